This design comes from an exercise in tuning for small area and a short achievable clock period on the open sky130 flow, not from production work.
At most, simulation tests tie the RTL to the original design; equivalence was not proved.
Runs are listed by start time; runs that overlapped did not see each other's results, and the first one shown may already differ from the original design.
Not every run is shown, and edits may drop behaviour that the tests do not exercise.
Only the layout flow was run in runs 3 to 8; the RTL was not checked for function there. The flow treats the clock pin as an ideal source, which a real chip does not have.

==> design/flow/design.v <==
`default_nettype none
package xbar_pkg;
	localparam int PORT_COUNT = 4;
	localparam int PORT_WIDTH = 2;
	localparam int CTRL_WIDTH = 8;
	localparam int DATA_WIDTH = 32;
	localparam int DEST_LSB = 0;
	localparam int QUEUE_DEPTH = 8;
	localparam int PTR_WIDTH = $clog2(QUEUE_DEPTH);
	localparam int COUNT_WIDTH = PTR_WIDTH + 1;
	localparam logic [COUNT_WIDTH-1:0] QUEUE_FULL_COUNT = COUNT_WIDTH'(QUEUE_DEPTH);
	localparam int WORD_WIDTH = CTRL_WIDTH + DATA_WIDTH;
	localparam int CTRL_LSB = DATA_WIDTH;
	localparam int BEAT_WIDTH = WORD_WIDTH + 1;
	localparam int VALID_BIT = WORD_WIDTH;
	localparam int GRANT_WIDTH = PORT_WIDTH + 1;
	localparam int GRANT_VALID_BIT = PORT_WIDTH;
endpackage
`default_nettype wire
`default_nettype none
module ingress_queue (
	input  wire logic                            clk,
	input  wire logic                            rst,
	input  wire logic                            write,
	input  wire logic [xbar_pkg::WORD_WIDTH-1:0] word_in,
	input  wire logic                            pop,
	output logic [xbar_pkg::WORD_WIDTH-1:0]      head,
	output logic                                 empty
);
	logic [xbar_pkg::WORD_WIDTH-1:0] mem [xbar_pkg::QUEUE_DEPTH];
	logic [xbar_pkg::PTR_WIDTH-1:0]   rd_ptr;
	logic [xbar_pkg::PTR_WIDTH-1:0]   wr_ptr;
	logic [xbar_pkg::COUNT_WIDTH-1:0] count;
	logic full;
	logic do_write;
	logic do_pop;
	assign full  = (count == xbar_pkg::QUEUE_FULL_COUNT);
	assign empty = (count == '0);
	assign do_write = write & ~full;
	assign do_pop   = pop & ~empty;
	assign head = mem[rd_ptr];
	always_ff @(posedge clk) begin
		if (do_write) begin
			mem[wr_ptr] <= word_in;
		end
	end
	always_ff @(posedge clk or negedge rst) begin
		if (!rst) begin
			wr_ptr <= '0;
		end else if (do_write) begin
			wr_ptr <= wr_ptr + 1'b1;
		end
	end
	always_ff @(posedge clk or negedge rst) begin
		if (!rst) begin
			rd_ptr <= '0;
		end else if (do_pop) begin
			rd_ptr <= rd_ptr + 1'b1;
		end
	end
	always_ff @(posedge clk or negedge rst) begin
		if (!rst) begin
			count <= '0;
		end else begin
			case ({do_write, do_pop})
				2'b10: begin
					count <= count + 1'b1;
				end
				2'b01: begin
					count <= count - 1'b1;
				end
				default: begin
					count <= count;
				end
			endcase
		end
	end
endmodule
`default_nettype wire
`default_nettype none
module port_allocator (
	input  wire logic [xbar_pkg::PORT_COUNT*xbar_pkg::WORD_WIDTH-1:0] head,
	input  wire logic [xbar_pkg::PORT_COUNT-1:0]                      empty,
	output logic [xbar_pkg::PORT_COUNT-1:0]                           pop,
	output logic [xbar_pkg::PORT_COUNT*xbar_pkg::GRANT_WIDTH-1:0]     grant
);
	logic [xbar_pkg::PORT_WIDTH-1:0] dest [xbar_pkg::PORT_COUNT];
	logic [xbar_pkg::PORT_COUNT-1:0][xbar_pkg::PORT_COUNT-1:0] req;
	logic [xbar_pkg::PORT_COUNT-1:0] grant_valid;
	logic [xbar_pkg::PORT_WIDTH-1:0] grant_src [xbar_pkg::PORT_COUNT];
	always_comb begin
		for (int i = 0; i < xbar_pkg::PORT_COUNT; i++) begin
			dest[i] = head[i*xbar_pkg::WORD_WIDTH + xbar_pkg::CTRL_LSB + xbar_pkg::DEST_LSB +: xbar_pkg::PORT_WIDTH];
		end
	end
	always_comb begin
		req = '0;
		for (int i = 0; i < xbar_pkg::PORT_COUNT; i++) begin
			if (!empty[i]) begin
				req[dest[i]][i] = 1'b1;
			end
		end
	end
	always_comb begin
		for (int p = 0; p < xbar_pkg::PORT_COUNT; p++) begin
			grant_valid[p] = 1'b0;
			grant_src[p]   = '0;
			for (int i = 0; i < xbar_pkg::PORT_COUNT; i++) begin
				if (req[p][i] && !grant_valid[p]) begin
					grant_valid[p] = 1'b1;
					grant_src[p]   = i[xbar_pkg::PORT_WIDTH-1:0];
				end
			end
		end
	end
	always_comb begin
		for (int p = 0; p < xbar_pkg::PORT_COUNT; p++) begin
			grant[p*xbar_pkg::GRANT_WIDTH +: xbar_pkg::GRANT_WIDTH] = {grant_valid[p], grant_src[p]};
		end
	end
	always_comb begin
		pop = '0;
		for (int p = 0; p < xbar_pkg::PORT_COUNT; p++) begin
			if (grant_valid[p]) begin
				pop[grant_src[p]] = 1'b1;
			end
		end
	end
endmodule
`default_nettype wire
`default_nettype none
module output_switch (
	input  wire logic                                                 clk,
	input  wire logic                                                 rst,
	input  wire logic [xbar_pkg::PORT_COUNT*xbar_pkg::GRANT_WIDTH-1:0] grant,
	input  wire logic [xbar_pkg::PORT_COUNT*xbar_pkg::WORD_WIDTH-1:0]  head,
	output logic [xbar_pkg::PORT_COUNT*xbar_pkg::BEAT_WIDTH-1:0]       egress
);
	for (genvar p = 0; p < xbar_pkg::PORT_COUNT; p++) begin : g_egress
		logic                            grant_valid;
		logic [xbar_pkg::PORT_WIDTH-1:0] grant_src;
		logic [xbar_pkg::WORD_WIDTH-1:0] selected;
		assign grant_valid = grant[p*xbar_pkg::GRANT_WIDTH + xbar_pkg::GRANT_VALID_BIT];
		assign grant_src   = grant[p*xbar_pkg::GRANT_WIDTH +: xbar_pkg::PORT_WIDTH];
		assign selected = head[grant_src*xbar_pkg::WORD_WIDTH +: xbar_pkg::WORD_WIDTH];
		always_ff @(posedge clk or negedge rst) begin
			if (!rst) begin
				egress[p*xbar_pkg::BEAT_WIDTH + xbar_pkg::VALID_BIT] <= 1'b0;
			end else begin
				egress[p*xbar_pkg::BEAT_WIDTH + xbar_pkg::VALID_BIT] <= grant_valid;
			end
		end
		always_ff @(posedge clk or negedge rst) begin
			if (!rst) begin
				egress[p*xbar_pkg::BEAT_WIDTH +: xbar_pkg::WORD_WIDTH] <= '0;
			end else if (grant_valid) begin
				egress[p*xbar_pkg::BEAT_WIDTH +: xbar_pkg::WORD_WIDTH] <= selected;
			end
		end
	end
endmodule
`default_nettype wire
`default_nettype none
module xbar_top (
	input  wire logic                                                 clk,
	input  wire logic                                                 rst,
	input  wire logic [xbar_pkg::PORT_COUNT*xbar_pkg::BEAT_WIDTH-1:0] ingress,
	output wire logic [xbar_pkg::PORT_COUNT*xbar_pkg::BEAT_WIDTH-1:0] egress
);
	wire logic [xbar_pkg::PORT_COUNT*xbar_pkg::WORD_WIDTH-1:0] head;
	wire logic [xbar_pkg::PORT_COUNT-1:0]                      empty;
	wire logic [xbar_pkg::PORT_COUNT-1:0]                       pop;
	wire logic [xbar_pkg::PORT_COUNT*xbar_pkg::GRANT_WIDTH-1:0] grant;
	for (genvar i = 0; i < xbar_pkg::PORT_COUNT; i++) begin : g_queue
		ingress_queue u_ingress_queue (
			.clk     (clk),
			.rst     (rst),
			.write   (ingress[i*xbar_pkg::BEAT_WIDTH + xbar_pkg::VALID_BIT]),
			.word_in (ingress[i*xbar_pkg::BEAT_WIDTH +: xbar_pkg::WORD_WIDTH]),
			.pop     (pop[i]),
			.head    (head[i*xbar_pkg::WORD_WIDTH +: xbar_pkg::WORD_WIDTH]),
			.empty   (empty[i])
		);
	end
	port_allocator u_port_allocator (
		.head  (head),
		.empty (empty),
		.pop   (pop),
		.grant (grant)
	);
	output_switch u_output_switch (
		.clk    (clk),
		.rst    (rst),
		.grant  (grant),
		.head   (head),
		.egress (egress)
	);
endmodule
`default_nettype wire
==> design/flow/run.sh <==
#!/bin/bash
# synth_recipe.tcl (not shown) runs the flow's synth.tcl, then flattens the netlist and writes it again
# the make line also repeats each setting of config.mk as NAME=value (left out here)
make -C /OpenROAD-flow-scripts/flow DESIGN_CONFIG=/design/flow/config.mk WORK_HOME=/design/flow/orfs CLKGATE_MAP_FILE= SYNTH_SCRIPT=/design/flow/synth_recipe.tcl finish
==> design/flow/config.mk <==
export PLATFORM = sky130hd
export DESIGN_NAME = xbar_top
export DESIGN_NICKNAME = xbar_top
export VERILOG_FILES = /design/flow/design.v
export SDC_FILE = /design/flow/constraint.sdc
export NUM_CORES = 4
export LEC_CHECK = 0
export CAP_MARGIN = 20
export CORE_MARGIN = 2
export CORE_UTILIZATION = 40
export SLEW_MARGIN = 20
==> design/flow/constraint.sdc <==
create_clock -name core_clock -period 4.2 [get_ports {clk}]
set_input_delay 0.8400 -clock core_clock [delete_from_list [all_inputs] [get_ports {clk}]]
set_output_delay 0.8400 -clock core_clock [all_outputs]
set_load 0.01 [all_outputs]
==> results of run 1 <==
==> state kept, by name, indices dropped and copies added (netlist names) <==
name / count
g_queue.u_ingress_queue.count: 16
g_queue.u_ingress_queue.mem: 1280
g_queue.u_ingress_queue.rd_ptr: 12
g_queue.u_ingress_queue.wr_ptr: 12
u_output_switch.egress: 164
==> path summary, 6_finish.rpt <==
path | startpoint | to | slack [ns] | cells after the start
setup reg to reg | g_queue[2].u_ingress_queue.rd_ptr[0] | g_queue[3].u_ingress_queue.count[3] | 0.21 | 12
max in group asynchronous | rst | g_queue[3].u_ingress_queue.rd_ptr[1] | 2.99 | 2
hold reg to reg | u_output_switch.egress[156] | u_output_switch.egress[156] | 0.46 | 1
hold / removal | rst | u_output_switch.egress[114] | 0.05 | 1
setup / recovery | g_queue[2].u_ingress_queue.rd_ptr[0] | g_queue[3].u_ingress_queue.count[3] | 0.21 | 12
min in group core_clock | u_output_switch.egress[156] | u_output_switch.egress[156] | 0.46 | 1
==> logic make-up after synthesis <==
kind of cell / count (synthesis) / share of synthesized area
mux: 502 / 0.153
compound gates: 465 / 0.0518
xor+xnor: 33 / 0.00483
simple gates: 527 / 0.0385
flops: 1484 / 0.728
buf+inv: 285 / 0.0187
fa+ha+maj: 24 / 0.00552
==> metal layers <==
metal	track usage	up-vias	part of all wire
met1	0.325	17700	0.41
li1	-	14200	-
met5	0	-	0.00061
met3	0.0689	273	0.11
met4	0.0673	18	0.027
met2	0.337	1630	0.45
==> area by class of cell <==
| class | count | area, sq um | area share |
|---|---|---|---|
| repair buffers | 471 | 4700 | 0.0657 |
| clock buffers | 218 | 4370 | 0.0610 |
| multi-input cells | 1551 | 15500 | 0.217 |
| flip-flops and latches | 1484 | 43600 | 0.609 |
| clock inverters | 68 | 704 | 0.00984 |
| diodes | 6 | 15.0 | 0.000210 |
| well taps | 1930 | 2410 | 0.0337 |
| inverters | 80 | 300 | 0.00419 |
==> cells in the mapped netlist (25+ instances only) <==
library cell / instances
a221o_1: 38
buf_2: 25
dfrtp_1: 204
mux2i_1: 117
a211oi_1: 59
mux4_2: 320
o22ai_1: 75
o21ai_0: 99
a22oi_1: 38
edfxtp_1: 1280
mux2_2: 62
nor2_1: 217
nand2_1: 166
clkbuf_1: 139
inv_1: 77
a21oi_1: 82
o211ai_1: 38
buf_1: 39
nor3_1: 58
==> critical path, delay by kind of cell (launching register included) <==
kind            cells  cell delay [ns]
compound gates      4             1.32
simple gates        3             0.57
fa+ha+maj           2             0.55
mux                 1             0.62
flops               1             0.51
xor+xnor            2             0.28
==> placed cells by master, fill, tap and decap left out, types with 25 or more instances in the layout <==
cell,instances
clkbuf_1,41
o211ai_1,38
mux2i_1,117
nor2_1,202
buf_4,115
o21ai_0,99
nor3_1,44
a22oi_1,38
mux2_2,62
a221o_1,38
buf_12,27
edfxtp_1,1280
clkdlybuf4s50_1,328
a21oi_1,81
dfrtp_1,192
clkbuf_16,158
a211oi_1,59
o22ai_1,74
mux4_2,320
clkinv_1,25
nand2_1,162
inv_1,77
==> through the flow <==
stage | setup slack (ns) | util | hold slack [ns] | std cells | instance area (sq um)
final | 0.206 | 0.484 | 0.0482 | 5808 | 71600
after CTS | 0.211 | 0.483 | 0.0499 | 5801 | 71600
after floorplan | -0.304 | - | 0.456 | 3320 | 59800
after global placement | 0.337 | 0.449 | 0.448 | 5515 | 66500
after detailed placement | 0.270 | 0.449 | 0.455 | 5515 | 66500
after global routing | 0.0362 | 0.484 | 0.0993 | 5804 | 71600
==> impl_metrics.toml, run 1 <==
[outcome]
status = "no timing/DRC/antenna violations"

[synth]
synthDistinctLibCells = 53
ys.flop_type = "edfxtp_1"
syn-instance-count = 3320
yosysWarnings = 5
async_flop_share = 0.137
syn-cell-area_sq_um = 59800
syn_area_per_cell_sq_um = 18.0
yosysTopAreaCell = "edfxtp_1"
synth_edf_count = 1280
synth-seq-area-share = 0.728
synth-seq-cells = 1484
synth_area_leaders = "edfxtp_1, mux4_2, dfrtp_1"
synth_nets = 3510
synth_top_area_share = 0.643

[critical_path]
criticalPathCategory = "reg -> reg"
worstSetupEndpointType = "register"
critical_path_arrival_ns = 4.65
crit_top_cell = "ha_1"
cp.required_ns = 4.85
slowest_stage = "o31ai_1"
cp_cell_sequence = "mux4_2, o31ai_1, nor2b_4, a2bb2o_4, or3_4, ha_1, ha_1, a21o_1, a21oi_1, xnor2_1, nor2_1, xor2_1"
crit_path_max_incr_delay_ns = 0.72
crit_path_start_kind = "register"
path_max_fanout = 7

[clock_tree]
cts_root_buf = "clkbuf_16"
numCtsBuffers = 156
cts_sinks = 1484
clk-insertion-delay-late_ns = 0.79
clk_path_buf_depth = 3
clk_pin_slew_ns = 0.06
ctsHtreeMaxLevel = 4
cts_tree = "built"
cts_hold_buf = 0
cts.repair.resized = 0
cts_setup_buffers = 0

[placement]
numPortBuffers = 329
hpwl_microns = 111000
gp_congestion = 0.866

[timing]
fin_crit_sh = 0.951
setup_viol = 0
grt_setup_unrepaired = "no"
fmax_ghz = 0.250
tightestPinTransition_ns = 1.16
skew_ns = 0.0314
hold_viol = 0
relSlewSlack = 0.224
fin_crit_ns = 3.99
setup_tns_ns = 0
maxSlewViolCount = 0

[layout]
fin_nets = 3934
syn2layout_area_growth_pct = 19.7
drive_above_1_share = 0.212
n_fill_cell = 12200

[routing]
drtIter0Drc = 3870
wirelength_microns = 175000
detail_route.wl_per_cell_microns = 30.1
drc = 0
drt-pass1-iter-count = 7
viasPerCell = 5.81
vias = 33800
detail-route-antenna-nets = 0

[grt]
grt_max_degree = 87
track_usage = 0.228
grt_pass1_vias = 32700
grt.overflow.total = 0
grt_pass1_wl_microns = 246000
antenna_found_initial = 33

[floorplan]
core_region_area_sq_um = 148000
row_count = 141
die_area_sq_um = 153000
die_y_microns = 391
dieWidth_microns = 391
ios = 330
initial_utilization = 0.404

[hold_path]
min_path_type = "in -> async"

[job]
max_cap_violations = 0
Power of run 1 is not shown: the default activity estimate is doubtful for this run.
==> run 2: changes to the inputs <==
==> design/flow/design.v (replaced) <==
`default_nettype none
package xbar_pkg;
	localparam int PORT_COUNT = 4;
	localparam int PORT_WIDTH = 2;
	localparam int CTRL_WIDTH = 8;
	localparam int DATA_WIDTH = 32;
	localparam int DEST_LSB = 0;
	localparam int QUEUE_DEPTH = 8;
	localparam int PTR_WIDTH = $clog2(QUEUE_DEPTH);
	localparam int COUNT_WIDTH = PTR_WIDTH + 1;
	localparam logic [COUNT_WIDTH-1:0] QUEUE_FULL_COUNT = COUNT_WIDTH'(QUEUE_DEPTH);
	localparam int WORD_WIDTH = CTRL_WIDTH + DATA_WIDTH;
	localparam int CTRL_LSB = DATA_WIDTH;
	localparam int BEAT_WIDTH = WORD_WIDTH + 1;
	localparam int VALID_BIT = WORD_WIDTH;
	localparam int GRANT_WIDTH = PORT_WIDTH + 1;
	localparam int GRANT_VALID_BIT = PORT_WIDTH;
endpackage
`default_nettype wire
`default_nettype none
module ingress_queue (
	input  wire logic                            clk,
	input  wire logic                            rst,
	input  wire logic                            write,
	input  wire logic [xbar_pkg::WORD_WIDTH-1:0] word_in,
	input  wire logic                            pop,
	output logic [xbar_pkg::WORD_WIDTH-1:0]      head,
	output logic [xbar_pkg::PORT_COUNT-1:0]      req
);
	localparam int D  = xbar_pkg::QUEUE_DEPTH;
	localparam int W  = xbar_pkg::WORD_WIDTH;
	localparam int P  = xbar_pkg::PORT_COUNT;
	localparam int DL = xbar_pkg::CTRL_LSB + xbar_pkg::DEST_LSB;
	logic [D-1:0][W-1:0] mem;
	logic [D-1:0]                     rd_oh;
	logic [D-1:0]                     wr_oh;
	logic [xbar_pkg::COUNT_WIDTH-1:0] count;
	logic full;
	logic empty;
	logic more;
	logic do_write;
	assign full  = count[xbar_pkg::COUNT_WIDTH-1];
	assign empty = (count == '0);
	assign more  = |count[xbar_pkg::COUNT_WIDTH-1:1];
	assign do_write = write & ~full;
	always_ff @(posedge clk) begin
		for (int k = 0; k < D; k++) begin
			if (wr_oh[k] & ~full) begin
				mem[k] <= word_in;
			end
		end
	end
	always_comb begin
		head = '0;
		for (int k = 0; k < D; k++) begin
			head = head | ({W{rd_oh[k]}} & mem[k]);
		end
	end
	logic [xbar_pkg::PORT_WIDTH-1:0] next_dest;
	always_comb begin
		next_dest = '0;
		for (int k = 0; k < D; k++) begin
			next_dest = next_dest | ({xbar_pkg::PORT_WIDTH{rd_oh[(k + D - 1) % D]}} & mem[k][DL +: xbar_pkg::PORT_WIDTH]);
		end
	end
	logic [P-1:0] in_req;
	logic [P-1:0] next_req;
	always_comb begin
		in_req  = '0;
		next_req = '0;
		in_req[word_in[DL +: xbar_pkg::PORT_WIDTH]] = do_write;
		next_req[next_dest] = 1'b1;
	end
	always_ff @(posedge clk or negedge rst) begin
		if (!rst) begin
			wr_oh <= D'(1);
		end else if (do_write) begin
			wr_oh <= {wr_oh[D-2:0], wr_oh[D-1]};
		end
	end
	always_ff @(posedge clk or negedge rst) begin
		if (!rst) begin
			rd_oh <= D'(1);
		end else if (pop) begin
			rd_oh <= {rd_oh[D-2:0], rd_oh[D-1]};
		end
	end
	always_ff @(posedge clk or negedge rst) begin
		if (!rst) begin
			count <= '0;
		end else begin
			case ({do_write, pop})
				2'b10: count <= count + 1'b1;
				2'b01: count <= count - 1'b1;
				default: count <= count;
			endcase
		end
	end
	always_ff @(posedge clk or negedge rst) begin
		if (!rst) begin
			req <= '0;
		end else if (pop) begin
			req <= more ? next_req : in_req;
		end else if (empty) begin
			req <= in_req;
		end
	end
endmodule
`default_nettype wire
`default_nettype none
module port_allocator (
	input  wire logic [xbar_pkg::PORT_COUNT*xbar_pkg::PORT_COUNT-1:0] req,
	output logic [xbar_pkg::PORT_COUNT-1:0]                           pop,
	output logic [xbar_pkg::PORT_COUNT*xbar_pkg::PORT_COUNT-1:0]      grant,
	output logic [xbar_pkg::PORT_COUNT-1:0]                           grant_valid
);
	localparam int P = xbar_pkg::PORT_COUNT;
	always_comb begin
		pop = '0;
		for (int p = 0; p < P; p++) begin
			logic taken;
			taken = 1'b0;
			for (int i = 0; i < P; i++) begin
				grant[p*P + i] = req[i*P + p] & ~taken;
				taken = taken | req[i*P + p];
				pop[i] = pop[i] | grant[p*P + i];
			end
			grant_valid[p] = taken;
		end
	end
endmodule
`default_nettype wire
`default_nettype none
module output_switch (
	input  wire logic                                                 clk,
	input  wire logic                                                 rst,
	input  wire logic [xbar_pkg::PORT_COUNT*xbar_pkg::PORT_COUNT-1:0] grant,
	input  wire logic [xbar_pkg::PORT_COUNT-1:0]                      grant_valid,
	input  wire logic [xbar_pkg::PORT_COUNT*xbar_pkg::WORD_WIDTH-1:0] head,
	output logic [xbar_pkg::PORT_COUNT*xbar_pkg::BEAT_WIDTH-1:0]      egress
);
	localparam int P = xbar_pkg::PORT_COUNT;
	localparam int W = xbar_pkg::WORD_WIDTH;
	for (genvar p = 0; p < P; p++) begin : g_egress
		logic [W-1:0] selected;
		always_comb begin
			selected = '0;
			for (int i = 0; i < P; i++) begin
				selected = selected | ({W{grant[p*P + i]}} & head[i*W +: W]);
			end
		end
		always_ff @(posedge clk or negedge rst) begin
			if (!rst) begin
				egress[p*xbar_pkg::BEAT_WIDTH + xbar_pkg::VALID_BIT] <= 1'b0;
			end else begin
				egress[p*xbar_pkg::BEAT_WIDTH + xbar_pkg::VALID_BIT] <= grant_valid[p];
			end
		end
		always_ff @(posedge clk) begin
			egress[p*xbar_pkg::BEAT_WIDTH +: W] <= selected;
		end
	end
endmodule
`default_nettype wire
`default_nettype none
module xbar_top (
	input  wire logic                                                 clk,
	input  wire logic                                                 rst,
	input  wire logic [xbar_pkg::PORT_COUNT*xbar_pkg::BEAT_WIDTH-1:0] ingress,
	output wire logic [xbar_pkg::PORT_COUNT*xbar_pkg::BEAT_WIDTH-1:0] egress
);
	localparam int P = xbar_pkg::PORT_COUNT;
	wire logic [P*xbar_pkg::WORD_WIDTH-1:0] head;
	wire logic [P*P-1:0]                    req;
	wire logic [P-1:0]                      pop;
	wire logic [P*P-1:0]                    grant;
	wire logic [P-1:0]                      grant_valid;
	for (genvar i = 0; i < P; i++) begin : g_queue
		ingress_queue u_ingress_queue (
			.clk     (clk),
			.rst     (rst),
			.write   (ingress[i*xbar_pkg::BEAT_WIDTH + xbar_pkg::VALID_BIT]),
			.word_in (ingress[i*xbar_pkg::BEAT_WIDTH +: xbar_pkg::WORD_WIDTH]),
			.pop     (pop[i]),
			.head    (head[i*xbar_pkg::WORD_WIDTH +: xbar_pkg::WORD_WIDTH]),
			.req     (req[i*P +: P])
		);
	end
	port_allocator u_port_allocator (
		.req         (req),
		.pop         (pop),
		.grant       (grant),
		.grant_valid (grant_valid)
	);
	output_switch u_output_switch (
		.clk         (clk),
		.rst         (rst),
		.grant       (grant),
		.grant_valid (grant_valid),
		.head        (head),
		.egress      (egress)
	);
endmodule
`default_nettype wire
==> run 2 against run 1 <==
Compared with the run above: still clean; via count grew 6.1%; hold slack gained 0.072 ns; cell area shrank 5.4%; register-to-register slack gained 0.60 ns; synthesized cell count grew 4.6%; die area shrank 5.3%; sequential cell count grew 56; critical path type unchanged; critical endpoint is now g_queue[1].u_ingress_queue.count[3]; highest routed layer unchanged.
==> impl_metrics.toml, run 2 <==
[critical_path]
path_max_fanout = 20
worstRegToRegCells = 10
crit_path_max_incr_delay_ns = 0.78
critical_path_buf_inv_count = 2
reg2reg_from = "g_queue[0].u_ingress_queue.req[3]"
criticalPathCategory = "reg -> reg"
slowest_stage = "dfrtp_2"
crit_top_cell = "ha_1"
crit_path_start_kind = "register"
r2r_slack_ns = 0.81
crit_family = "flip-flops"
cp_cell_sequence = "buf_4, nor2b_4, nor4_4, inv_2, ha_1, ha_1, a21o_1, a21oi_1, mux2i_1, xnor2_1"
r2r-end = "g_queue[1].u_ingress_queue.count[3]"
cp.required_ns = 4.85
worstSetupEndpointType = "register"
critical_path_arrival_ns = 4.05

[synth]
ys.flop_type = "edfxtp_1"
synth_adder_area_share = 0.00424
syn_area_per_cell_sq_um = 16.3
synth_comb_area_leader = "compound AO/OA/AOI/OAI gates"
synth_most_common_cell = "edfxtp_1"
synth-seq-cells = 1540
async_flop_share = 0.0649
synth_nets = 3657
synthSimpleGateAreaFrac = 0.0509
syn-instance-count = 3473
syn-cell-area_sq_um = 56600
muxShareOfSynthArea = 0.00732
yosysWarnings = 3
synth-seq-area-share = 0.780
synth_area_leaders = "edfxtp_1, a22oi_1, dfxtp_1"
synthDistinctLibCells = 55
synth_compound_area_frac = 0.137
synth_top_area_share = 0.679
synth_edf_count = 1280
ys_top_cells_by_count = "edfxtp_1, a22oi_1, nand2_1"
yosysTopAreaCell = "edfxtp_1"
synth_xor_xnor_area_share = 0.00248

[clock_tree]
numCtsBuffers = 159
ctsHtreeMaxLevel = 4
cts_hold_buf = 0
cts_setup_buffers = 0
cts_sinks = 1540
clk_path_buf_depth = 3
cts_root_buf = "clkbuf_16"
clk-insertion-delay-late_ns = 0.80
cts_tree = "built"
clk_pin_slew_ns = 0.06
cts.repair.resized = 0

[layout]
final_common_cell = "edfxtp_1"
fin_util = 0.480
final_cell_mix = "edfxtp_1, a22oi_1, clkdlybuf4s50_1, nand2_1, nand4_1"
fin_nets = 4001
multiInputGateArea_sq_um = 11800
syn2layout_area_growth_pct = 19.7
n_fill_cell = 12000
drive_above_1_share = 0.114
top_register = "g_queue.u_ingress_queue.mem"
largest_register_ff_count = 1280
regArea_sq_um = 44200
largestRegisters = "g_queue.u_ingress_queue.mem (1280), u_output_switch.egress (164)"

[floorplan]
die_y_microns = 380
core_region_area_sq_um = 141000
initial_utilization = 0.401
dieWidth_microns = 380
ios = 330
row_count = 138
die_area_sq_um = 145000

[routing]
wl_met3_microns = 21400
vias = 35800
viasPerCell = 6.12
drt-pass1-iter-count = 7
wirelength_microns = 183000
detail-route-antenna-nets = 0
wl_met2_microns = 79300
detail_route.wl_per_cell_microns = 31.3
drtIter0Drc = 5411
maxUsedRoutingLayer = "met5"
wl_met1_microns = 75500
drc = 0

[outcome]
status = "no timing/DRC/antenna violations"

[placement]
dp_slack_ns = 0.727
hpwl_microns = 115000
numPortBuffers = 329
gp_congestion = 0.884

[timing]
setup_viol = 0
setup_ws_ns = 0.805
relSlewSlack = 0.297
fin_crit_sh = 0.808
skew_ns = 0.0468
fmax_ghz = 0.295
tightestPinTransition_ns = 1.05
setup_tns_ns = 0
maxSlewViolCount = 0
fin_crit_ns = 3.39
grt_setup_unrepaired = "no"
hold_viol = 0

[grt]
grt.overflow.total = 0
grt_pass1_wl_microns = 257000
track_usage = 0.248
antenna_found_initial = 32
grt_pass1_vias = 33800
grt_max_degree = 54

[hold_path]
min_path_type = "in -> async"

[job]
max_cap_violations = 0
[run 2: stage by stage]
step,hold WS (ns),instances,cell area [sq um]
finish,0.120,5850,67700
global route,0.137,5844,67700
CTS,0.101,5841,67700
detailed placement,0.457,5545,62400
global placement,0.449,5545,62400
floorplan,0.444,3473,56600
[run 2: layer usage]
metal	vias up	GRT usage
li1	14900	-
met1	18400	0.353
met2	2129	0.354
met3	308	0.0772
met4	36	0.0933
met5	-	0
[run 2: cells by family after synthesis]
group,count (synthesis)
xor+xnor,16
mux,37
compound gates,1037
simple gates,557
fa+ha+maj,18
flops,1540
buf+inv,268
[run 2: worst max-delay path by stage]
stage / start / endpoint / slack (ns) / cells past startpoint
2_1_floorplan: g_queue[3].u_ingress_queue.count[3] / g_queue[3].u_ingress_queue.mem[0] / 1.36 / 2
3_3_place_gp: ingress[81] / g_queue[1].u_ingress_queue.count[3] / 0.71 / 9
3_5_place_dp: ingress[81] / g_queue[1].u_ingress_queue.count[3] / 0.73 / 9
4_1_cts: g_queue[0].u_ingress_queue.req[3] / g_queue[1].u_ingress_queue.count[3] / 0.91 / 10
5_1_grt: g_queue[0].u_ingress_queue.req[3] / g_queue[1].u_ingress_queue.count[3] / 0.69 / 10
6_report: g_queue[0].u_ingress_queue.req[3] / g_queue[1].u_ingress_queue.count[3] / 0.81 / 10
[run 2: final cells by class]
type,count,share of cell area
clock buffer,221,0.0644
multi-input combinational,1665,0.174
antenna,8,0.000296
inverter,21,0.00116
timing repair buffer,430,0.0603
clock inverter,75,0.0131
sequential,1540,0.652
tap,1890,0.0349
Power of run 2 is not shown: the default activity estimate is doubtful for this run.
==> run 3: changes to the inputs <==
--- a/design/flow/design.v
+++ b/design/flow/design.v
@@ -87,2 +87,10 @@
 	end
+	logic [xbar_pkg::COUNT_WIDTH-1:0] count_up;
+	logic [xbar_pkg::COUNT_WIDTH-1:0] count_down;
+	logic [xbar_pkg::COUNT_WIDTH-1:0] count_keep;
+	logic [xbar_pkg::COUNT_WIDTH-1:0] count_pop;
+	assign count_up   = count + 1'b1;
+	assign count_down = count - 1'b1;
+	assign count_keep = do_write ? count_up : count;
+	assign count_pop  = do_write ? count : count_down;
 	always_ff @(posedge clk or negedge rst) begin
@@ -91,7 +99,3 @@
 		end else begin
-			case ({do_write, pop})
-				2'b10: count <= count + 1'b1;
-				2'b01: count <= count - 1'b1;
-				default: count <= count;
-			endcase
+			count <= pop ? count_pop : count_keep;
 		end
@@ -141,6 +145,10 @@
 );
-	localparam int P = xbar_pkg::PORT_COUNT;
-	localparam int W = xbar_pkg::WORD_WIDTH;
+	localparam int P  = xbar_pkg::PORT_COUNT;
+	localparam int W  = xbar_pkg::WORD_WIDTH;
+	localparam int DL = xbar_pkg::CTRL_LSB + xbar_pkg::DEST_LSB;
+	localparam int DH = DL + xbar_pkg::PORT_WIDTH;
 	for (genvar p = 0; p < P; p++) begin : g_egress
 		logic [W-1:0] selected;
+		logic         valid_q;
+		logic [W-1:0] word_q;
 		always_comb begin
@@ -153,5 +161,5 @@
 			if (!rst) begin
-				egress[p*xbar_pkg::BEAT_WIDTH + xbar_pkg::VALID_BIT] <= 1'b0;
+				valid_q <= 1'b0;
 			end else begin
-				egress[p*xbar_pkg::BEAT_WIDTH + xbar_pkg::VALID_BIT] <= grant_valid[p];
+				valid_q <= grant_valid[p];
 			end
@@ -159,4 +167,9 @@
 		always_ff @(posedge clk) begin
-			egress[p*xbar_pkg::BEAT_WIDTH +: W] <= selected;
-		end
+			word_q <= selected;
+		end
+		logic [xbar_pkg::PORT_WIDTH-1:0] dest;
+		for (genvar b = 0; b < xbar_pkg::PORT_WIDTH; b++) begin : g_dest
+			assign dest[b] = (((p >> b) & 1) != 0) ? valid_q : ~valid_q;
+		end
+		assign egress[p*xbar_pkg::BEAT_WIDTH +: xbar_pkg::BEAT_WIDTH] = {valid_q, word_q[W-1:DH], dest, word_q[DL-1:0]};
 	end
--- a/design/flow/config.mk
+++ b/design/flow/config.mk
@@ -10,2 +10,3 @@
 export CORE_UTILIZATION = 40
+export SETUP_SLACK_MARGIN = 1.5
 export SLEW_MARGIN = 20
==> run 3 against run 2 <==
Compared with the run above: the layout now fails its checks (antenna violations); die area down 0.84%; clock skew is 0.0022 ns lower; setup slack gained 0.72 ns; sequential share of layout area rose by 0.41 points; first-iteration DRC count is 9.5% lower; critical path depth down 9; non-clock buffer count increased by 10; utilization grew 0.14 points; register-to-register slack better by 0.75 ns; critical endpoint is now egress[92].
==> impl_metrics.toml, run 3 <==
[outcome]
status = "failed layout checks"
check-failures = "antenna violations"

[floorplan]
die_area_sq_um = 143000
row_count = 137
ios = 330
initial_utilization = 0.403
dieWidth_microns = 379
die_y_microns = 379
core_region_area_sq_um = 139000

[critical_path]
critical_path_arrival_ns = 1.83
worstSetupEndpointType = "output pin"
crit_path_start_kind = "register"
cp.required_ns = 3.36
criticalPathCategory = "reg -> out"
slowest_stage = "clkdlybuf4s50_1"
critical_path_buf_inv_count = 1
path_max_fanout = 1
cp_cell_sequence = "clkdlybuf4s50_1"
crit_family = "buffers and inverters"
crit_path_max_incr_delay_ns = 0.59

[timing]
maxSlewViolCount = 0
setup_tns_ns = 0
fin_crit_sh = 0.636
skew_ns = 0.0446
tightestPinTransition_ns = 1.08
fin_crit_ns = 2.67
fmax_ghz = 0.375
setup_viol = 0
relSlewSlack = 0.275
hold_viol = 0
grt_setup_unrepaired = "yes"

[grt]
antenna_found_initial = 27
grt.overflow.total = 0
grt_pass1_wl_microns = 250000
grt_max_degree = 58
track_usage = 0.246
grt_pass1_vias = 32300

[placement]
place_area_sq_um = 61900
numPortBuffers = 329
hpwl_microns = 113000
gp_congestion = 0.859

[job]
max_cap_violations = 0

[routing]
detail-route-antenna-nets = 1
viasPerCell = 6.10
drtIter0Drc = 4896
wirelength_microns = 180000
vias = 35000
drc = 0
detail_route.wl_per_cell_microns = 31.4
drt-pass1-iter-count = 6

[synth]
synth_area_leaders = "edfxtp_1, a22oi_1, dfxtp_1"
syn-cell-area_sq_um = 56100
syn_area_per_cell_sq_um = 16.7
synth_most_common_cell = "edfxtp_1"
synthDistinctLibCells = 57
syn-instance-count = 3370
synth_edf_count = 1280
async_flop_share = 0.0653
synth_nets = 3552
yosysTopAreaCell = "edfxtp_1"
ys.flop_type = "edfxtp_1"
synth_top_area_share = 0.685
ys_top_cells_by_count = "edfxtp_1, a22oi_1, nand2_1"
synth-seq-area-share = 0.784
yosysWarnings = 3
synth-seq-cells = 1532

[clock_tree]
cts_root_buf = "clkbuf_16"
clk-insertion-delay-late_ns = 0.82
numCtsBuffers = 155
cts_tree = "built"
clk_pin_slew_ns = 0.06
cts_sinks = 1532
clk_path_buf_depth = 3
ctsHtreeMaxLevel = 4

[layout]
fin_util = 0.482
final_common_cell = "edfxtp_1"
largest_register_ff_count = 1280
largestRegisters = "g_queue.u_ingress_queue.mem (1280), u_output_switch.g_egress.word_q (152)"
fin_area_sq_um = 67100
drive_above_1_share = 0.125
top_register = "g_queue.u_ingress_queue.mem"
syn2layout_area_growth_pct = 19.6
fin_nets = 3898
final_cell_mix = "edfxtp_1, a22oi_1, clkdlybuf4s50_1, nand2_1, nand4_1"
n_fill_cell = 11600

[hold_path]
min_path_type = "in -> async"
[run 3: changes by cell type after synthesis, sizes merged, moves of 8 or more]
cell	previous run	this run
a22oi	993	944
buf	8	49
nand2	263	227
clkbuf	239	204
mux2	35	47
nand4	172	161
a21oi	12	4
dfxtp	160	152
[run 3: logic make-up after synthesis]
kind of cell               Yosys count  synth area share
xor gates and xnor gates            12           0.00241
DFF                               1532             0.784
muxes                               47           0.00943
buffers and inverters              273            0.0196
and+or+nand+nor                    504            0.0484
adders and majority gates           16           0.00410
AOI/OAI and AO/OA                  986             0.132
[run 3: final cells by class]
type	count	area, sq um	area share
Timing Repair Buffer	440	4190	0.0624
Tap cell	1876	2350	0.0350
Sequential cell	1532	44100	0.656
Multi-Input combinational cell	1567	11400	0.169
Antenna cell	17	42.5	0.000634
Inverter	20	82.6	0.00123
Clock buffer	218	4260	0.0634
Clock inverter	69	788	0.0117
[run 3: what timing repair did]
item,4_1_cts,5_1_grt
setup buffers,5,0
pin swaps,1,1
hold buffers,0,0
gates resized for setup,41,15
endpoints found under the setup margin,35,10
gates cloned,1,1
[run 3: final timing paths]
path                                                             start                             endpoint  slack (ns)  depth (start not counted)
worst max-delay path            u_output_switch.g_egress[2].word_q[10]                           egress[92]        1.53                          1
worst min-delay path                                               rst  u_output_switch.g_egress[3].valid_q        0.08                          1
worst max register to register       g_queue[0].u_ingress_queue.req[2]  g_queue[1].u_ingress_queue.count[3]        1.56                          9
worst min register to register     g_queue[3].u_ingress_queue.wr_oh[6]  g_queue[3].u_ingress_queue.wr_oh[7]        0.53                          1
max in group asynchronous                                          rst  g_queue[1].u_ingress_queue.wr_oh[0]        3.25                          2
min in group core_clock            g_queue[3].u_ingress_queue.wr_oh[6]  g_queue[3].u_ingress_queue.wr_oh[7]        0.53                          1
[run 3: metal layers]
metal	global-route usage	share of wire	vias up
met4	0.0798	0.031	18
met2	0.353	0.44	2171
li1	-	-	14500
met1	0.362	0.42	18000
met5	0	0.00064	-
met3	0.0652	0.11	317
[run 3: metrics by stage]
step / hold WS (ns) / setup slack (ns) / cells
after global placement: 0.516 / 0.919 / 5428
after floorplan: 0.459 / 1.39 / 3370
after global routing: 0.105 / 1.46 / 5726
after detailed placement: 0.518 / 0.935 / 5428
final: 0.0814 / 1.53 / 5739
after CTS: 0.0551 / 1.32 / 5721
Power of run 3 is not shown: the default activity estimate is doubtful for this run.
==> run 4: changes to the inputs <==
--- a/design/flow/config.mk
+++ b/design/flow/config.mk
@@ -7,2 +7,3 @@
 export LEC_CHECK = 0
+export ABC_CLOCK_PERIOD_IN_PS = 2000
 export CAP_MARGIN = 20
@@ -10,3 +11,3 @@
 export CORE_UTILIZATION = 40
-export SETUP_SLACK_MARGIN = 1.5
+export SETUP_SLACK_MARGIN = 2.0
 export SLEW_MARGIN = 20
==> run 4 against run 3 <==
Compared with the run above: now clean on timing, DRC and antenna; register-to-register slack improved by 0.24 ns; maximum frequency increased by 11%; first-iteration DRC count increased by 8.4%; critical path type is now reg -> reg; largest cell class unchanged.
==> impl_metrics.toml, run 4 <==
[grt]
antenna_found_initial = 27
track_usage = 0.250
grt_pass1_vias = 33300
grt_max_degree = 55
grt_pass1_wl_microns = 254000
grt.overflow.total = 0

[critical_path]
worstSetupEndpointType = "register"
cp.required_ns = 4.86
r2r-end = "g_queue[2].u_ingress_queue.count[2]"
criticalPathCategory = "reg -> reg"
worstSetupEndpoint = "g_queue[2].u_ingress_queue.count[2]"
worstRegToRegCells = 9
reg2reg_from = "g_queue[0].u_ingress_queue.req[0]"
crit_path_start_kind = "register"
critical_path_arrival_ns = 3.06
crit_path_start = "g_queue[0].u_ingress_queue.req[0]"
slowest_stage = "dfrtp_2"
path_max_fanout = 6
cp_cell_sequence = "buf_4, nor3b_4, nor4_4, bufinv_8, buf_6, buf_6, fa_2, xor2_1, mux2_4"
r2r_slack_ns = 1.80
crit_top_cell = "buf_6"
crit_path_max_incr_delay_ns = 0.50

[synth]
syn-instance-count = 3370
syn-cell-area_sq_um = 56100
syn_area_per_cell_sq_um = 16.7
synth_top_area_share = 0.685
synth_area_leaders = "edfxtp_1, a22oi_1, dfxtp_1"
async_flop_share = 0.0653
synth_edf_count = 1280
yosysWarnings = 3
ys.flop_type = "edfxtp_1"
synth_nets = 3552
synthDistinctLibCells = 57
synth-seq-area-share = 0.784
yosysTopAreaCell = "edfxtp_1"
ys_top_cells_by_count = "edfxtp_1, a22oi_1, nand2_1"
synth-seq-cells = 1532
synth_most_common_cell = "edfxtp_1"

[layout]
top_register = "g_queue.u_ingress_queue.mem"
largest_register_ff_count = 1280
regArea_sq_um = 44400
largestRegisters = "g_queue.u_ingress_queue.mem (1280), u_output_switch.g_egress.word_q (152)"
multiInputGateArea_sq_um = 11400
final_cell_mix = "edfxtp_1, a22oi_1, nand2_1, buf_4, clkbuf_16"
n_fill_cell = 11600
fin_nets = 4020
final_common_cell = "edfxtp_1"
syn2layout_area_growth_pct = 21.0
drive_above_1_share = 0.225

[clock_tree]
numCtsBuffers = 154
clk_pin_slew_ns = 0.06
ctsHtreeMaxLevel = 4
clk-insertion-delay-late_ns = 0.79
clk_path_buf_depth = 3
cts_root_buf = "clkbuf_16"
cts_hold_buf = 0
cts_sinks = 1532
cts_tree = "built"

[routing]
detail-route-antenna-nets = 0
viasPerCell = 6.08
drtIter0Drc = 5307
drt-pass1-iter-count = 7
vias = 35600
wirelength_microns = 184000
detail_route.wl_per_cell_microns = 31.4
drc = 0

[timing]
fin_crit_sh = 0.572
maxSlewViolCount = 0
grt_setup_unrepaired = "yes"
skew_ns = 0.0230
setup_ws_ns = 1.80
fin_crit_ns = 2.40
tightestPinTransition_ns = 1.06
fmax_ghz = 0.416
hold_viol = 0
setup_viol = 0
relSlewSlack = 0.290
setup_tns_ns = 0

[floorplan]
initial_utilization = 0.403
ios = 330
core_region_area_sq_um = 139000
row_count = 137
die_y_microns = 379
dieWidth_microns = 379
die_area_sq_um = 143000

[placement]
hpwl_microns = 113000
numPortBuffers = 329
dp_slack_ns = 1.15
gp_congestion = 0.859

[outcome]
status = "no timing/DRC/antenna violations"

[hold_path]
min_path_type = "in -> async"

[job]
max_cap_violations = 0
## run 4: cell types whose count changed in the layout (fill, tap and decap cells not counted), sizes merged, moves of 2 or more
cell,delta
clkdlybuf4s50,-161
diode,-9
nor2b,+6
and2b,-2
buf,+259
clkbuf,+18
bufbuf,+2
clkdlybuf4s15,+16
dlygate4sd2,-4
clkinv,-15
clkinvlp,-3
inv,+3
## run 4: through the flow
stage / instances / utilization / hold slack [ns] / instance area (sq um)
after floorplan: 3370 / - / 0.459 / 56200
after global placement: 5431 / 0.445 / 0.510 / 62000
after detailed placement: 5432 / 0.445 / 0.518 / 62000
after CTS: 5794 / 0.484 / 0.126 / 67400
after global routing: 5843 / 0.487 / 0.156 / 67900
final: 5851 / 0.487 / 0.125 / 67900
## run 4: layout make-up
class                      count  area share
multi-input combinational   1571       0.169
clock buffer                 230      0.0666
tap                         1876      0.0346
timing repair buffer         559      0.0682
sequential                  1532       0.653
antenna                        8    0.000295
inverter                      20     0.00153
clock inverter                55     0.00689
## run 4: repair_timing
item | CTS | global route
pin swaps | 52 | 36
endpoints found under the setup margin | 641 | 165
cloned | 7 | 2
resized for setup | 860 | 37
setup buffers | 70 | 47
## run 4: per-layer routing
| metal | up-vias | track usage | routed length (microns) |
|---|---|---|---|
| li1 | 14800 | - | - |
| met1 | 18200 | 0.362 | 74800 |
| met2 | 2239 | 0.360 | 79900 |
| met3 | 302 | 0.0736 | 22700 |
| met4 | 28 | 0.0846 | 6010 |
| met5 | - | 0 | 184 |
## run 4: how the worst min path moves through the flow
stage | from | to | slack, ns | cells past startpoint
after floorplan | g_queue[3].u_ingress_queue.req[3] | u_output_switch.g_egress[3].valid_q | 0.46 | 1
after global placement | g_queue[3].u_ingress_queue.wr_oh[6] | g_queue[3].u_ingress_queue.wr_oh[7] | 0.51 | 1
after detailed placement | g_queue[2].u_ingress_queue.wr_oh[3] | g_queue[2].u_ingress_queue.wr_oh[4] | 0.52 | 1
after CTS | rst | u_output_switch.g_egress[0].valid_q | 0.13 | 1
after global routing | rst | u_output_switch.g_egress[0].valid_q | 0.16 | 1
final | rst | u_output_switch.g_egress[0].valid_q | 0.12 | 1
## run 4: kinds of logic after synthesis
kind of cell,after synthesis,synth area share
xor+xnor,12,0.00241
fa+ha+maj,16,0.00410
compound gates,986,0.132
mux,47,0.00943
buf+inv,273,0.0196
flops,1532,0.784
simple gates,504,0.0484
## run 4: worst max-delay path, delay by kind of cell, from the launching register on
kind | cells | cell delay (ns)
XOR/XNOR | 1 | 0.15
adder cells (fa/ha/maj) | 1 | 0.35
buffers and inverters | 4 | 0.65
flip-flops | 1 | 0.50
multiplexers | 1 | 0.26
AND/OR/NAND/NOR | 2 | 0.37
Power of run 4 is not shown: the default activity estimate is doubtful for this run.
==> run 5: changes to the inputs <==
--- a/design/flow/design.v
+++ b/design/flow/design.v
@@ -34,5 +34,6 @@
 	logic [D-1:0][W-1:0] mem;
-	logic [D-1:0]                     rd_oh;
-	logic [D-1:0]                     wr_oh;
-	logic [xbar_pkg::COUNT_WIDTH-1:0] count;
+	logic [D-1:0] rd_oh;
+	logic [D-1:0] wr_oh;
+	logic [D-1:0] occ;
+	logic [D-1:0] wr_sel;
 	logic full;
@@ -41,5 +42,5 @@
 	logic do_write;
-	assign full  = count[xbar_pkg::COUNT_WIDTH-1];
-	assign empty = (count == '0);
-	assign more  = |count[xbar_pkg::COUNT_WIDTH-1:1];
+	assign full  = occ[D-1];
+	assign empty = ~occ[0];
+	assign more  = occ[1];
 	assign do_write = write & ~full;
@@ -47,3 +48,3 @@
 		for (int k = 0; k < D; k++) begin
-			if (wr_oh[k] & ~full) begin
+			if (wr_sel[k]) begin
 				mem[k] <= word_in;
@@ -68,3 +69,3 @@
 	always_comb begin
-		in_req  = '0;
+		in_req   = '0;
 		next_req = '0;
@@ -73,2 +74,8 @@
 	end
+	logic [D-1:0] wr_next;
+	logic [D-1:0] occ_keep;
+	logic [D-1:0] occ_pop;
+	assign wr_next  = do_write ? {wr_oh[D-2:0], wr_oh[D-1]} : wr_oh;
+	assign occ_keep = do_write ? {occ[D-2:0], 1'b1} : occ;
+	assign occ_pop  = do_write ? occ : {1'b0, occ[D-1:1]};
 	always_ff @(posedge clk or negedge rst) begin
@@ -76,4 +83,18 @@
 			wr_oh <= D'(1);
-		end else if (do_write) begin
-			wr_oh <= {wr_oh[D-2:0], wr_oh[D-1]};
+		end else begin
+			wr_oh <= wr_next;
+		end
+	end
+	always_ff @(posedge clk or negedge rst) begin
+		if (!rst) begin
+			occ <= '0;
+		end else begin
+			occ <= pop ? occ_pop : occ_keep;
+		end
+	end
+	always_ff @(posedge clk or negedge rst) begin
+		if (!rst) begin
+			wr_sel <= D'(1);
+		end else begin
+			wr_sel <= (pop | ~occ_keep[D-1]) ? wr_next : '0;
 		end
@@ -85,17 +106,2 @@
 			rd_oh <= {rd_oh[D-2:0], rd_oh[D-1]};
-		end
-	end
-	logic [xbar_pkg::COUNT_WIDTH-1:0] count_up;
-	logic [xbar_pkg::COUNT_WIDTH-1:0] count_down;
-	logic [xbar_pkg::COUNT_WIDTH-1:0] count_keep;
-	logic [xbar_pkg::COUNT_WIDTH-1:0] count_pop;
-	assign count_up   = count + 1'b1;
-	assign count_down = count - 1'b1;
-	assign count_keep = do_write ? count_up : count;
-	assign count_pop  = do_write ? count : count_down;
-	always_ff @(posedge clk or negedge rst) begin
-		if (!rst) begin
-			count <= '0;
-		end else begin
-			count <= pop ? count_pop : count_keep;
 		end
==> run 5 against run 4 <==
Compared with the run above: die area rose by 2.4%; area after synthesis rose by 2.4%; clock skew increased by 0.0031 ns; critical endpoint is now egress[74]; largest cell class unchanged; synthesized cell count is 4.1% higher; global-route usage shrank 0.87 points; utilization shrank 0.33 points; sequential cell count rose by 48; via count is 2.2% higher; critical path type is now reg -> out; non-clock buffer count down 11; cell count grew 2.7%; maximum frequency fell by 0.22%; sequential share of layout area is 0.33 points higher.
==> impl_metrics.toml, run 5 <==
[outcome]
status = "no timing/DRC/antenna violations"

[critical_path]
worstRegToRegCells = 5
crit_family = "flip-flops"
crit_path_start_kind = "register"
worstSetupEndpointType = "output pin"
cp_cell_sequence = "buf_6, inv_2, buf_6"
crit_path_max_incr_delay_ns = 0.51
r2r_slack_ns = 1.98
crit_top_cell = "buf_6"
critical_path_arrival_ns = 1.57
slowest_stage = "dfrtp_2"
r2r-end = "u_output_switch.g_egress[1].word_q[24]"
cp.required_ns = 3.36
criticalPathCategory = "reg -> out"
path_max_fanout = 2
critical_path_buf_inv_count = 3
reg2reg_from = "g_queue[0].u_ingress_queue.req[1]"

[layout]
n_fill_cell = 12000
largest_register_ff_count = 1280
regArea_sq_um = 45500
top_register = "g_queue.u_ingress_queue.mem"
multiInputGateArea_sq_um = 11300
final_common_cell = "edfxtp_1"
fin_area_sq_um = 69300
final_cell_mix = "edfxtp_1, a22oi_1, nand2_1, buf_4, clkbuf_16"
largestRegisters = "g_queue.u_ingress_queue.mem (1280), u_output_switch.g_egress.word_q (152)"
syn2layout_area_growth_pct = 20.5
fin_nets = 4130
drive_above_1_share = 0.203

[floorplan]
dieWidth_microns = 383
die_area_sq_um = 147000
ios = 330
initial_utilization = 0.402
row_count = 139
die_y_microns = 383
core_region_area_sq_um = 143000

[synth]
synth_edf_count = 1280
synthDistinctLibCells = 50
synth_top_area_share = 0.669
synth_adder_area_share = 0.00174
muxShareOfSynthArea = 0.00627
ys.flop_type = "edfxtp_1"
synth_comb_area_leader = "compound AO/OA/AOI/OAI gates"
ys_top_cells_by_count = "edfxtp_1, a22oi_1, nand2_1"
synth_xor_xnor_area_share = 0
synthSimpleGateAreaFrac = 0.0510
synth-seq-area-share = 0.786
syn-instance-count = 3509
synth_nets = 3683
synth_compound_area_frac = 0.135
yosysTopAreaCell = "edfxtp_1"
synth_most_common_cell = "edfxtp_1"
synth-seq-cells = 1580
yosysWarnings = 3
synth_area_leaders = "edfxtp_1, a22oi_1, dfrtp_1"
async_flop_share = 0.0937
syn_area_per_cell_sq_um = 16.4
syn-cell-area_sq_um = 57500

[grt]
grt.overflow.total = 0
grt_max_degree = 89
grt_pass1_wl_microns = 254000
track_usage = 0.242
grt_pass1_vias = 33700
antenna_found_initial = 43

[routing]
drtIter0Drc = 5291
detail-route-antenna-nets = 0
detail_route.wl_per_cell_microns = 30.7
vias = 36400
wirelength_microns = 184000
drc = 0
drt-pass1-iter-count = 7
viasPerCell = 6.05

[clock_tree]
clk_pin_slew_ns = 0.06
clk-insertion-delay-late_ns = 0.79
cts_root_buf = "clkbuf_16"
cts_tree = "built"
numCtsBuffers = 159
cts_hold_buf = 0
clk_path_buf_depth = 3
ctsHtreeMaxLevel = 4
cts_sinks = 1580

[placement]
gp_congestion = 0.841
hpwl_microns = 113000
numPortBuffers = 329
place_area_sq_um = 63000

[timing]
fin_crit_sh = 0.574
relSlewSlack = 0.314
tightestPinTransition_ns = 1.03
skew_ns = 0.0260
setup_viol = 0
fmax_ghz = 0.415
fin_crit_ns = 2.41
hold_viol = 0
setup_tns_ns = 0
maxSlewViolCount = 0
grt_setup_unrepaired = "yes"

[job]
max_cap_violations = 0

[hold_path]
min_path_type = "in -> async"
run 5: changes by cell type after synthesis, moves of 18 or more:
cell and delta:
a31oi_1 +31, dfrtp_1 +44, mux2_2 -18, nand2_1 +54
nor2_1 +19, nor2b_1 -23, o21a_1 +25
run 5: kinds of logic after synthesis:
kind of cell,after synthesis
AOI/OAI and AO/OA,1038
adders and majority gates,8
buffers and inverters,283
DFF,1580
muxes,32
and+or+nand+nor,568
run 5: cell type report:
type                    count  area share
diodes                     13    0.000470
clock buffers             238      0.0682
clock inverters            61      0.0102
inverters                  21     0.00139
multi-input cells        1646       0.163
flip-flops and latches   1580       0.657
well taps                1903      0.0344
repair buffers            548      0.0657
run 5: timing repair:
action | CTS | global route
resized for setup | 814 | 38
setup endpoints to repair | 411 | 158
hold endpoints to repair | 0 | 0
pin swaps | 53 | 35
cloned | 3 | 3
setup buffers | 69 | 46
run 5: worst max-delay path by stage:
stage | from | end | slack (ns) | depth (start not counted)
global placement | g_queue[0].u_ingress_queue.req[3] | g_queue[1].u_ingress_queue.occ[5] | 1.01 | 7
detailed placement | g_queue[0].u_ingress_queue.req[3] | g_queue[1].u_ingress_queue.occ[6] | 0.97 | 7
global route | u_output_switch.g_egress[1].valid_q | egress[74] | 1.75 | 3
CTS | u_output_switch.g_egress[2].valid_q | egress[114] | 1.77 | 3
floorplan | ingress[163] | g_queue[3].u_ingress_queue.occ[4] | 2.04 | 7
finish | u_output_switch.g_egress[1].valid_q | egress[74] | 1.79 | 3
run 5: routing by layer:
| metal | routed length (microns) | global-route usage | vias to the layer above |
|---|---|---|---|
| met3 | 21100 | 0.0753 | 340 |
| met2 | 81200 | 0.355 | 2095 |
| li1 | - | - | 15200 |
| met1 | 75400 | 0.340 | 18700 |
| met4 | 6480 | 0.0825 | 46 |
| met5 | 293 | 0 | - |
run 5: metrics by stage:
step / worst slack, ns / std cells / hold WS [ns] / utilization
global route: 1.75 / 5997 / 0.200 / 0.484
global placement: 1.01 / 5577 / 0.496 / 0.440
finish: 1.79 / 6010 / 0.138 / 0.484
detailed placement: 0.972 / 5577 / 0.493 / 0.440
floorplan: 2.04 / 3509 / 0.460 / -
CTS: 1.77 / 5948 / 0.156 / 0.480
Power of run 5 is not shown: the default activity estimate is doubtful for this run.
==> run 6: changes to the inputs <==
--- a/design/flow/design.v
+++ b/design/flow/design.v
@@ -176,4 +176,6 @@
 		logic [xbar_pkg::PORT_WIDTH-1:0] dest;
-		for (genvar b = 0; b < xbar_pkg::PORT_WIDTH; b++) begin : g_dest
-			assign dest[b] = (((p >> b) & 1) != 0) ? valid_q : ~valid_q;
+		always_ff @(posedge clk) begin
+			for (int b = 0; b < xbar_pkg::PORT_WIDTH; b++) begin
+				dest[b] <= (((p >> b) & 1) != 0) ? grant_valid[p] : ~grant_valid[p];
+			end
 		end
--- a/design/flow/config.mk
+++ b/design/flow/config.mk
@@ -7,3 +7,2 @@
 export LEC_CHECK = 0
-export ABC_CLOCK_PERIOD_IN_PS = 2000
 export CAP_MARGIN = 20
@@ -13 +12,2 @@
 export SLEW_MARGIN = 20
+export TNS_END_PERCENT = 5
==> run 6 against run 5 <==
Compared with the run above: critical endpoint is now u_output_switch.g_egress[1].word_q[6]; clock skew rose by 0.023 ns; hold slack got worse by 0.088 ns; highest routed layer unchanged; global-route usage rose by 0.072 points; sequential cell count rose by 6; cell area rose by 0.11%; die area rose by 0.14%; critical path depth rose by 3; utilization barely moved.
==> impl_metrics.toml, run 6 <==
[layout]
top_register = "g_queue.u_ingress_queue.mem"
instances_no_fill = 5970
fin_nets = 4095
final_cell_mix = "edfxtp_1, a22oi_1, nand2_1, clkbuf_16, clkdlybuf4s50_1"
final_common_cell = "edfxtp_1"
largest_register_ff_count = 1280
largestRegisters = "g_queue.u_ingress_queue.mem (1280), u_output_switch.g_egress.word_q (152)"
syn2layout_area_growth_pct = 20.4
drive_above_1_share = 0.160

[critical_path]
reg2reg_from = "g_queue[3].u_ingress_queue.rd_oh[1]"
crit_family = "flip-flops"
crit_path_max_incr_delay_ns = 0.62
crit_path_start_kind = "register"
cp.required_ns = 4.85
cp_cell_sequence = "buf_4, buf_4, a22oi_1, nand4_1, a22oi_1, nand2_1"
r2r-end = "u_output_switch.g_egress[1].word_q[6]"
criticalPathCategory = "reg -> reg"
path_max_fanout = 16
r2r_slack_ns = 1.88
slowest_stage = "dfrtp_4"
critical_path_arrival_ns = 2.97
worstRegToRegCells = 6
critical_path_buf_inv_count = 2
worstSetupEndpointType = "register"

[timing]
skew_ns = 0.0488
hold_viol = 0
fmax_ghz = 0.432
fin_crit_sh = 0.552
grt_setup_unrepaired = "yes"
maxSlewViolCount = 0
setup_tns_ns = 0
setup_viol = 0
fin_crit_ns = 2.32
relSlewSlack = 0.390
tightestPinTransition_ns = 0.915

[routing]
viasPerCell = 6.03
detail_route.wl_per_cell_microns = 30.5
wirelength_microns = 182000
drt-pass1-iter-count = 6
drc = 0
drtIter0Drc = 5124
vias = 36000
detail-route-antenna-nets = 0

[synth]
syn-cell-area_sq_um = 57600
ys_top_cells_by_count = "edfxtp_1, a22oi_1, nand2_1"
synth-seq-area-share = 0.787
async_flop_share = 0.0933
synthDistinctLibCells = 49
yosysTopAreaCell = "edfxtp_1"
synth_top_area_share = 0.668
yosysWarnings = 3
ys.flop_type = "edfxtp_1"
synth_nets = 3686
syn-instance-count = 3512
synth_area_leaders = "edfxtp_1, a22oi_1, dfrtp_1"
syn_area_per_cell_sq_um = 16.4
synth_edf_count = 1280
synth-seq-cells = 1586
synth_most_common_cell = "edfxtp_1"

[clock_tree]
clk_path_buf_depth = 3
clk-insertion-delay-late_ns = 0.82
numCtsBuffers = 158
cts_tree = "built"
cts_sinks = 1586
ctsHtreeMaxLevel = 4
clk_pin_slew_ns = 0.06
cts_root_buf = "clkbuf_16"

[floorplan]
dieWidth_microns = 383
ios = 330
die_area_sq_um = 147000
initial_utilization = 0.402
row_count = 139
core_region_area_sq_um = 143000
die_y_microns = 383

[hold_path]
min_path_type = "in -> async"

[placement]
numPortBuffers = 329
hpwl_microns = 116000
gp_congestion = 0.858
placed_cells = 5587

[grt]
grt_pass1_vias = 33800
grt.overflow.total = 0
grt_max_degree = 64
grt_pass1_wl_microns = 254000
antenna_found_initial = 47
track_usage = 0.242

[job]
max_cap_violations = 0

[outcome]
status = "no timing/DRC/antenna violations"
[run 6: logic make-up after synthesis]
kind of cell    after synthesis  synth area share
flops                      1586             0.787
compound gates             1038             0.135
simple gates                568            0.0507
buf+inv                     280            0.0194
mux                          32           0.00626
fa+ha+maj                     8           0.00174
[run 6: stage by stage]
step,hold slack (ns),area [sq um],setup WS (ns),util
2_1_floorplan,0.471,57600,1.97,-
3_3_place_gp,0.503,63200,1.15,0.441
3_5_place_dp,0.508,63200,1.12,0.441
4_1_cts,0.0501,69000,1.89,0.481
5_1_grt,0.0830,69300,1.85,0.484
6_report,0.0499,69300,1.88,0.484
[run 6: area by class of cell]
type                    instances  area (sq um)
diodes                         13          32.5
well taps                    1903          2380
inverters                      21          91.3
clock buffers                 217          4450
clock inverters                76           858
flip-flops and latches       1586         45600
repair buffers                508          4680
multi-input cells            1646         11300
fillers                     12100         74000
[run 6: worst register-to-register path, cell delays in order, from the launching register on]
cell     delay (ns)
dfrtp_4        0.62
buf_4          0.24
buf_4          0.19
a22oi_1        0.19
nand4_1        0.42
a22oi_1        0.35
nand2_1        0.16
[run 6: worst max-delay path by stage]
stage                                           start                               endpoint  slack [ns]  cells after the start
6_report          g_queue[3].u_ingress_queue.rd_oh[1]  u_output_switch.g_egress[1].word_q[6]        1.88                      6
5_1_grt           g_queue[1].u_ingress_queue.rd_oh[1]  u_output_switch.g_egress[1].word_q[6]        1.85                      5
4_1_cts        u_output_switch.g_egress[3].word_q[24]                            egress[147]        1.89                      1
3_5_place_dp                             ingress[122]      g_queue[2].u_ingress_queue.occ[0]        1.12                      6
3_3_place_gp                             ingress[122]      g_queue[2].u_ingress_queue.occ[0]        1.15                      6
2_1_floorplan       g_queue[2].u_ingress_queue.req[3]      g_queue[2].u_ingress_queue.occ[4]        1.97                      8
[run 6: routing by layer]
metal	global-route usage	part of all wire	vias to the layer above
met5	0	0.00088	-
met4	0.0821	0.033	24
met3	0.0712	0.12	296
met2	0.357	0.44	2035
met1	0.344	0.40	18500
li1	-	-	15100
[run 6: repair_timing]
action / 4_1_cts / 5_1_grt
gates cloned: 0 / 0
pin swaps: 30 / 22
endpoints found under the setup margin: 396 / 357
setup buffers: 47 / 30
gates resized for setup: 438 / 25
hold buffers: 0 / 0
Power of run 6 is not shown: the default activity estimate is doubtful for this run.
==> run 7: changes to the inputs <==
--- a/design/flow/config.mk
+++ b/design/flow/config.mk
@@ -10,2 +10,4 @@
 export CORE_UTILIZATION = 40
+export CTS_BUF_LIST = sky130_fd_sc_hd__clkbuf_8
+export CTS_CLUSTER_SIZE = 20
 export SETUP_SLACK_MARGIN = 2.0
==> run 7 against run 6 <==
Compared with the run above: still clean; register-to-register slack lost 0.02 ns; via count grew 1.5%; clock-buffer cell count grew 94; critical path depth shrank 5; utilization shrank 0.45 points; clock skew grew 0.043 ns; area after synthesis is the same; sequential share of layout area grew 0.68 points; wire length grew 1.9%; maximum frequency shrank 2.1%.
==> impl_metrics.toml, run 7 <==
[outcome]
status = "no timing/DRC/antenna violations"

[critical_path]
criticalPathCategory = "reg -> out"
crit_path_start_kind = "register"
slowest_stage = "dfxtp_4"
critical_path_arrival_ns = 1.53
worstSetupEndpointType = "output pin"
path_max_fanout = 1
cp.required_ns = 3.36
critical_path_buf_inv_count = 1
crit_path_max_incr_delay_ns = 0.40
crit_family = "flip-flops"
cp_cell_sequence = "buf_2"

[layout]
regArea_sq_um = 45600
largest_register_ff_count = 1280
syn2layout_area_growth_pct = 19.3
fin_util = 0.479
final_common_cell = "edfxtp_1"
fin_nets = 4208
final_cell_mix = "edfxtp_1, a22oi_1, clkbuf_8, nand2_1, clkdlybuf4s50_1"
top_register = "g_queue.u_ingress_queue.mem"
largestRegisters = "g_queue.u_ingress_queue.mem (1280), u_output_switch.g_egress.word_q (152)"
multiInputGateArea_sq_um = 11300
drive_above_1_share = 0.203
n_fill_cell = 12300

[grt]
antenna_found_initial = 51
grt_pass1_wl_microns = 257000
grt.overflow.total = 0
track_usage = 0.245
grt_max_degree = 64
grt_pass1_vias = 34600

[placement]
gp_congestion = 0.858
hpwl_microns = 116000
numPortBuffers = 329
dp_slack_ns = 1.12

[timing]
setup_ws_ns = 1.83
relSlewSlack = 0.382
maxSlewViolCount = 0
grt_setup_unrepaired = "yes"
hold_viol = 0
fin_crit_ns = 2.37
setup_tns_ns = 0
fmax_ghz = 0.423
setup_viol = 0
fin_crit_sh = 0.563
skew_ns = 0.0913
tightestPinTransition_ns = 0.927

[floorplan]
die_area_sq_um = 147000
ios = 330
die_y_microns = 383
core_region_area_sq_um = 143000
dieWidth_microns = 383
initial_utilization = 0.402
row_count = 139

[routing]
wirelength_microns = 186000
vias = 36500
viasPerCell = 5.93
drc = 0
detail_route.wl_per_cell_microns = 30.1
drt-pass1-iter-count = 9
detail-route-antenna-nets = 0
drtIter0Drc = 4898

[synth]
yosysTopAreaCell = "edfxtp_1"
async_flop_share = 0.0933
synth_area_leaders = "edfxtp_1, a22oi_1, dfrtp_1"
synth-seq-area-share = 0.787
synthSimpleGateAreaFrac = 0.0507
yosysWarnings = 3
synth-seq-cells = 1586
syn_area_per_cell_sq_um = 16.4
ys_top_cells_by_count = "edfxtp_1, a22oi_1, nand2_1"
synth_edf_count = 1280
synth_compound_area_frac = 0.135
syn-instance-count = 3512
muxShareOfSynthArea = 0.00626
synth_xor_xnor_area_share = 0
synth_nets = 3686
synthDistinctLibCells = 49
synth_top_area_share = 0.668
synth_comb_area_leader = "compound AO/OA/AOI/OAI gates"
syn-cell-area_sq_um = 57600
synth_most_common_cell = "edfxtp_1"
synth_adder_area_share = 0.00174
ys.flop_type = "edfxtp_1"

[clock_tree]
clk-insertion-delay-late_ns = 1.02
clk_path_buf_depth = 4
cts_sinks = 1586
cts_root_buf = "clkbuf_8"
numCtsBuffers = 278
clk_pin_slew_ns = 0.06
ctsHtreeMaxLevel = 5
cts_tree = "built"

[job]
max_cap_violations = 0

[hold_path]
min_path_type = "in -> async"
-- run 7: kinds of logic after synthesis --
family,count (synthesis)
mux,32
compound gates,1038
flops,1586
buf+inv,280
simple gates,568
fa+ha+maj,8
-- run 7: path summary, 6_finish.rpt --
path | start | endpoint | slack, ns | cells after the start
max | u_output_switch.g_egress[0].word_q[35] | egress[35] | 1.83 | 1
min | rst | g_queue[3].u_ingress_queue.rd_oh[6] | 0.51 | 2
max reg2reg | g_queue[3].u_ingress_queue.rd_oh[1] | u_output_switch.g_egress[2].word_q[15] | 1.86 | 6
min reg2reg | g_queue[0].u_ingress_queue.wr_oh[7] | g_queue[0].u_ingress_queue.wr_oh[0] | 0.51 | 1
max in group asynchronous | rst | g_queue[3].u_ingress_queue.rd_oh[1] | 2.75 | 3
min in group core_clock | g_queue[0].u_ingress_queue.wr_oh[7] | g_queue[0].u_ingress_queue.wr_oh[0] | 0.51 | 1
-- run 7: metrics by stage --
stage	std cells	cell area [sq um]	hold WS [ns]
after floorplan	3512	57600	0.471
after global placement	5587	63200	0.503
after detailed placement	5587	63200	0.508
after CTS	6084	68000	0.476
after global routing	6148	68700	0.501
final	6161	68700	0.505
-- run 7: cell type report --
| type | count | share of cell area |
|---|---|---|
| clock buffer | 311 | 0.0623 |
| inverter | 21 | 0.00137 |
| clock inverter | 170 | 0.0109 |
| tap | 1903 | 0.0347 |
| timing repair buffer | 501 | 0.0621 |
| antenna | 23 | 0.000838 |
| multi-input combinational | 1646 | 0.164 |
| sequential | 1586 | 0.664 |
-- run 7: what timing repair did --
item / in CTS / in global routing
gates cloned: 0 / 3
pin swaps: 9 / 35
endpoints found under the hold margin: 56 / 0
resized for setup: 776 / 50
hold buffers: 1 / 0
setup endpoints to repair: 399 / 370
setup buffers: 15 / 51
-- run 7: metal layers --
metal | GRT usage | wire (microns)
met4 | 0.0844 | 6400
met3 | 0.0878 | 24500
met1 | 0.337 | 72600
met5 | 0 | 161
met2 | 0.358 | 81800
Power of run 7 is not shown: the default activity estimate is doubtful for this run.
==> run 8: changes to the inputs <==
==> design/flow/flow/run.sh (new file) <==
#!/bin/bash
# Standard ORFS layout (standard.sh, standard synthesis unchanged), with
# two changes: ports get the smallest buffer (timing repair upsizes the ones that
# need it), and clock tree synthesis adds no dummy loads.
set -euo pipefail
bash standard.sh \
	BUFFER_PORTS_ARGS="-buffer_cell sky130_fd_sc_hd__buf_1" \
	CTS_ARGS="-sink_clustering_enable -repair_clock_nets -dont_use_dummy_load" \
	finish > standard.log 2>&1
==> design/flow/standard.sh (new file) <==
#!/bin/bash
# synth_recipe.tcl (not shown) runs the flow's synth.tcl, then flattens the netlist and writes it again
# the make line also repeats each setting of config.mk as NAME=value (left out here)
make -C /OpenROAD-flow-scripts/flow DESIGN_CONFIG=/design/flow/config.mk WORK_HOME=/design/flow/orfs CLKGATE_MAP_FILE= SYNTH_SCRIPT=/design/flow/synth_recipe.tcl "${@:-finish}"
--- a/design/flow/config.mk
+++ b/design/flow/config.mk
@@ -10,4 +10,2 @@
 export CORE_UTILIZATION = 40
-export CTS_BUF_LIST = sky130_fd_sc_hd__clkbuf_8
-export CTS_CLUSTER_SIZE = 20
 export SETUP_SLACK_MARGIN = 2.0
removed: design/flow/run.sh
==> run 8 against run 7 <==
Compared with the run above: die area did not move; global-route usage fell by 0.34 points; critical path depth rose by 4; area after synthesis did not move; non-clock buffer count fell by 33; synthesized cell count did not move; sequential cell count did not move; clock skew rose by 0.026 ns; cell count fell by 6.0%.
==> impl_metrics.toml, run 8 <==
[outcome]
status = "no timing/DRC/antenna violations"

[grt]
grt_max_degree = 75
antenna_found_initial = 37
grt_pass1_vias = 33000
grt.overflow.total = 0
track_usage = 0.241
grt_pass1_wl_microns = 252000

[synth]
async_flop_share = 0.0933
synth_adder_area_share = 0.00174
yosysTopAreaCell = "edfxtp_1"
synth-seq-area-share = 0.787
synth_xor_xnor_area_share = 0
syn-instance-count = 3512
synthDistinctLibCells = 49
synth-seq-cells = 1586
synth_top_area_share = 0.668
synth_comb_area_leader = "compound AO/OA/AOI/OAI gates"
muxShareOfSynthArea = 0.00626
syn-cell-area_sq_um = 57600
syn_area_per_cell_sq_um = 16.4
synthSimpleGateAreaFrac = 0.0507
ys.flop_type = "edfxtp_1"
synth_compound_area_frac = 0.135
synth_most_common_cell = "edfxtp_1"
yosysWarnings = 3
synth_nets = 3686
ys_top_cells_by_count = "edfxtp_1, a22oi_1, nand2_1"
synth_area_leaders = "edfxtp_1, a22oi_1, dfrtp_1"
synth_edf_count = 1280

[floorplan]
row_count = 139
ios = 330
initial_utilization = 0.402
die_y_microns = 383
dieWidth_microns = 383
die_area_sq_um = 147000
core_region_area_sq_um = 143000

[timing]
fin_hold_ws_ns = 0.211
grt_setup_unrepaired = "yes"
fmax_ghz = 0.418
relSlewSlack = 0.304
tightestPinTransition_ns = 1.04
maxSlewViolCount = 0
hold_viol = 0
fin_crit_sh = 0.569
skew_ns = 0.117
setup_viol = 0
fin_crit_ns = 2.39
setup_tns_ns = 0

[placement]
numPortBuffers = 329
hpwl_microns = 114000
place_area_sq_um = 61000
gp_congestion = 0.853
placed_cells = 5582

[critical_path]
crit_path_start_kind = "register"
critical_path_arrival_ns = 3.00
crit_path_max_incr_delay_ns = 0.70
criticalPathCategory = "reg -> reg"
slowest_stage = "dfrtp_2"
cp.required_ns = 4.81
worstSetupEndpointType = "register"
cp_cell_sequence = "buf_4, a22oi_1, nand4_1, a22oi_1, nand2_1"
path_max_fanout = 30
crit_top_cell = "a22oi_1"
r2r_slack_ns = 1.81

[clock_tree]
ctsHtreeMaxLevel = 4
cts_sinks = 1586
clk-insertion-delay-late_ns = 0.84
clk_path_buf_depth = 3
cts_hold_buf = 0
cts_root_buf = "clkbuf_16"
cts_tree = "built"
clk_pin_slew_ns = 0.06
numCtsBuffers = 162

[routing]
drt-pass1-iter-count = 8
drc = 0
drtIter0Drc = 4909
wirelength_microns = 182000
vias = 35600
viasPerCell = 6.14
detail-route-antenna-nets = 0
detail_route.wl_per_cell_microns = 31.5

[layout]
syn2layout_area_growth_pct = 14.2
fin_nets = 4059
top_register = "g_queue.u_ingress_queue.mem"
largestRegisters = "g_queue.u_ingress_queue.mem (1280), u_output_switch.g_egress.word_q (152)"
largest_register_ff_count = 1280
drive_above_1_share = 0.111
instances_no_fill = 5792
fin_area_sq_um = 65800
final_common_cell = "edfxtp_1"
final_cell_mix = "edfxtp_1, a22oi_1, buf_1, nand2_1, clkbuf_16"

[hold_path]
min_path_type = "in -> async"

[job]
max_cap_violations = 0
[run 8: cell counts after synthesis]
Identical to the previous run, type by type.
[run 8: final timing paths]
check,start,endpoint,cells after the start
max in group asynchronous,rst,g_queue[3].u_ingress_queue.wr_sel[0],2
worst max register to register,g_queue[1].u_ingress_queue.rd_oh[6],u_output_switch.g_egress[1].word_q[13],5
worst min register to register,g_queue[3].u_ingress_queue.wr_oh[7],g_queue[3].u_ingress_queue.wr_oh[0],1
worst max-delay path,g_queue[1].u_ingress_queue.rd_oh[6],u_output_switch.g_egress[1].word_q[13],5
min in group core_clock,ingress[76],g_queue[1].u_ingress_queue.mem[195],1
worst min-delay path,rst,g_queue[3].u_ingress_queue.wr_sel[3],1
[run 8: critical path: cells and delay by family (launching register included)]
family | cells | cell delay [ns]
AOI/OAI and AO/OA | 2 | 0.52
and+or+nand+nor | 2 | 0.66
DFF | 1 | 0.70
buffers and inverters | 1 | 0.35
[run 8: per-layer routing]
metal | routed length, microns | global-route usage | vias to the layer above | part of all wire
li1 | - | - | 14900 | -
met1 | 74500 | 0.345 | 18200 | 0.41
met2 | 79700 | 0.349 | 2078 | 0.44
met3 | 21100 | 0.0696 | 323 | 0.12
met4 | 6910 | 0.0895 | 28 | 0.038
met5 | 184 | 0 | - | 0.0010
[run 8: final cells by class]
cell class | instances | area [sq um]
timing repair buffer | 468 | 2550
fill | 12400 | 77600
tap | 1903 | 2380
sequential | 1586 | 45400
clock buffer | 162 | 4050
inverter | 21 | 91.3
multi-input combinational | 1646 | 11200
antenna | 6 | 15.0
[run 8: cells by family (layout without fill, tap and decap cells)]
group	Yosys count	in the layout
compound gates	1038	1038
fa+ha+maj	8	8
buf+inv	280	651
flops	1586	1586
mux	32	32
other cells	0	6
simple gates	568	568
[run 8: metrics by stage]
step / util / setup WS (ns)
after floorplan: - / 1.97
after global placement: 0.426 / 1.32
after detailed placement: 0.426 / 1.31
after CTS: 0.456 / 1.80
after global routing: 0.459 / 1.79
final: 0.459 / 1.81
[run 8: timing repair]
item / in CTS / in global routing
gates cloned: 3 / 2
setup endpoints to repair: 352 / 319
setup buffers: 13 / 24
pin swaps: 7 / 18
resized for setup: 33 / 25
Power of run 8 is not shown: the default activity estimate is doubtful for this run.
==> run 9: changes to the inputs <==
--- a/design/flow/design.v
+++ b/design/flow/design.v
@@ -35,5 +35,7 @@
 	logic [D-1:0] rd_oh;
-	logic [D-1:0] wr_oh;
-	logic [D-1:0] occ;
 	logic [D-1:0] wr_sel;
+	logic [D-1:0] rd_next;
+	logic [D-1:0] wr_rot;
+	assign rd_next = {rd_oh[D-2:0], rd_oh[D-1]};
+	assign wr_rot  = {wr_sel[D-2:0], wr_sel[D-1]};
 	logic full;
@@ -41,6 +43,8 @@
 	logic more;
+	logic last_free;
 	logic do_write;
-	assign full  = occ[D-1];
-	assign empty = ~occ[0];
-	assign more  = occ[1];
+	assign full  = ~|wr_sel;
+	assign empty = ~|req;
+	assign more  = ~empty & ~|(wr_sel & rd_next);
+	assign last_free = |(wr_rot & rd_oh);
 	assign do_write = write & ~full;
@@ -74,22 +78,4 @@
 	end
-	logic [D-1:0] wr_next;
-	logic [D-1:0] occ_keep;
-	logic [D-1:0] occ_pop;
-	assign wr_next  = do_write ? {wr_oh[D-2:0], wr_oh[D-1]} : wr_oh;
-	assign occ_keep = do_write ? {occ[D-2:0], 1'b1} : occ;
-	assign occ_pop  = do_write ? occ : {1'b0, occ[D-1:1]};
-	always_ff @(posedge clk or negedge rst) begin
-		if (!rst) begin
-			wr_oh <= D'(1);
-		end else begin
-			wr_oh <= wr_next;
-		end
-	end
-	always_ff @(posedge clk or negedge rst) begin
-		if (!rst) begin
-			occ <= '0;
-		end else begin
-			occ <= pop ? occ_pop : occ_keep;
-		end
-	end
+	logic [D-1:0] wr_keep;
+	assign wr_keep = do_write ? wr_rot : (wr_sel | ({D{full}} & rd_oh));
 	always_ff @(posedge clk or negedge rst) begin
@@ -98,3 +84,3 @@
 		end else begin
-			wr_sel <= (pop | ~occ_keep[D-1]) ? wr_next : '0;
+			wr_sel <= (pop | ~(full | (do_write & last_free))) ? wr_keep : '0;
 		end
@@ -105,3 +91,3 @@
 		end else if (pop) begin
-			rd_oh <= {rd_oh[D-2:0], rd_oh[D-1]};
+			rd_oh <= rd_next;
 		end
==> design/flow/run.sh (new file) <==
#!/bin/bash
# synth_recipe.tcl (not shown) runs the flow's synth.tcl, then flattens the netlist and writes it again
# the make line also repeats each setting of config.mk as NAME=value (left out here)
make -C /OpenROAD-flow-scripts/flow DESIGN_CONFIG=/design/flow/config.mk WORK_HOME=/design/flow/orfs CLKGATE_MAP_FILE= SYNTH_SCRIPT=/design/flow/synth_recipe.tcl finish
removed: design/flow/flow/run.sh
removed: design/flow/standard.sh
==> run 9 against run 8 <==
Compared with the run above: still clean; cell count shrank 1.4%; first-iteration DRC count is 6.7% higher; maximum frequency fell by 0.54%; utilization rose by 3.2 points; area after synthesis decreased by 3.5%; clock-buffer cell count up 48; sequential share of layout area shrank 3.8 points; synthesized cell count down 4.1%; clock skew fell by 0.075 ns; die area decreased by 3.5%; cell area increased by 2.7%; largest cell class unchanged; highest routed layer unchanged.
==> impl_metrics.toml, run 9 <==
[outcome]
status = "no timing/DRC/antenna violations"

[floorplan]
initial_utilization = 0.404
die_y_microns = 377
die_area_sq_um = 142000
core_region_area_sq_um = 138000
ios = 330
row_count = 136
dieWidth_microns = 377

[grt]
grt_max_degree = 47
track_usage = 0.250
grt_pass1_wl_microns = 252000
antenna_found_initial = 44
grt.overflow.total = 0
grt_pass1_vias = 32700

[timing]
grt_setup_unrepaired = "yes"
skew_ns = 0.0421
hold_viol = 0
fin_crit_ns = 2.40
fin_hold_ws_ns = 0.160
relSlewSlack = 0.447
fmax_ghz = 0.416
setup_viol = 0
maxSlewViolCount = 0
fin_crit_sh = 0.572
setup_tns_ns = 0
tightestPinTransition_ns = 0.830

[layout]
largestRegisters = "g_queue.u_ingress_queue.mem (1280), u_output_switch.g_egress.word_q (152)"
fin_area_sq_um = 67500
syn2layout_area_growth_pct = 21.5
drive_above_1_share = 0.168
final_common_cell = "edfxtp_1"
largest_register_ff_count = 1280
top_register = "g_queue.u_ingress_queue.mem"
final_cell_mix = "edfxtp_1, a22oi_1, nand2_1, nand4_1, clkdlybuf4s50_1"
n_fill_cell = 11400
fin_nets = 3952
instances_no_fill = 5713

[critical_path]
critical_path_arrival_ns = 2.99
reg2reg_from = "g_queue[1].u_ingress_queue.rd_oh[3]"
cp.required_ns = 4.78
path_max_fanout = 24
worstRegToRegCells = 5
crit_path_start_kind = "register"
worstSetupEndpointType = "register"
criticalPathCategory = "reg -> reg"
crit_path_start = "g_queue[1].u_ingress_queue.rd_oh[3]"
r2r-end = "u_output_switch.g_egress[2].word_q[23]"
r2r_slack_ns = 1.80

[routing]
drtIter0Drc = 5236
viasPerCell = 6.23
drt-pass1-iter-count = 9
detail_route.wl_per_cell_microns = 32.2
vias = 35600
drc = 0
detail-route-antenna-nets = 0
wirelength_microns = 184000

[synth]
ys.flop_type = "edfxtp_1"
yosysWarnings = 3
syn_area_per_cell_sq_um = 16.5
synth-seq-cells = 1522
synth_top_area_share = 0.692
yosysTopAreaCell = "edfxtp_1"
synth_area_leaders = "edfxtp_1, a22oi_1, dfxtp_1"
syn-instance-count = 3368
async_flop_share = 0.0552
synth_most_common_cell = "edfxtp_1"
synth_edf_count = 1280
synth_nets = 3538
synth-seq-area-share = 0.787
ys_top_cells_by_count = "edfxtp_1, a22oi_1, nand2_1"
synthDistinctLibCells = 58
syn-cell-area_sq_um = 55600

[hold_path]
min_path_type = "in -> async"

[clock_tree]
cts_root_buf = "clkbuf_16"
cts_tree = "built"
ctsHtreeMaxLevel = 4
clk-insertion-delay-late_ns = 0.79
clk_pin_slew_ns = 0.06
clk_path_buf_depth = 3
numCtsBuffers = 155
cts_hold_buf = 0
cts_sinks = 1522

[placement]
hpwl_microns = 112000
placed_cells = 5331
place_area_sq_um = 61000
gp_congestion = 0.889
numPortBuffers = 329

[job]
max_cap_violations = 0
-- run 9: kinds of logic (layout without fill, tap and decap cells) --
logic type / count (synthesis) / count (layout) / synth area share
compound gates: 1041 / 1041 / 0.140
fa+ha+maj: 4 / 4 / 0.000901
buf+inv: 269 / 811 / 0.0188
flops: 1522 / 1522 / 0.787
mux: 47 / 47 / 0.00894
other cells: 0 / 9 / 0
simple gates: 485 / 485 / 0.0447
-- run 9: how the worst max path moves through the flow --
| stage | cells after the start | slack [ns] | to |
|---|---|---|---|
| after floorplan | 6 | 1.98 | g_queue[2].u_ingress_queue.wr_sel[1] |
| after global placement | 5 | 1.40 | g_queue[3].u_ingress_queue.wr_sel[2] |
| after detailed placement | 5 | 1.36 | g_queue[3].u_ingress_queue.wr_sel[4] |
| after CTS | 1 | 1.83 | egress[19] |
| after global routing | 1 | 1.80 | egress[19] |
| final | 5 | 1.80 | u_output_switch.g_egress[2].word_q[23] |
-- run 9: critical path: stages, from the launching register on --
cell	delay [ns]
dfrtp_2	0.63
buf_4	0.37
a22oi_1	0.22
nand4_1	0.42
a22oi_1	0.29
nand2_1	0.27
-- run 9: timing repair --
item / 4_1_cts / 5_1_grt
gates resized for setup: 409 / 53
endpoints found under the setup margin: 346 / 364
setup buffers: 26 / 55
gates cloned: 3 / 4
pin swaps: 12 / 28
-- run 9: per-stage QoR --
step                      setup WS (ns)  utilization
after floorplan                    1.98            -
after global placement             1.40        0.443
final                              1.80        0.490
after global routing               1.80        0.490
after CTS                          1.83        0.485
after detailed placement           1.36        0.443
-- run 9: area by class of cell --
class                   count  area [sq um]  area share
repair buffers            503          4890      0.0724
clock inverters            75           891      0.0132
flip-flops and latches   1522         44100       0.653
diodes                      9          22.5    0.000334
inverters                  23          86.3     0.00128
multi-input cells        1577         11000       0.163
well taps                1794          2240      0.0332
clock buffers             210          4290      0.0635
-- run 9: routing by layer --
layer / vias to the layer above / share of wire / track usage
li1: 14700 / - / -
met1: 18200 / 0.39 / 0.352
met2: 2299 / 0.44 / 0.359
met3: 361 / 0.13 / 0.0827
met4: 24 / 0.039 / 0.0953
met5: - / 0.00089 / 0
Power of run 9 is not shown: the default activity estimate is doubtful for this run.
==> run 10: changes to the inputs <==
--- a/design/flow/design.v
+++ b/design/flow/design.v
@@ -27,3 +27,4 @@
 	output logic [xbar_pkg::WORD_WIDTH-1:0]      head,
-	output logic [xbar_pkg::PORT_COUNT-1:0]      req
+	output logic [xbar_pkg::PORT_COUNT-1:0]      req,
+	output logic [xbar_pkg::PORT_COUNT-1:0]      req_data
 );
@@ -57,2 +58,6 @@
 	end
+	logic [D-1:0] rd_data;
+	always_ff @(posedge clk) begin
+		rd_data <= pop ? rd_next : rd_oh;
+	end
 	always_comb begin
@@ -60,3 +65,3 @@
 		for (int k = 0; k < D; k++) begin
-			head = head | ({W{rd_oh[k]}} & mem[k]);
+			head = head | ({W{rd_data[k]}} & mem[k]);
 		end
@@ -94,2 +99,12 @@
 	end
+	logic [P-1:0] req_next;
+	always_comb begin
+		if (pop) begin
+			req_next = more ? next_req : in_req;
+		end else if (empty) begin
+			req_next = in_req;
+		end else begin
+			req_next = req;
+		end
+	end
 	always_ff @(posedge clk or negedge rst) begin
@@ -97,7 +112,8 @@
 			req <= '0;
-		end else if (pop) begin
-			req <= more ? next_req : in_req;
-		end else if (empty) begin
-			req <= in_req;
-		end
+		end else begin
+			req <= req_next;
+		end
+	end
+	always_ff @(posedge clk) begin
+		req_data <= req_next;
 	end
@@ -181,2 +197,3 @@
 	wire logic [P*P-1:0]                    req;
+	wire logic [P*P-1:0]                    req_data;
 	wire logic [P-1:0]                      pop;
@@ -186,11 +203,14 @@
 		ingress_queue u_ingress_queue (
-			.clk     (clk),
-			.rst     (rst),
-			.write   (ingress[i*xbar_pkg::BEAT_WIDTH + xbar_pkg::VALID_BIT]),
-			.word_in (ingress[i*xbar_pkg::BEAT_WIDTH +: xbar_pkg::WORD_WIDTH]),
-			.pop     (pop[i]),
-			.head    (head[i*xbar_pkg::WORD_WIDTH +: xbar_pkg::WORD_WIDTH]),
-			.req     (req[i*P +: P])
+			.clk      (clk),
+			.rst      (rst),
+			.write    (ingress[i*xbar_pkg::BEAT_WIDTH + xbar_pkg::VALID_BIT]),
+			.word_in  (ingress[i*xbar_pkg::BEAT_WIDTH +: xbar_pkg::WORD_WIDTH]),
+			.pop      (pop[i]),
+			.head     (head[i*xbar_pkg::WORD_WIDTH +: xbar_pkg::WORD_WIDTH]),
+			.req      (req[i*P +: P]),
+			.req_data (req_data[i*P +: P])
 		);
 	end
+	wire logic [P-1:0]   pop_data;
+	wire logic [P*P-1:0] grant_ctrl;
 	port_allocator u_port_allocator (
@@ -198,4 +218,10 @@
 		.pop         (pop),
+		.grant       (grant_ctrl),
+		.grant_valid (grant_valid)
+	);
+	port_allocator u_port_allocator_data (
+		.req         (req_data),
+		.pop         (pop_data),
 		.grant       (grant),
-		.grant_valid (grant_valid)
+		.grant_valid ()
 	);
==> design/flow/flow/run.sh (new file) <==
#!/bin/bash
# Standard ORFS layout (standard.sh, standard synthesis unchanged), with
# two changes: ports get the smallest buffer (timing repair upsizes the ones that
# need it), and clock tree synthesis adds no dummy loads.
set -euo pipefail
bash standard.sh \
	BUFFER_PORTS_ARGS="-buffer_cell sky130_fd_sc_hd__buf_1" \
	CTS_ARGS="-sink_clustering_enable -repair_clock_nets -dont_use_dummy_load" \
	finish > standard.log 2>&1
==> design/flow/standard.sh (new file) <==
#!/bin/bash
# synth_recipe.tcl (not shown) runs the flow's synth.tcl, then flattens the netlist and writes it again
# the make line also repeats each setting of config.mk as NAME=value (left out here)
make -C /OpenROAD-flow-scripts/flow DESIGN_CONFIG=/design/flow/config.mk WORK_HOME=/design/flow/orfs CLKGATE_MAP_FILE= SYNTH_SCRIPT=/design/flow/synth_recipe.tcl "${@:-finish}"
removed: design/flow/run.sh
==> run 10 against run 9 <==
Compared with the run above: still clean; die area is 1.8% higher; cell area is 4.6% lower; synthesized cell count up 0.77%.
==> impl_metrics.toml, run 10 <==
[synth]
synth_edf_count = 1280
synthSimpleGateAreaFrac = 0.0444
yosysWarnings = 3
synth_nets = 3564
muxShareOfSynthArea = 0.0106
ys.flop_type = "edfxtp_1"
yosysTopAreaCell = "edfxtp_1"
ys_top_cells_by_count = "edfxtp_1, a22oi_1, dfxtp_1"
synthDistinctLibCells = 58
synth_comb_area_leader = "compound AO/OA/AOI/OAI gates"
synth_most_common_cell = "edfxtp_1"
syn-cell-area_sq_um = 56600
synth_adder_area_share = 0.000885
synth-seq-area-share = 0.790
syn-instance-count = 3394
synth_compound_area_frac = 0.139
async_flop_share = 0.0535
synth_top_area_share = 0.680
synth_area_leaders = "edfxtp_1, a22oi_1, dfxtp_1"
syn_area_per_cell_sq_um = 16.7
synth-seq-cells = 1570
synth_xor_xnor_area_share = 0

[hold_path]
min_path_type = "in -> async"

[timing]
tightestPinTransition_ns = 1.13
skew_ns = 0.0638
setup_ws_ns = 1.84
hold_viol = 0
fin_crit_sh = 0.563
setup_tns_ns = 0
fin_crit_ns = 2.36
grt_setup_unrepaired = "yes"
setup_viol = 0
relSlewSlack = 0.245
fmax_ghz = 0.423
maxSlewViolCount = 0

[placement]
hpwl_microns = 112000
dp_slack_ns = 1.34
gp_congestion = 0.852
numPortBuffers = 329

[critical_path]
path_max_fanout = 45
crit_path_start_kind = "register"
cp.required_ns = 4.83
slowest_stage = "dfrtp_4"
critical_path_arrival_ns = 3.00
crit_path_max_incr_delay_ns = 0.77
criticalPathCategory = "reg -> reg"
critical_path_buf_inv_count = 0
crit_family = "simple AND/OR/NAND/NOR gates"
worstSetupEndpointType = "register"
cp_cell_sequence = "or4_4, or2_1, mux2_1, o22ai_1, nor2_1"

[layout]
n_fill_cell = 12200
largest_register_ff_count = 1280
final_common_cell = "edfxtp_1"
fin_nets = 3942
drive_above_1_share = 0.101
top_register = "g_queue.u_ingress_queue.mem"
syn2layout_area_growth_pct = 13.9
largestRegisters = "g_queue.u_ingress_queue.mem (1280), u_output_switch.g_egress.word_q (152)"
final_cell_mix = "edfxtp_1, a22oi_1, buf_1, nand2_1, dfxtp_1"

[floorplan]
row_count = 137
dieWidth_microns = 380
core_region_area_sq_um = 140000
initial_utilization = 0.404
die_y_microns = 380
ios = 330
die_area_sq_um = 144000

[grt]
grt_max_degree = 48
grt_pass1_vias = 32700
antenna_found_initial = 44
grt_pass1_wl_microns = 251000
track_usage = 0.242
grt.overflow.total = 0

[routing]
detail-route-antenna-nets = 0
drt-pass1-iter-count = 7
vias = 35200
detail_route.wl_per_cell_microns = 31.7
drtIter0Drc = 4500
drc = 0
wirelength_microns = 180000
viasPerCell = 6.21

[clock_tree]
numCtsBuffers = 159
ctsHtreeMaxLevel = 4
cts_tree = "built"
clk_pin_slew_ns = 0.06
cts_root_buf = "clkbuf_16"
cts_sinks = 1570
cts_hold_buf = 0
clk-insertion-delay-late_ns = 0.78
clk_path_buf_depth = 3

[outcome]
status = "no timing/DRC/antenna violations"

[job]
max_cap_violations = 0
==> run 10: changes by cell type in the layout (fill, tap and decap cells not counted), moves of 33 or more <==
cell	previous run	this run
buf_1	0	328
buf_4	136	81
clkbuf_1	38	0
clkdlybuf4s50_1	164	0
dfrtp_1	14	48
dfxtp_1	38	174
dfxtp_2	92	26
dlygate4sd2_1	128	0
nand2_1	236	203
==> run 10: worst paths after layout <==
check / startpoint / endpoint / slack [ns] / depth (start not counted)
setup / recovery: g_queue[1].u_ingress_queue.wr_sel[1] / g_queue[1].u_ingress_queue.wr_sel[5] / 1.84 / 5
hold / removal: rst / u_output_switch.g_egress[2].valid_q / 0.17 / 1
setup reg to reg: g_queue[1].u_ingress_queue.wr_sel[1] / g_queue[1].u_ingress_queue.wr_sel[5] / 1.84 / 5
hold reg to reg: g_queue[3].u_ingress_queue.rd_oh[0] / g_queue[3].u_ingress_queue.wr_sel[0] / 0.53 / 2
max in group asynchronous: rst / g_queue[0].u_ingress_queue.wr_sel[6] / 2.85 / 2
min in group core_clock: ingress[161] / g_queue[3].u_ingress_queue.mem[278] / 0.42 / 1
==> run 10: cell type report <==
type / instances / area (sq um) / area share
multi-input combinational: 1597 / 11100 / 0.172
antenna: 14 / 35.0 / 0.000544
tap: 1876 / 2350 / 0.0364
inverter: 16 / 60.1 / 0.000932
timing repair buffer: 428 / 2120 / 0.0329
clock buffer: 159 / 3980 / 0.0617
sequential: 1570 / 44800 / 0.695
==> run 10: logic make-up after synthesis <==
family                     count (synthesis)
DFF                                     1570
AOI/OAI and AO/OA                       1051
adders and majority gates                  4
muxes                                     55
and+or+nand+nor                          487
buffers and inverters                    227
==> run 10: worst reg2reg max path: cells and delay by family (launching register included) <==
kind | cells | cell delay, ns
AOI/OAI and AO/OA | 1 | 0.16
and+or+nand+nor | 3 | 0.99
DFF | 1 | 0.77
muxes | 1 | 0.34
==> run 10: metrics by stage <==
stage                     hold WS (ns)  cells  utilization  instance area (sq um)
after floorplan                  0.480   3394            -                  56600
after detailed placement         0.532   5463        0.429                  60100
final                            0.170   5660        0.461                  64400
after global placement           0.535   5463        0.429                  60100
after CTS                        0.173   5637        0.460                  64300
after global routing             0.216   5655        0.461                  64400
==> run 10: layer usage <==
| metal | vias to the layer above | routed length, microns | global-route usage |
|---|---|---|---|
| met5 | - | 290 | 0 |
| met1 | 18000 | 72600 | 0.338 |
| met4 | 48 | 6340 | 0.0944 |
| li1 | 14700 | - | - |
| met2 | 2039 | 79300 | 0.351 |
| met3 | 351 | 21000 | 0.0766 |
==> run 10: timing repair <==
action | 4_1_cts | 5_1_grt
setup endpoints to repair | 186 | 226
setup buffers | 15 | 9
resized for setup | 20 | 9
pin swaps | 3 | 9
endpoints found under the hold margin | 0 | 0
Power of run 10 is not shown: the default activity estimate is doubtful for this run.
==> run 11: changes to the inputs <==
--- a/design/flow/config.mk
+++ b/design/flow/config.mk
@@ -10,3 +10,3 @@
 export CORE_UTILIZATION = 40
-export SETUP_SLACK_MARGIN = 2.0
+export SETUP_SLACK_MARGIN = 2.3
 export SLEW_MARGIN = 20
==> run 11 against run 10 <==
Compared with the run above: hold slack improved by 0.0096 ns; area after synthesis did not move; global-route usage rose by 0.48 points; critical path type unchanged; maximum frequency rose by 7.9%; die area did not move; synthesized cell count did not move; cell area rose by 2.4%; via count rose by 2.1%; still clean on timing, DRC and antenna.
==> impl_metrics.toml, run 11 <==
[routing]
detail-route-antenna-nets = 0
drc = 0
drtIter0Drc = 4771
viasPerCell = 6.23
wirelength_microns = 185000
vias = 35900
detail_route.wl_per_cell_microns = 32.1
drt-pass1-iter-count = 7

[synth]
synth_top_area_share = 0.680
synth_most_common_cell = "edfxtp_1"
syn-cell-area_sq_um = 56600
ys.flop_type = "edfxtp_1"
synth_area_leaders = "edfxtp_1, a22oi_1, dfxtp_1"
syn_area_per_cell_sq_um = 16.7
yosysTopAreaCell = "edfxtp_1"
synth-seq-area-share = 0.790
synth_edf_count = 1280
syn-instance-count = 3394
async_flop_share = 0.0535
synth-seq-cells = 1570
ys_top_cells_by_count = "edfxtp_1, a22oi_1, dfxtp_1"
synth_nets = 3564
yosysWarnings = 3
synthDistinctLibCells = 58

[layout]
top_register = "g_queue.u_ingress_queue.mem"
syn2layout_area_growth_pct = 16.7
drive_above_1_share = 0.157
n_fill_cell = 12000
final_common_cell = "edfxtp_1"
fin_nets = 4039
largest_register_ff_count = 1280
final_cell_mix = "edfxtp_1, a22oi_1, buf_1, nand2_1, nand4_1"
instances_no_fill = 5763
largestRegisters = "g_queue.u_ingress_queue.mem (1280), u_output_switch.g_egress.word_q (152)"

[timing]
tightestPinTransition_ns = 0.979
setup_tns_ns = 0
setup_viol = 0
maxSlewViolCount = 0
fmax_ghz = 0.457
fin_crit_sh = 0.522
grt_setup_unrepaired = "yes"
relSlewSlack = 0.344
hold_viol = 0
skew_ns = 0.0946
fin_crit_ns = 2.19

[hold_path]
min_path_type = "in -> async"

[critical_path]
cp.depth = 5
crit_family = "simple AND/OR/NAND/NOR gates"
worstRegToRegCells = 5
path_max_fanout = 21
cp.required_ns = 4.83
criticalPathCategory = "reg -> reg"
critical_path_buf_inv_count = 1
slowest_stage = "dfxtp_2"
cp_cell_sequence = "buf_4, a22oi_1, nand4_1, a22oi_1, nand2_1"
crit_path_start_kind = "register"
crit_top_cell = "a22oi_1"
worstSetupEndpointType = "register"
crit_path_max_incr_delay_ns = 0.48
critical_path_arrival_ns = 2.82

[outcome]
status = "no timing/DRC/antenna violations"

[clock_tree]
clk_path_buf_depth = 3
cts_hold_buf = 0
cts_root_buf = "clkbuf_16"
ctsHtreeMaxLevel = 4
cts_sinks = 1570
cts_tree = "built"
clk_pin_slew_ns = 0.06
numCtsBuffers = 162
clk-insertion-delay-late_ns = 0.81

[placement]
hpwl_microns = 112000
gp_congestion = 0.862
numPortBuffers = 329
placed_cells = 5457

[grt]
grt.overflow.total = 0
grt_pass1_vias = 33300
grt_pass1_wl_microns = 255000
grt_max_degree = 46
track_usage = 0.247
antenna_found_initial = 48

[floorplan]
initial_utilization = 0.404
die_y_microns = 380
core_region_area_sq_um = 140000
dieWidth_microns = 380
die_area_sq_um = 144000
ios = 330
row_count = 137

[job]
max_cap_violations = 0
run 11: logic make-up after synthesis:
family	Yosys count	synth area share
buf+inv	227	0.0157
fa+ha+maj	4	0.000885
simple gates	487	0.0444
flops	1570	0.790
mux	55	0.0106
compound gates	1051	0.139
run 11: worst paths after layout:
kind                       slack, ns                               endpoint                                  start
hold / removal                  0.18    g_queue[2].u_ingress_queue.rd_oh[5]                                    rst
min in group core_clock         0.38     g_queue[1].u_ingress_queue.mem[76]                            ingress[77]
max in group asynchronous       3.07    u_output_switch.g_egress[2].valid_q                                    rst
setup reg to reg                2.01  u_output_switch.g_egress[2].word_q[4]  g_queue[3].u_ingress_queue.rd_data[1]
hold reg to reg                 0.55   g_queue[3].u_ingress_queue.wr_sel[0]    g_queue[3].u_ingress_queue.rd_oh[0]
setup / recovery                2.01  u_output_switch.g_egress[2].word_q[4]  g_queue[3].u_ingress_queue.rd_data[1]
run 11: per-layer routing:
| layer | routed length (microns) | global-route usage | vias to the layer above |
|---|---|---|---|
| met5 | 215 | 0 | - |
| met2 | 82200 | 0.365 | 2194 |
| met3 | 23400 | 0.0791 | 351 |
| li1 | - | - | 14900 |
| met4 | 6630 | 0.0913 | 34 |
| met1 | 72500 | 0.341 | 18400 |
run 11: final cells by class:
class | count | area, sq um | area share
Sequential cell | 1570 | 44900 | 0.681
Multi-Input combinational cell | 1598 | 11300 | 0.171
Clock buffer | 162 | 4050 | 0.0614
Timing Repair Buffer | 521 | 3250 | 0.0493
Tap cell | 1876 | 2350 | 0.0356
Inverter | 16 | 60.1 | 0.000910
Antenna cell | 20 | 50.0 | 0.000758
run 11: repair_timing:
item	in CTS	in global routing
setup buffers	67	53
setup endpoints to repair	412	394
pin swaps	18	38
resized for setup	135	66
cloned	0	4
endpoints found under the hold margin	0	0
run 11: stage by stage:
stage,hold WS (ns),util,cell area [sq um],setup slack [ns]
6_report,0.180,0.472,66000,2.01
4_1_cts,0.151,0.466,65200,1.99
5_1_grt,0.179,0.472,66000,2.00
3_5_place_dp,0.536,0.429,60100,1.20
3_3_place_gp,0.528,0.429,60100,1.30
2_1_floorplan,0.481,-,56700,1.99
Power of run 11 is not shown: the default activity estimate is doubtful for this run.
==> run 12: changes to the inputs <==
--- a/design/flow/config.mk
+++ b/design/flow/config.mk
@@ -9,3 +9,3 @@
 export CORE_MARGIN = 2
-export CORE_UTILIZATION = 40
+export CORE_UTILIZATION = 55
 export SETUP_SLACK_MARGIN = 2.3
==> run 12 against run 11 <==
Compared with the run above: largest cell class unchanged; first-iteration DRC count down 3.5%; cell area is 0.56% lower; cell count down 8.2%; maximum frequency rose by 2.9%; utilization grew 17 points; critical path depth down 4; clock skew decreased by 0.057 ns; sequential cell count unchanged; clock-buffer cell count decreased by 8; area after synthesis stayed put; hold slack better by 0.028 ns.
==> impl_metrics.toml, run 12 <==
[synth]
synth_adder_area_share = 0.000885
ys.flop_type = "edfxtp_1"
synth_top_area_share = 0.680
syn-cell-area_sq_um = 56600
synth_most_common_cell = "edfxtp_1"
synth_edf_count = 1280
synth_area_leaders = "edfxtp_1, a22oi_1, dfxtp_1"
ys_top_cells_by_count = "edfxtp_1, a22oi_1, dfxtp_1"
yosysTopAreaCell = "edfxtp_1"
synth-seq-cells = 1570
synth_nets = 3564
synth_compound_area_frac = 0.139
yosysWarnings = 3
synth_xor_xnor_area_share = 0
synth_comb_area_leader = "compound AO/OA/AOI/OAI gates"
syn_area_per_cell_sq_um = 16.7
muxShareOfSynthArea = 0.0106
synth-seq-area-share = 0.790
synthDistinctLibCells = 58
syn-instance-count = 3394
async_flop_share = 0.0535
synthSimpleGateAreaFrac = 0.0444

[job]
max_cap_violations = 0

[grt]
top_usage_layer = "met2"
antenna_found_initial = 28
grt_max_degree = 47
grt_pass1_vias = 33800
met1_usage = 0.471
met3_usage = 0.0852
grt.overflow.total = 0
gr-usage-met2 = 0.498
grt_pass1_wl_microns = 250000
track_usage = 0.331

[layout]
syn2layout_area_growth_pct = 16.0
fin_nets = 4083
drive_above_1_share = 0.160
top_register = "g_queue.u_ingress_queue.mem"
final_common_cell = "edfxtp_1"
instances_no_fill = 5290
largest_register_ff_count = 1280
largestRegisters = "g_queue.u_ingress_queue.mem (1280), u_output_switch.g_egress.word_q (152)"
fin_area_sq_um = 65600
final_cell_mix = "edfxtp_1, a22oi_1, buf_1, nand2_1, buf_4"

[timing]
setup_viol = 0
tightestPinTransition_ns = 0.921
hold_viol = 0
grt_setup_unrepaired = "yes"
maxSlewViolCount = 0
fin_crit_sh = 0.507
fin_crit_ns = 2.13
skew_ns = 0.0373
fmax_ghz = 0.470
setup_ws_ns = 2.07
setup_tns_ns = 0
relSlewSlack = 0.383

[floorplan]
ios = 330
die_y_microns = 325
row_count = 117
core_region_area_sq_um = 102000
dieWidth_microns = 325
initial_utilization = 0.555
die_area_sq_um = 105000

[routing]
drc = 0
drtIter0Drc = 4603
detail-route-antenna-nets = 0
vias = 35900
detail_route.wl_per_cell_microns = 33.6
wirelength_microns = 178000
viasPerCell = 6.79
drt-pass1-iter-count = 6

[placement]
place_area_sq_um = 59600
hpwl_microns = 106000
gp_congestion = 0.916
numPortBuffers = 329
dp_slack_ns = 1.23
placed_cells = 4967

[critical_path]
path_max_fanout = 1
crit_path_max_incr_delay_ns = 0.39
crit_family = "flip-flops"
worstSetupEndpointType = "output pin"
r2r-end = "g_queue[2].u_ingress_queue.wr_sel[3]"
cp.depth = 1
worstRegToRegCells = 5
worstSetupEndpoint = "egress[46]"
critical_path_arrival_ns = 1.29
criticalPathCategory = "reg -> out"
slowest_stage = "dfxtp_1"
cp.required_ns = 3.36
crit_path_start = "u_output_switch.g_egress[1].word_q[5]"
crit_path_start_kind = "register"
cp_cell_sequence = "buf_1"
reg2reg_from = "g_queue[2].u_ingress_queue.wr_sel[4]"
critical_path_buf_inv_count = 1
r2r_slack_ns = 2.10

[clock_tree]
clk_path_buf_depth = 3
ctsHtreeMaxLevel = 4
cts_sinks = 1570
cts_tree = "built"
cts_root_buf = "clkbuf_16"
clk-insertion-delay-late_ns = 0.76
cts_hold_buf = 0
clk_pin_slew_ns = 0.06
numCtsBuffers = 154

[hold_path]
min_path_type = "in -> async"

[outcome]
status = "no timing/DRC/antenna violations"
==> run 12: cell types whose count changed in the layout (fill, tap and decap cells not counted), moves of 4 or more <==
cell,before,now
buf_16,2,8
buf_4,146,194
clkbuf_16,165,155
buf_2,40,3
dfxtp_2,43,18
clkbuf_2,9,44
buf_6,10,14
diode_2,20,11
nor4_2,5,1
nor4_4,2,6
dfxtp_1,134,159
==> run 12: logic make-up (layout without fill, tap and decap cells) <==
kind of cell             after synthesis  in the layout
AND/OR/NAND/NOR                      487            488
adder cells (fa/ha/maj)                4              4
flip-flops                          1570           1570
other                                  0             11
multiplexers                          55             55
buffers and inverters                227            743
AO/OA/AOI/OAI                       1051           1051
==> run 12: worst min path at each step <==
stage / endpoint / slack, ns
2_1_floorplan: g_queue[0].u_ingress_queue.wr_sel[0] / 0.48
3_3_place_gp: g_queue[2].u_ingress_queue.wr_sel[0] / 0.53
3_5_place_dp: g_queue[2].u_ingress_queue.wr_sel[0] / 0.52
4_1_cts: g_queue[3].u_ingress_queue.rd_oh[4] / 0.19
5_1_grt: g_queue[3].u_ingress_queue.rd_oh[4] / 0.24
6_report: g_queue[3].u_ingress_queue.rd_oh[4] / 0.21
==> run 12: metal layers <==
| metal | vias to the layer above | share of wire |
|---|---|---|
| met5 | - | 0.00082 |
| met4 | 26 | 0.040 |
| met3 | 370 | 0.12 |
| met2 | 2186 | 0.45 |
| met1 | 18400 | 0.39 |
| li1 | 15000 | - |
==> run 12: area by class of cell <==
cell class              instances  area, sq um
flip-flops and latches       1570        44900
fillers                      7305        36300
multi-input cells            1598        11400
clock buffers                 154         3850
repair buffers                573         3710
well taps                    1368         1710
inverters                      16         60.1
diodes                         11         27.5
==> run 12: per-stage QoR <==
step / utilization / hold WS [ns]
after global routing: 0.644 / 0.239
after detailed placement: 0.585 / 0.520
after CTS: 0.635 / 0.190
final: 0.644 / 0.208
after floorplan: - / 0.481
after global placement: 0.584 / 0.531
==> run 12: what timing repair did <==
item                                   in CTS  in global routing
setup buffers                              92                 63
pin swaps                                  42                 39
gates resized for setup                    80                125
gates cloned                                1                  2
setup endpoints to repair                 412                394
endpoints found under the hold margin       0                  0
Power of run 12 is not shown: the default activity estimate is doubtful for this run.
==> run 13: changes to the inputs <==
==> design/flow/flow/run.sh (replaced) <==
#!/bin/bash
# Standard ORFS layout (standard.sh, standard synthesis unchanged), with
# three changes: ports get the smallest buffer (timing repair upsizes the ones
# that need it), clock tree synthesis adds no dummy loads, and its sink clusters
# are larger, so the tree has fewer leaf buffers.
set -euo pipefail
bash standard.sh \
	BUFFER_PORTS_ARGS="-buffer_cell sky130_fd_sc_hd__buf_1" \
	CTS_ARGS="-sink_clustering_enable -repair_clock_nets -dont_use_dummy_load -sink_clustering_size 30 -sink_clustering_max_diameter 100" \
	finish > standard.log 2>&1
--- a/design/flow/config.mk
+++ b/design/flow/config.mk
@@ -9,3 +9,3 @@
 export CORE_MARGIN = 2
-export CORE_UTILIZATION = 55
+export CORE_UTILIZATION = 40
 export SETUP_SLACK_MARGIN = 2.3
==> run 13 against run 12 <==
Compared with the run above: cell area down 2.8%; synthesized cell count is the same; hold slack lost 0.0038 ns; wire length increased by 3.1%; first-iteration DRC count rose by 9.6%; maximum frequency decreased by 0.52%; critical endpoint is now egress[30]; non-clock buffer count decreased by 27; cell count up 7.4%.
==> impl_metrics.toml, run 13 <==
[outcome]
status = "no timing/DRC/antenna violations"

[synth]
synthDistinctLibCells = 58
synth_nets = 3564
yosysWarnings = 3
syn_area_per_cell_sq_um = 16.7
synth_edf_count = 1280
async_flop_share = 0.0535
syn-instance-count = 3394
synth_most_common_cell = "edfxtp_1"
syn-cell-area_sq_um = 56600
synth-seq-cells = 1570
ys.flop_type = "edfxtp_1"
yosysTopAreaCell = "edfxtp_1"
ys_top_cells_by_count = "edfxtp_1, a22oi_1, dfxtp_1"
synth_top_area_share = 0.680
synth-seq-area-share = 0.790
synth_area_leaders = "edfxtp_1, a22oi_1, dfxtp_1"

[grt]
track_usage = 0.243
antenna_found_initial = 45
grt_pass1_vias = 32400
grt.overflow.total = 0
grt_pass1_wl_microns = 253000
grt_max_degree = 46

[timing]
fmax_ghz = 0.468
relSlewSlack = 0.372
setup_viol = 0
tightestPinTransition_ns = 0.940
fin_crit_ns = 2.14
maxSlewViolCount = 0
fin_crit_sh = 0.509
grt_setup_unrepaired = "yes"
fin_hold_ws_ns = 0.205
hold_viol = 0
skew_ns = 0.0857
setup_tns_ns = 0

[clock_tree]
clk-insertion-delay-late_ns = 0.75
clk_pin_slew_ns = 0.11
cts_hold_buf = 0
cts_root_buf = "clkbuf_16"
numCtsBuffers = 59
cts_tree = "built"
cts_sinks = 1570
ctsHtreeMaxLevel = 2
clk_path_buf_depth = 3

[layout]
largest_register_ff_count = 1280
syn2layout_area_growth_pct = 12.8
final_cell_mix = "edfxtp_1, a22oi_1, buf_1, nand2_1, buf_4"
largestRegisters = "g_queue.u_ingress_queue.mem (1280), u_output_switch.g_egress.word_q (152)"
final_common_cell = "edfxtp_1"
drive_above_1_share = 0.149
top_register = "g_queue.u_ingress_queue.mem"
fin_nets = 3961

[floorplan]
die_area_sq_um = 144000
dieWidth_microns = 380
core_region_area_sq_um = 140000
die_y_microns = 380
initial_utilization = 0.404
row_count = 137
ios = 330

[critical_path]
cp.depth = 1
cp_cell_sequence = "buf_6"
criticalPathCategory = "reg -> out"
cp.required_ns = 3.36
slowest_stage = "dfxtp_4"
crit_path_start_kind = "register"
critical_path_buf_inv_count = 1
critical_path_arrival_ns = 1.30
worstSetupEndpointType = "output pin"
crit_path_max_incr_delay_ns = 0.43
worstRegToRegCells = 5
path_max_fanout = 1
crit_family = "flip-flops"

[placement]
numPortBuffers = 329
gp_congestion = 0.862
hpwl_microns = 112000

[routing]
wirelength_microns = 183000
detail-route-antenna-nets = 0
detail_route.wl_per_cell_microns = 32.3
viasPerCell = 6.23
drt-pass1-iter-count = 9
drc = 0
vias = 35400
drtIter0Drc = 5043

[hold_path]
min_path_type = "in -> async"

[job]
max_cap_violations = 0
==> run 13: cell counts after synthesis <==
No cell type changed its count.
==> run 13: per-stage QoR <==
stage                     setup slack, ns  instance area, sq um  std cells  utilization
after global placement               1.30                 60100       5457        0.429
final                                2.06                 63800       5683        0.456
after global routing                 2.05                 63800       5676        0.456
after detailed placement             1.20                 60100       5457        0.429
after floorplan                      1.99                 56700       3394            -
after CTS                            2.03                 62900       5594        0.450
==> run 13: cell type report <==
type,count,area (sq um)
Fill cell,12200,76100
Sequential cell,1570,45000
Multi-Input combinational cell,1598,11400
Timing Repair Buffer,546,3530
Tap cell,1876,2350
Clock buffer,59,1480
Inverter,16,60.1
Antenna cell,18,45.0
==> run 13: cell families after synthesis <==
| logic type | Yosys count | share of synthesized area |
|---|---|---|
| adders and majority gates | 4 | 0.000885 |
| buffers and inverters | 227 | 0.0157 |
| DFF | 1570 | 0.790 |
| muxes | 55 | 0.0106 |
| and+or+nand+nor | 487 | 0.0444 |
| AOI/OAI and AO/OA | 1051 | 0.139 |
==> run 13: metal layers <==
layer / global-route usage / part of all wire / routed length (microns) / vias to the layer above
li1: - / - / - / 14700
met1: 0.343 / 0.39 / 72300 / 18200
met2: 0.368 / 0.45 / 82400 / 2098
met3: 0.0647 / 0.12 / 22100 / 310
met4: 0.0741 / 0.034 / 6230 / 46
met5: 0 / 0.0016 / 287 / -
==> run 13: worst paths after layout <==
path / from / end / slack (ns)
worst max-delay path: u_output_switch.g_egress[0].word_q[30] / egress[30] / 2.06
worst min-delay path: rst / g_queue[2].u_ingress_queue.wr_sel[4] / 0.20
worst max register to register: g_queue[3].u_ingress_queue.rd_data[1] / u_output_switch.g_egress[2].word_q[3] / 2.08
worst min register to register: g_queue[3].u_ingress_queue.rd_oh[0] / g_queue[3].u_ingress_queue.wr_sel[0] / 0.55
max in group asynchronous: rst / g_queue[3].u_ingress_queue.rd_oh[0] / 3.02
min in group core_clock: ingress[108] / g_queue[2].u_ingress_queue.mem[266] / 0.43
==> run 13: timing repair <==
item,CTS,global route
resized for setup,150,111
gates cloned,0,2
pin swaps,34,48
endpoints found under the setup margin,412,378
setup buffers,78,69
Power of run 13 is not shown: the default activity estimate is doubtful for this run.
==> run 14: changes to the inputs <==
--- a/design/flow/config.mk
+++ b/design/flow/config.mk
@@ -9,3 +9,3 @@
 export CORE_MARGIN = 2
-export CORE_UTILIZATION = 40
+export CORE_UTILIZATION = 55
 export SETUP_SLACK_MARGIN = 2.3
==> run 14 against run 13 <==
Compared with the run above: hold slack improved by 0.022 ns; via count fell by 0.39%; still clean; non-clock buffer count rose by 24.
==> impl_metrics.toml, run 14 <==
[outcome]
status = "no timing/DRC/antenna violations"

[synth]
async_flop_share = 0.0535
syn-cell-area_sq_um = 56600
yosysWarnings = 3
yosysTopAreaCell = "edfxtp_1"
synth-seq-cells = 1570
synth_edf_count = 1280
syn-instance-count = 3394
ys.flop_type = "edfxtp_1"
synth_nets = 3564
synth-seq-area-share = 0.790
syn_area_per_cell_sq_um = 16.7
synth_area_leaders = "edfxtp_1, a22oi_1, dfxtp_1"
synthDistinctLibCells = 58
synth_top_area_share = 0.680
ys_top_cells_by_count = "edfxtp_1, a22oi_1, dfxtp_1"
synth_most_common_cell = "edfxtp_1"

[placement]
hpwl_microns = 106000
numPortBuffers = 329
place_area_sq_um = 59600
gp_congestion = 0.916

[critical_path]
crit_path_start_kind = "register"
r2r_slack_ns = 2.12
criticalPathCategory = "reg -> out"
cp_cell_sequence = "clkbuf_2"
critical_path_arrival_ns = 1.28
path_max_fanout = 1
crit_family = "flip-flops"
worstRegToRegCells = 4
r2r-end = "u_output_switch.g_egress[0].word_q[27]"
critical_path_buf_inv_count = 1
worstSetupEndpointType = "output pin"
reg2reg_from = "g_queue[0].u_ingress_queue.req_data[0]"
crit_path_max_incr_delay_ns = 0.41
cp.required_ns = 3.36
slowest_stage = "dfxtp_2"

[layout]
regArea_sq_um = 44900
n_fill_cell = 7555
multiInputGateArea_sq_um = 11400
syn2layout_area_growth_pct = 11.7
fin_nets = 3983
largest_register_ff_count = 1280
drive_above_1_share = 0.144
final_cell_mix = "edfxtp_1, a22oi_1, buf_1, nand2_1, buf_4"
final_common_cell = "edfxtp_1"
fin_area_sq_um = 63200
largestRegisters = "g_queue.u_ingress_queue.mem (1280), u_output_switch.g_egress.word_q (152)"
top_register = "g_queue.u_ingress_queue.mem"

[grt]
grt_max_degree = 47
track_usage = 0.325
antenna_found_initial = 29
grt.overflow.total = 0
grt_pass1_vias = 32900
grt_pass1_wl_microns = 247000

[timing]
fin_crit_ns = 2.12
fin_hold_ws_ns = 0.227
setup_tns_ns = 0
setup_viol = 0
hold_viol = 0
grt_setup_unrepaired = "yes"
tightestPinTransition_ns = 0.850
fin_crit_sh = 0.505
relSlewSlack = 0.432
fmax_ghz = 0.472
maxSlewViolCount = 0
skew_ns = 0.0341

[clock_tree]
cts_root_buf = "clkbuf_16"
cts_sinks = 1570
clk_path_buf_depth = 3
clk_pin_slew_ns = 0.11
ctsHtreeMaxLevel = 2
cts_tree = "built"
cts_hold_buf = 0
clk-insertion-delay-late_ns = 0.73
numCtsBuffers = 58

[routing]
drc = 0
detail_route.wl_per_cell_microns = 33.8
viasPerCell = 6.79
drtIter0Drc = 4877
detail-route-antenna-nets = 0
drt-pass1-iter-count = 7
vias = 35300
wirelength_microns = 176000

[job]
max_cap_violations = 0

[floorplan]
core_region_area_sq_um = 102000
ios = 330
die_area_sq_um = 105000
initial_utilization = 0.555
dieWidth_microns = 325
row_count = 117
die_y_microns = 325

[hold_path]
min_path_type = "in -> async"
run 14: cell count changes in the layout (fill, tap and decap cells not counted), moves of 10 or more:
cell      previous run  this run
buf_2               28         3
buf_4              170       198
clkbuf_2            34        47
dfxtp_1            124       147
dfxtp_2             43        33
dfxtp_4             39        26
run 14: repair_timing:
action | 4_1_cts | 5_1_grt
gates resized for setup | 71 | 176
setup buffers | 101 | 53
setup endpoints to repair | 412 | 393
pin swaps | 47 | 35
run 14: worst max-delay path by stage:
stage | startpoint | to | slack, ns | cells past startpoint
after floorplan | g_queue[1].u_ingress_queue.wr_sel[4] | g_queue[1].u_ingress_queue.wr_sel[2] | 1.99 | 6
after global placement | ingress[155] | g_queue[3].u_ingress_queue.req[2] | 1.32 | 8
after detailed placement | ingress[155] | g_queue[3].u_ingress_queue.req[2] | 1.23 | 8
after CTS | u_output_switch.g_egress[3].word_q[1] | egress[124] | 1.98 | 1
after global routing | u_output_switch.g_egress[3].word_q[8] | egress[131] | 2.07 | 1
final | u_output_switch.g_egress[2].word_q[1] | egress[83] | 2.08 | 1
run 14: final cells by class:
type                    instances  area share
inverters                      16    0.000951
repair buffers                570      0.0572
well taps                    1368      0.0271
multi-input cells            1597       0.180
diodes                         15    0.000594
clock buffers                  58      0.0230
flip-flops and latches       1570       0.711
run 14: cell families (layout without fill, tap and decap cells):
kind of cell             after synthesis  after routing  share of synthesized area
multiplexers                          55             55                     0.0106
other                                  0             15                          0
AND/OR/NAND/NOR                      487            487                     0.0444
adder cells (fa/ha/maj)                4              4                   0.000885
flip-flops                          1570           1570                      0.790
buffers and inverters                227            644                     0.0157
AO/OA/AOI/OAI                       1051           1051                      0.139
run 14: per-layer routing:
metal / part of all wire / global-route usage / up-vias
met4: 0.034 / 0.101 / 20
met5: 0.00071 / 0 / -
met1: 0.40 / 0.473 / 18300
met3: 0.11 / 0.0694 / 272
li1: - / - / 14700
met2: 0.46 / 0.497 / 1972
run 14: stage by stage:
step                setup slack, ns  utilization  instances
finish                         2.08        0.620       5194
detailed placement             1.23        0.585       4967
global placement               1.32        0.584       4964
floorplan                      1.99            -       3394
global route                   2.07        0.620       5186
CTS                            1.98        0.611       5126
Power of run 14 is not shown: the default activity estimate is doubtful for this run.
==> run 15: changes to the inputs <==
--- a/design/flow/flow/run.sh
+++ b/design/flow/flow/run.sh
@@ -8,3 +8,3 @@
 	BUFFER_PORTS_ARGS="-buffer_cell sky130_fd_sc_hd__buf_1" \
-	CTS_ARGS="-sink_clustering_enable -repair_clock_nets -dont_use_dummy_load -sink_clustering_size 30 -sink_clustering_max_diameter 100" \
+	CTS_ARGS="-sink_clustering_enable -repair_clock_nets -dont_use_dummy_load -sink_clustering_size 25 -sink_clustering_max_diameter 70" \
 	finish > standard.log 2>&1
==> run 15 against run 14 <==
Compared with the run above: global-route usage rose by 0.26 points; register-to-register slack about the same; still clean on timing, DRC and antenna; clock skew increased by 0.017 ns; sequential share of layout area shrank 0.63 points; largest cell class unchanged; cell count is 0.54% higher; non-clock buffer count grew 5.
==> impl_metrics.toml, run 15 <==
[placement]
placed_cells = 4967
gp_congestion = 0.916
dp_slack_ns = 1.23
hpwl_microns = 106000
numPortBuffers = 329

[layout]
largest_register_ff_count = 1280
fin_nets = 4014
largestRegisters = "g_queue.u_ingress_queue.mem (1280), u_output_switch.g_egress.word_q (152)"
top_register = "g_queue.u_ingress_queue.mem"
final_common_cell = "edfxtp_1"
syn2layout_area_growth_pct = 12.5
instances_no_fill = 5222
drive_above_1_share = 0.131
final_cell_mix = "edfxtp_1, a22oi_1, buf_1, nand2_1, buf_4"

[timing]
tightestPinTransition_ns = 0.917
maxSlewViolCount = 0
skew_ns = 0.0516
relSlewSlack = 0.386
setup_viol = 0
setup_tns_ns = 0
hold_viol = 0
grt_setup_unrepaired = "yes"
setup_ws_ns = 2.09
fin_crit_sh = 0.503
fin_hold_ws_ns = 0.254
fin_crit_ns = 2.11
fmax_ghz = 0.473

[clock_tree]
cts_sinks = 1570
clk_pin_slew_ns = 0.09
cts_root_buf = "clkbuf_16"
cts_tree = "built"
numCtsBuffers = 83
ctsHtreeMaxLevel = 3
clk-insertion-delay-late_ns = 0.69
clk_path_buf_depth = 3

[synth]
synth_most_common_cell = "edfxtp_1"
syn-instance-count = 3394
synthDistinctLibCells = 58
async_flop_share = 0.0535
syn-cell-area_sq_um = 56600
yosysWarnings = 3
synth_area_leaders = "edfxtp_1, a22oi_1, dfxtp_1"
ys.flop_type = "edfxtp_1"
ys_top_cells_by_count = "edfxtp_1, a22oi_1, dfxtp_1"
synth_nets = 3564
syn_area_per_cell_sq_um = 16.7
synth-seq-area-share = 0.790
synth_top_area_share = 0.680
synth-seq-cells = 1570
yosysTopAreaCell = "edfxtp_1"
synth_edf_count = 1280

[critical_path]
path_max_fanout = 1
worstRegToRegCells = 5
criticalPathCategory = "reg -> out"
cp_cell_sequence = "buf_1"
crit_path_max_incr_delay_ns = 0.42
worstSetupEndpointType = "output pin"
cp.depth = 1
cp.required_ns = 3.36
critical_path_buf_inv_count = 1
critical_path_arrival_ns = 1.27
crit_family = "flip-flops"
slowest_stage = "dfxtp_2"
crit_path_start_kind = "register"

[floorplan]
die_y_microns = 325
dieWidth_microns = 325
ios = 330
row_count = 117
core_region_area_sq_um = 102000
initial_utilization = 0.555
die_area_sq_um = 105000

[hold_path]
min_path_type = "in -> async"

[routing]
wirelength_microns = 176000
detail-route-antenna-nets = 0
wl_met1_microns = 69200
viasPerCell = 6.78
wl_met3_microns = 20500
detail_route.wl_per_cell_microns = 33.8
drc = 0
wl_met2_microns = 79500
drt-pass1-iter-count = 6
maxUsedRoutingLayer = "met5"
drtIter0Drc = 4719
vias = 35400

[grt]
antenna_found_initial = 26
grt_pass1_vias = 33100
grt.overflow.total = 0
grt_max_degree = 47
grt_pass1_wl_microns = 248000
track_usage = 0.328

[job]
max_cap_violations = 0

[outcome]
status = "no timing/DRC/antenna violations"
==> run 15: cell counts after synthesis <==
Identical to the previous run, type by type.
==> run 15: stage by stage <==
step,cell area [sq um],utilization
after detailed placement,59600,0.585
after CTS,63000,0.618
after global routing,63600,0.624
final,63600,0.624
after floorplan,56700,-
after global placement,59500,0.584
==> run 15: metal layers <==
layer	GRT usage	vias to the layer above
li1	-	14800
met1	0.473	18100
met2	0.492	2126
met3	0.0796	338
met4	0.114	20
met5	0	-
==> run 15: kinds of logic (layout without fill, tap and decap cells) <==
logic type	Yosys count	after routing	synth area share
AO/OA/AOI/OAI	1051	1051	0.139
adder cells (fa/ha/maj)	4	4	0.000885
buffers and inverters	227	674	0.0157
flip-flops	1570	1570	0.790
multiplexers	55	55	0.0106
other	0	12	0
AND/OR/NAND/NOR	487	488	0.0444
==> run 15: timing repair <==
item | in CTS | in global routing
gates resized for setup | 63 | 57
cloned | 1 | 1
setup buffers | 103 | 55
pin swaps | 47 | 37
endpoints found under the setup margin | 412 | 393
hold buffers | 0 | 0
==> run 15: final cells by class <==
class | instances | area (sq um)
fill | 7517 | 38300
antenna | 12 | 30.0
sequential | 1570 | 44800
multi-input combinational | 1598 | 11400
clock buffer | 83 | 2080
tap | 1368 | 1710
inverter | 16 | 60.1
timing repair buffer | 575 | 3550
==> run 15: worst paths after layout <==
kind                                                         from                              endpoint  slack, ns
setup / recovery           u_output_switch.g_egress[1].word_q[19]                            egress[60]       2.09
hold / removal                                                rst   g_queue[3].u_ingress_queue.rd_oh[1]       0.25
setup reg to reg             g_queue[2].u_ingress_queue.wr_sel[2]  g_queue[2].u_ingress_queue.wr_sel[3]       2.11
hold reg to reg               g_queue[2].u_ingress_queue.rd_oh[0]  g_queue[2].u_ingress_queue.wr_sel[0]       0.54
max in group asynchronous                                     rst  g_queue[1].u_ingress_queue.wr_sel[0]       3.01
min in group core_clock                               ingress[43]    g_queue[1].u_ingress_queue.mem[82]       0.49
Power of run 15 is not shown: the default activity estimate is doubtful for this run.
==> run 16: changes to the inputs <==
--- a/design/flow/config.mk
+++ b/design/flow/config.mk
@@ -10,3 +10,3 @@
 export CORE_UTILIZATION = 55
-export SETUP_SLACK_MARGIN = 2.3
+export SETUP_SLACK_MARGIN = 2.6
 export SLEW_MARGIN = 20
==> run 16 against run 15 <==
Compared with the run above: cell area up 1.7%; critical path depth unchanged; via count up 0.71%; wire length up 1.3%; first-iteration DRC count down 1.3%; register-to-register slack better by 0.07 ns; non-clock buffer count up 44; critical path type unchanged; highest routed layer unchanged.
==> impl_metrics.toml, run 16 <==
[grt]
grt_pass1_vias = 33600
grt.overflow.total = 0
grt_max_degree = 47
grt_pass1_wl_microns = 251000
track_usage = 0.332
antenna_found_initial = 26

[routing]
detail_route.wl_per_cell_microns = 33.9
drt-pass1-iter-count = 8
detail-route-antenna-nets = 0
drc = 0
viasPerCell = 6.77
drtIter0Drc = 4656
vias = 35700
wirelength_microns = 179000

[clock_tree]
cts_tree = "built"
clk-insertion-delay-late_ns = 0.69
cts_root_buf = "clkbuf_16"
ctsHtreeMaxLevel = 3
clk_pin_slew_ns = 0.09
numCtsBuffers = 83
cts_hold_buf = 0
cts_sinks = 1570
clk_path_buf_depth = 3

[layout]
fin_nets = 4057
final_common_cell = "edfxtp_1"
largestRegisters = "g_queue.u_ingress_queue.mem (1280), u_output_switch.g_egress.word_q (152)"
drive_above_1_share = 0.171
n_fill_cell = 7409
syn2layout_area_growth_pct = 14.3
final_cell_mix = "edfxtp_1, a22oi_1, buf_1, buf_4, nand2_1"
top_register = "g_queue.u_ingress_queue.mem"
largest_register_ff_count = 1280
fin_util = 0.635

[floorplan]
dieWidth_microns = 325
initial_utilization = 0.555
core_region_area_sq_um = 102000
die_y_microns = 325
ios = 330
row_count = 117
die_area_sq_um = 105000

[critical_path]
crit_path_start_kind = "register"
path_max_fanout = 1
worstSetupEndpointType = "output pin"
crit_family = "flip-flops"
r2r-end = "u_output_switch.g_egress[1].word_q[9]"
cp_cell_sequence = "buf_2"
criticalPathCategory = "reg -> out"
cp.required_ns = 3.36
worstRegToRegCells = 5
crit_path_start = "u_output_switch.g_egress[3].word_q[5]"
critical_path_arrival_ns = 1.21
slowest_stage = "dfxtp_1"
r2r_slack_ns = 2.18
reg2reg_from = "g_queue[2].u_ingress_queue.rd_data[7]"
critical_path_buf_inv_count = 1
crit_path_max_incr_delay_ns = 0.38

[synth]
syn-instance-count = 3394
synthDistinctLibCells = 58
synth-seq-area-share = 0.790
yosysTopAreaCell = "edfxtp_1"
synth_area_leaders = "edfxtp_1, a22oi_1, dfxtp_1"
ys_top_cells_by_count = "edfxtp_1, a22oi_1, dfxtp_1"
synth_edf_count = 1280
synth_nets = 3564
yosysWarnings = 3
syn-cell-area_sq_um = 56600
synth_top_area_share = 0.680
async_flop_share = 0.0535
ys.flop_type = "edfxtp_1"
syn_area_per_cell_sq_um = 16.7
synth-seq-cells = 1570
synth_most_common_cell = "edfxtp_1"

[timing]
relSlewSlack = 0.455
setup_tns_ns = 0
grt_setup_unrepaired = "yes"
hold_viol = 0
maxSlewViolCount = 0
fin_crit_sh = 0.488
skew_ns = 0.0522
setup_viol = 0
fin_crit_ns = 2.05
tightestPinTransition_ns = 0.818
fmax_ghz = 0.488

[placement]
gp_congestion = 0.916
hpwl_microns = 106000
numPortBuffers = 329

[job]
max_cap_violations = 0

[hold_path]
min_path_type = "in -> async"

[outcome]
status = "no timing/DRC/antenna violations"
run 16: cells by family after synthesis:
logic type | count (synthesis) | share of synthesized area
muxes | 55 | 0.0106
and+or+nand+nor | 487 | 0.0444
buffers and inverters | 227 | 0.0157
adders and majority gates | 4 | 0.000885
AOI/OAI and AO/OA | 1051 | 0.139
DFF | 1570 | 0.790
run 16: per-layer routing:
| layer | global-route usage | vias to the layer above | wire length [microns] |
|---|---|---|---|
| li1 | - | 14900 | - |
| met1 | 0.475 | 18300 | 70700 |
| met2 | 0.497 | 2107 | 80700 |
| met3 | 0.0816 | 340 | 19800 |
| met4 | 0.126 | 24 | 7390 |
| met5 | 0 | - | 139 |
run 16: how the worst max path moves through the flow:
stage | end | cells past startpoint
detailed placement | g_queue[3].u_ingress_queue.req[2] | 8
floorplan | g_queue[1].u_ingress_queue.wr_sel[2] | 6
finish | egress[128] | 1
CTS | egress[144] | 1
global route | egress[95] | 1
global placement | g_queue[3].u_ingress_queue.req[2] | 8
run 16: what timing repair did:
action | CTS | global route
endpoints found under the setup margin | 606 | 553
gates cloned | 2 | 1
gates resized for setup | 231 | 123
pin swaps | 85 | 14
setup buffers | 160 | 40
run 16: cell type report:
cell class,count,area (sq um),area share
well taps,1368,1710,0.0265
clock buffers,83,2080,0.0321
repair buffers,619,4350,0.0672
diodes,17,42.5,0.000658
multi-input cells,1597,11500,0.178
flip-flops and latches,1570,45000,0.695
inverters,16,60.1,0.000929
run 16: per-stage QoR:
stage	worst slack [ns]	hold slack, ns	instances	instance area [sq um]
6_report	2.15	0.260	5270	64700
2_1_floorplan	1.99	0.481	3394	56700
3_3_place_gp	1.32	0.531	4964	59500
4_1_cts	2.12	0.254	5212	63900
5_1_grt	2.12	0.288	5260	64700
3_5_place_dp	1.23	0.520	4967	59600
Power of run 16 is not shown: the default activity estimate is doubtful for this run.
==> run 17: changes to the inputs <==
--- a/design/flow/config.mk
+++ b/design/flow/config.mk
@@ -10,3 +10,4 @@
 export CORE_UTILIZATION = 55
-export SETUP_SLACK_MARGIN = 2.6
+export PLACE_DENSITY = 0.75
+export SETUP_SLACK_MARGIN = 2.3
 export SLEW_MARGIN = 20
==> run 17 against run 16 <==
Compared with the run above: synthesized cell count did not move; global-route usage fell by 1.7 points; first-iteration DRC count rose by 40%; register-to-register slack got worse by 0.05 ns; hold slack got worse by 0.048 ns; highest routed layer unchanged.
==> impl_metrics.toml, run 17 <==
[timing]
setup_viol = 0
fin_hold_ws_ns = 0.212
hold_viol = 0
grt_setup_unrepaired = "yes"
setup_tns_ns = 0
fin_crit_ns = 2.15
relSlewSlack = 0.195
fin_crit_sh = 0.512
tightestPinTransition_ns = 1.20
maxSlewViolCount = 0
skew_ns = 0.0866
fmax_ghz = 0.465

[layout]
final_cell_mix = "edfxtp_1, a22oi_1, buf_1, nand2_1, nand4_1"
syn2layout_area_growth_pct = 11.8
instances_no_fill = 5184
fin_util = 0.621
drive_above_1_share = 0.124
top_register = "g_queue.u_ingress_queue.mem"
final_common_cell = "edfxtp_1"
largestRegisters = "g_queue.u_ingress_queue.mem (1280), u_output_switch.g_egress.word_q (152)"
largest_register_ff_count = 1280
fin_nets = 3960

[synth]
synth_most_common_cell = "edfxtp_1"
synthDistinctLibCells = 58
synth_area_leaders = "edfxtp_1, a22oi_1, dfxtp_1"
synth-seq-cells = 1570
ys_top_cells_by_count = "edfxtp_1, a22oi_1, dfxtp_1"
syn-instance-count = 3394
syn-cell-area_sq_um = 56600
synth_top_area_share = 0.680
synth_nets = 3564
synth_edf_count = 1280
syn_area_per_cell_sq_um = 16.7
yosysWarnings = 3
synth-seq-area-share = 0.790
async_flop_share = 0.0535
yosysTopAreaCell = "edfxtp_1"
ys.flop_type = "edfxtp_1"

[floorplan]
ios = 330
initial_utilization = 0.555
die_area_sq_um = 105000
dieWidth_microns = 325
row_count = 117
core_region_area_sq_um = 102000
die_y_microns = 325

[critical_path]
critical_path_arrival_ns = 1.31
r2r_slack_ns = 2.13
critical_path_buf_inv_count = 1
cp.required_ns = 3.36
crit_family = "flip-flops"
slowest_stage = "dfxtp_1"
crit_path_start_kind = "register"
cp_cell_sequence = "buf_1"
worstSetupEndpointType = "output pin"
path_max_fanout = 1
criticalPathCategory = "reg -> out"
crit_path_max_incr_delay_ns = 0.46

[placement]
placed_cells = 4942
numPortBuffers = 329
gp_congestion = 0.905
hpwl_microns = 101000

[routing]
detail-route-antenna-nets = 0
drt-pass1-iter-count = 6
vias = 36200
detail_route.wl_per_cell_microns = 33.3
drc = 0
drtIter0Drc = 6533
viasPerCell = 6.98
wirelength_microns = 173000

[clock_tree]
clk-insertion-delay-late_ns = 0.70
numCtsBuffers = 81
cts_sinks = 1570
clk_pin_slew_ns = 0.09
ctsHtreeMaxLevel = 3
cts_tree = "built"
clk_path_buf_depth = 3
cts_root_buf = "clkbuf_16"

[hold_path]
min_path_type = "in -> async"

[grt]
grt_max_degree = 42
grt_pass1_vias = 33400
antenna_found_initial = 40
grt.overflow.total = 0
grt_pass1_wl_microns = 240000
track_usage = 0.315

[outcome]
status = "no timing/DRC/antenna violations"

[job]
max_cap_violations = 0
==> run 17: cell count changes in the layout (fill, tap and decap cells not counted), sizes merged <==
cell    change
diode      +11
nor2b       +4
clkbuf     -10
buf        -93
bufbuf      +2
==> run 17: layout make-up <==
type                       instances  area (sq um)
sequential                      1570         44900
fill                            7127         38600
antenna                           28          70.1
multi-input combinational       1601         11300
inverter                          16          60.1
clock buffer                      81          2030
tap                             1368          1710
timing repair buffer             520          3190
==> run 17: worst register-to-register path, delay by kind of cell, from the launching register on <==
| kind | cells | cell delay [ns] |
|---|---|---|
| flops | 1 | 0.49 |
| mux | 1 | 0.32 |
| compound gates | 1 | 0.17 |
| simple gates | 3 | 0.95 |
==> run 17: layer usage <==
metal  up-vias  global-route usage  part of all wire
li1      14700                   -                 -
met1     18000               0.432              0.34
met2      3096               0.472              0.45
met3       422              0.0965              0.16
met4        20               0.133             0.045
met5         -                   0           0.00073
==> run 17: through the flow <==
step | setup slack [ns] | instance area [sq um]
global route | 2.07 | 63200
CTS | 2.06 | 62700
finish | 2.05 | 63300
detailed placement | 1.38 | 59300
global placement | 1.48 | 59300
floorplan | 1.99 | 56700
==> run 17: timing repair <==
item	CTS	global route
resized for setup	97	56
hold buffers	0	0
setup buffers	100	29
cloned	0	4
endpoints found under the setup margin	394	393
pin swaps	29	23
==> run 17: final timing paths <==
| kind | to | startpoint | cells after the start |
|---|---|---|---|
| max reg2reg | g_queue[1].u_ingress_queue.wr_sel[5] | g_queue[1].u_ingress_queue.wr_sel[3] | 5 |
| min | g_queue[0].u_ingress_queue.wr_sel[5] | rst | 1 |
| min reg2reg | g_queue[3].u_ingress_queue.wr_sel[0] | g_queue[3].u_ingress_queue.rd_oh[0] | 2 |
| min in group core_clock | g_queue[2].u_ingress_queue.mem[6] | ingress[88] | 1 |
| max in group asynchronous | g_queue[2].u_ingress_queue.wr_sel[0] | rst | 2 |
| max | egress[4] | u_output_switch.g_egress[0].word_q[4] | 1 |
==> run 17: cell families after synthesis <==
family / count (synthesis) / share of synthesized area
DFF: 1570 / 0.790
buffers and inverters: 227 / 0.0157
muxes: 55 / 0.0106
AOI/OAI and AO/OA: 1051 / 0.139
adders and majority gates: 4 / 0.000885
and+or+nand+nor: 487 / 0.0444
Power of run 17 is not shown: the default activity estimate is doubtful for this run.

==> what the ideal ports hide <==
The results above use ideal ports. As a check the final layouts listed here were re-extracted and re-timed, cells and wires unchanged. Step 1 (the two cells are an assumption about what drives the block):
set clk [get_ports {clk}]
set_driving_cell -lib_cell sky130_fd_sc_hd__clkbuf_16 $clk
set_driving_cell -lib_cell sky130_fd_sc_hd__buf_2 [delete_from_list [all_inputs] $clk]
Step 2 adds t to the input delays and takes it off the output delays; t is the mean of the earliest and latest rising clock arrival at the registers after step 1. Input paths then give back, and output paths get back, about the clock's delay inside the block. Three values: no drivers, after step 1, after step 2; two values: the first two.
run | shift t [ns] | setup WS [ns] | worst setup path at the end | slew at the worst register clock pin (ns) | cell pins on the clock port's net
run 1 | 0.859 | 0.206 / 0.206 / 0.206 | register to register | 0.06 / 0.06 | 1
run 2 | 0.863 | 0.805 / 0.805 / 0.738 | input to register | 0.07 / 0.07 | 1
run 3 | 0.875 | 1.530 / 1.451 / 0.984 | input to register | 0.07 / 0.07 | 1
run 4 | 0.859 | 1.796 / 1.796 / 1.273 | input to register | 0.06 / 0.06 | 1
run 5 | 0.863 | 1.790 / 1.709 / 1.342 | input to register | 0.07 / 0.07 | 1
run 6 | 0.875 | 1.883 / 1.828 / 1.229 | input to register | 0.07 / 0.07 | 1
run 7 | 1.048 | 1.835 / 1.759 / 1.167 | input to register | 0.07 / 0.07 | 1
run 8 | 0.861 | 1.809 / 1.762 / 1.169 | input to register | 0.06 / 0.06 | 1
run 9 | 0.851 | 1.796 / 1.765 / 1.439 | input to register | 0.07 / 0.07 | 1
run 10 | 0.833 | 1.836 / 1.793 / 1.257 | input to register | 0.06 / 0.06 | 1
run 11 | 0.843 | 2.010 / 1.950 / 1.555 | input to register | 0.07 / 0.07 | 1
run 12 | 0.822 | 2.072 / 1.992 / 1.590 | input to register | 0.06 / 0.06 | 1
run 13 | 0.786 | 2.061 / 1.982 / 1.573 | input to register | 0.12 / 0.12 | 1
run 14 | 0.786 | 2.081 / 2.004 / 1.441 | input to register | 0.12 / 0.12 | 1
run 15 | 0.742 | 2.087 / 2.009 / 1.508 | input to register | 0.10 / 0.10 | 1
run 16 | 0.738 | 2.151 / 2.078 / 1.585 | input to register | 0.10 / 0.10 | 1
run 17 | 0.722 | 2.051 / 1.976 / 1.560 | input to register | 0.10 / 0.10 | 1
The setup slack of run 7, which loses most, moves by -0.076 ns with the drivers and by -0.668 ns with both steps.
